What follows belongs to an exercise in optimizing a design on an open flow for small area and a short achievable clock period; a production flow would make more cautious choices. At most, simulation tests tie the RTL to the original design; equivalence was not proved. Runs are listed by start time; runs that overlapped did not see each other's results, and the first one shown may already differ from the original design. Not every run is shown, and edits may drop behaviour that the tests do not exercise. For runs 3 and 5 to 13, only the layout was checked, not whether the RTL still works.

--- flow/run.sh ---
#!/bin/bash
# synth_recipe.tcl (not shown) runs the flow's synth.tcl, then flattens the netlist and writes it again
# the make line also repeats each setting of config.mk as NAME=value (left out here)
make -C /OpenROAD-flow-scripts/flow DESIGN_CONFIG=/design/flow/config.mk WORK_HOME=/design/flow/orfs CLKGATE_MAP_FILE= SYNTH_SCRIPT=/design/flow/synth_recipe.tcl finish
--- flow/config.mk ---
export PLATFORM = sky130hd
export DESIGN_NAME = controller_datapath
export DESIGN_NICKNAME = controller_datapath
export VERILOG_FILES = /design/flow/design.v
export SDC_FILE = /design/flow/constraint.sdc
export NUM_CORES = 4
export LEC_CHECK = 0
export CAP_MARGIN = 20
export CORE_MARGIN = 2
export CORE_UTILIZATION = 40
export SLEW_MARGIN = 20
--- flow/constraint.sdc ---
create_clock -name core_clock -period 7.5 [get_ports {clk}]
set_input_delay 1.5000 -clock core_clock [delete_from_list [all_inputs] [get_ports {clk}]]
set_output_delay 1.5000 -clock core_clock [all_outputs]
set_load 0.01 [all_outputs]
--- flow/design.v ---
package controller_datapath_pkg;
  localparam int DATA_W = 16;
  localparam logic [3:0] OP_HALT  = 4'h0;
  localparam logic [3:0] OP_ADD   = 4'h1;
  localparam logic [3:0] OP_SUB   = 4'h2;
  localparam logic [3:0] OP_AND   = 4'h3;
  localparam logic [3:0] OP_OR    = 4'h4;
  localparam logic [3:0] OP_XOR   = 4'h5;
  localparam logic [3:0] OP_JMP   = 4'h8;
  localparam logic [3:0] OP_BEQZ  = 4'h9;
  localparam logic [3:0] OP_LDI   = 4'hA;
  localparam logic [3:0] OP_PUSHI = 4'hB;
  localparam logic [3:0] OP_POP   = 4'hC;
  localparam logic [3:0] OP_PUSH  = 4'hD;
  localparam logic [3:0] OP_SADD  = 4'hE;
  typedef enum logic [1:0] {
    MEMIN_IMM = 2'b00,
    MEMIN_REG = 2'b01,
    MEMIN_SUM = 2'b10
  } memin_e;
  typedef enum logic [1:0] {
    SPI_HOLD = 2'b00,
    SPI_INC  = 2'b01,
    SPI_DEC  = 2'b10
  } spi_e;
endpackage
module cd_control (
  input  logic [3:0] op,
  output logic       regw,
  output logic       memw,
  output logic [1:0] memin,
  output logic       sflag,
  output logic [1:0] spi,
  output logic       pcin,
  output logic       pci
);
  always_comb begin
    regw  = 1'b0;
    memw  = 1'b0;
    memin = controller_datapath_pkg::MEMIN_IMM;
    sflag = 1'b0;
    spi   = controller_datapath_pkg::SPI_HOLD;
    pcin  = 1'b0;
    pci   = 1'b1;
    case (op)
      controller_datapath_pkg::OP_HALT: pci = 1'b0;
      controller_datapath_pkg::OP_ADD, controller_datapath_pkg::OP_SUB, controller_datapath_pkg::OP_AND, controller_datapath_pkg::OP_OR, controller_datapath_pkg::OP_XOR, controller_datapath_pkg::OP_LDI: regw = 1'b1;
      controller_datapath_pkg::OP_JMP: begin
        pcin = 1'b1;
        pci  = 1'b0;
      end
      controller_datapath_pkg::OP_BEQZ: pcin = 1'b1;
      controller_datapath_pkg::OP_PUSHI: begin
        memw = 1'b1;
        spi  = controller_datapath_pkg::SPI_INC;
      end
      controller_datapath_pkg::OP_POP: begin
        regw  = 1'b1;
        sflag = 1'b1;
        spi   = controller_datapath_pkg::SPI_DEC;
      end
      controller_datapath_pkg::OP_PUSH: begin
        memw  = 1'b1;
        memin = controller_datapath_pkg::MEMIN_REG;
        spi   = controller_datapath_pkg::SPI_INC;
      end
      controller_datapath_pkg::OP_SADD: begin
        memw  = 1'b1;
        memin = controller_datapath_pkg::MEMIN_SUM;
        spi   = controller_datapath_pkg::SPI_DEC;
      end
      default: ;
    endcase
  end
endmodule
module controller_datapath #(
  parameter int NREG   = 16,
  parameter int SDEPTH = 16
) (
  input  logic        clk,
  input  logic        reset,
  input  logic [15:0] isr,
  input  logic        stall,
  output logic [15:0] pcout,
  output logic [15:0] tos,
  output logic        halted,
  output logic        err
);
  localparam int SPW  = $clog2(SDEPTH + 1);
  localparam int IDXW = $clog2(SDEPTH);
  localparam logic [SPW-1:0] SP_FULL = SPW'(SDEPTH);
  localparam logic [SPW-1:0] SP_ONE  = SPW'(1);
  localparam logic [SPW-1:0] SP_TWO  = SPW'(2);
  logic [3:0]        op, fa, fb, fc;
  logic [controller_datapath_pkg::DATA_W-1:0] imm12, imm8;
  logic              regw, memw, sflag, pcin, pci;
  logic [1:0]        memin, spi;
  logic [controller_datapath_pkg::DATA_W-1:0] regs  [NREG];
  logic [controller_datapath_pkg::DATA_W-1:0] stack [SDEPTH];
  logic [SPW-1:0]    sp;
  logic [IDXW-1:0]   top_idx, sec_idx, wr_idx;
  logic [controller_datapath_pkg::DATA_W-1:0] rega, regb, regc, top_val, sec_val;
  logic [controller_datapath_pkg::DATA_W-1:0] reg_wdata, stk_wdata, pc_next;
  logic              sp_ok, run;
  assign op    = isr[15:12];
  assign fa    = isr[11:8];
  assign fb    = isr[7:4];
  assign fc    = isr[3:0];
  assign imm12 = {4'h0, isr[11:0]};
  assign imm8  = {8'h00, isr[7:0]};
  cd_control u_ctrl (
    .op    (op),
    .regw  (regw),
    .memw  (memw),
    .memin (memin),
    .sflag (sflag),
    .spi   (spi),
    .pcin  (pcin),
    .pci   (pci)
  );
  function automatic logic [controller_datapath_pkg::DATA_W-1:0] alu(input logic [3:0] f,
                                            input logic [controller_datapath_pkg::DATA_W-1:0] x,
                                            input logic [controller_datapath_pkg::DATA_W-1:0] y);
    logic [controller_datapath_pkg::DATA_W-1:0] r;
    case (f)
      controller_datapath_pkg::OP_ADD:  r = x + y;
      controller_datapath_pkg::OP_SUB:  r = x - y;
      controller_datapath_pkg::OP_AND:  r = x & y;
      controller_datapath_pkg::OP_OR:   r = x | y;
      controller_datapath_pkg::OP_XOR:  r = x ^ y;
      default: r = '0;
    endcase
    alu = r;
  endfunction
  assign run     = !halted && !stall;
  assign rega    = regs[fa];
  assign regb    = regs[fb];
  assign regc    = regs[fc];
  assign top_idx = IDXW'(sp - SP_ONE);
  assign sec_idx = IDXW'(sp - SP_TWO);
  assign top_val = stack[top_idx];
  assign sec_val = stack[sec_idx];
  assign wr_idx  = (memin == controller_datapath_pkg::MEMIN_SUM) ? sec_idx : IDXW'(sp);
  assign tos     = (sp == '0) ? '0 : top_val;
  always_comb begin
    sp_ok = 1'b1;
    if (op == controller_datapath_pkg::OP_SADD)       sp_ok = (sp >= SP_TWO);
    else if (spi == controller_datapath_pkg::SPI_INC) sp_ok = (sp != SP_FULL);
    else if (spi == controller_datapath_pkg::SPI_DEC) sp_ok = (sp != '0);
    if (sflag)              reg_wdata = sp_ok ? top_val : '0;
    else if (op == controller_datapath_pkg::OP_LDI)  reg_wdata = imm8;
    else                    reg_wdata = alu(op, regb, regc);
    case (memin)
      controller_datapath_pkg::MEMIN_REG: stk_wdata = rega;
      controller_datapath_pkg::MEMIN_SUM: stk_wdata = top_val + sec_val;
      default:   stk_wdata = imm12;
    endcase
    pc_next = pcout;
    if (pcin && (op == controller_datapath_pkg::OP_JMP || rega == '0))
      pc_next = (op == controller_datapath_pkg::OP_JMP) ? imm12 : imm8;
    else if (pci)
      pc_next = pcout + 16'd1;
  end
  always_ff @(posedge clk or posedge reset) begin
    if (reset) begin
      pcout  <= '0;
      sp     <= '0;
      halted <= 1'b0;
      err    <= 1'b0;
      for (int i = 0; i < NREG; i++)   regs[i]  <= '0;
      for (int i = 0; i < SDEPTH; i++) stack[i] <= '0;
    end else if (run) begin
      pcout <= pc_next;
      if (op == controller_datapath_pkg::OP_HALT)    halted <= 1'b1;
      if (!sp_ok)           err <= 1'b1;
      if (regw)             regs[fa] <= reg_wdata;
      if (memw && sp_ok)    stack[wr_idx] <= stk_wdata;
      if (sp_ok) begin
        case (spi)
          controller_datapath_pkg::SPI_INC: sp <= sp + SP_ONE;
          controller_datapath_pkg::SPI_DEC: sp <= sp - SP_ONE;
          default: ;
        endcase
      end
    end
  end
endmodule
==> impl_metrics.env, run 1 <==
export IMPL_core_um2=83400
export IMPL_ios=53
export IMPL_wl_um=157000
export IMPL_max_freq_ghz=0.141
export IMPL_fin_nets=3674
export IMPL_grt_total_usage=0.357
export IMPL_synthMuxAreaShare=0.143
export IMPL_period_share=0.949
export IMPL_ys_seq_area_frac=0.398
export IMPL_path_depth=11
export IMPL_cp_startpoint="sp[1]"
export IMPL_synth_edff_count=0
export IMPL_cts_hold_buf=0
export IMPL_cts_buffers=60
export IMPL_yosys_area_top_type="dfrtp_1"
export IMPL_finalMaxSlewViolations=0
export IMPL_synth_top_area_share=0.398
export IMPL_drtAntennaViolNets=0
export IMPL_synth_area_um2=33600
export IMPL_die_w_um=294
export IMPL_tightest_slew_ns=1.20
export IMPL_synth_compound_area_frac=0.229
export IMPL_tns_ns=0
export IMPL_yosysWarnings=4
export IMPL_wl_per_cell_um=33.3
export IMPL_cp_common_cell="a21oi_1"
export IMPL_gp_congestion=1.08
export IMPL_cts_buffer_depth=3
export IMPL_synth_common_cells="535 x dfrtp_1, 402 x nand2_1, 325 x mux2_2"
export IMPL_hp_class="register to register"
export IMPL_ys_flop_type="dfrtp_1"
export IMPL_critPathRequiredTime_ns=6.00
export IMPL_cp_cell_sequence="inv_1 > ha_1 > a21boi_1 > xnor2_2 > and3_1 > a222oi_1 > nand2_1 > a21oi_1 > a21oi_1 > nor2b_1 > clkdlybuf4s50_1"
export IMPL_synth_comb_area_leader="compound AO/OA/AOI/OAI gates"
export IMPL_rsz0062_at_grt="no"
export IMPL_cp_top_family="simple AND/OR/NAND/NOR gates"
export IMPL_htreeDepth=2
export IMPL_drtIter0Drc=4384
export IMPL_synth_most_common_cell="dfrtp_1"
export IMPL_drive_above_1_share=0.212
export IMPL_critical_path_slowest_cell="and3_1"
export IMPL_synth_cell_types=94
export IMPL_worst_path_largest_cell_delay_ns=0.98
export IMPL_outcome="finished clean"
export IMPL_synthArstFlopShare=1.00
export IMPL_arrival_ns=5.61
export IMPL_reg2reg_depth=22
export IMPL_yosys_area_share_adder=0.0314
export IMPL_start_util=0.403
export IMPL_insertion_delay_ns=0.70
export IMPL_fin_crit_ns=7.11
export IMPL_met2_usage=0.542
export IMPL_synth_xor_xnor_area_share=0.0141
export IMPL_slew_headroom=0.188
export IMPL_grt_overflow=0
export IMPL_rrSetupSlack_ns=0.70
export IMPL_die_h_um=294
export IMPL_syn_inst=3535
export IMPL_dr_pass1_iters=8
export IMPL_num_vias=31740
export IMPL_synth_nets=3637
export IMPL_io_buffer_count=52
export IMPL_post_cts_resized=0
export IMPL_ys_ff_latch=535
export IMPL_crit_fanout=11
export IMPL_start_kind="register"
export IMPL_clock_sinks=535
export IMPL_hold_viol_final=0
export IMPL_critical_path_buf_inv_count=2
export IMPL_dieArea_um2=86300
export IMPL_busiest_layer="met2"
export IMPL_ys_top_cells_by_area="dfrtp_1 40%, mux2_2 11%, a22oi_1 4.8%"
export IMPL_cp_end_kind="output pin"
export IMPL_yosys_area_share_simple=0.137
export IMPL_whs_ns=0.476
export IMPL_place_hpwl_um=109000
export IMPL_use_met3=0.0998
export IMPL_drc_errors=0
export IMPL_tritoncts="done"
export IMPL_post_cts_buffers=0
export IMPL_grt_first_pass_wirelength_um=224000
export IMPL_setup_viol=0
export IMPL_final_core_util=0.459
export IMPL_crit_end="tos[13]"
export IMPL_area_delta_synth_final_pct=14.0
export IMPL_vias_per_cell=6.75
export IMPL_grt_max_degree=174
export IMPL_clk_pin_slew_ns=0.06
export IMPL_worstSetupPathType="register to output pin"
export IMPL_syn_avg_cell_area_um2=9.50
export IMPL_drv_cap=0
export IMPL_cts_root_buf="clkbuf_16"
export IMPL_first_global_vias=30655
export IMPL_rr_endpoint="stack[6][14]"
export IMPL_antenna_found_initial=6
export IMPL_fin_skew_ns=0.0666
export IMPL_r2r_start="sp[1]"
export IMPL_row_count=106
export IMPL_groute_layer_met1_usage=0.445
[layout make-up]
class | instances | area (um^2)
Fill cell | 7942 | 45100
Multi-Input combinational cell | 2618 | 18800
Sequential cell | 535 | 13400
Timing Repair Buffer | 278 | 2320
Clock buffer | 80 | 1710
Tap cell | 1080 | 1350
Clock inverter | 30 | 387
Inverter | 79 | 300
Antenna cell | 2 | 5.00
[through the flow]
stage / setup slack [ns] / area [um^2] / std cells
6_report: 0.386 / 38300 / 4702
3_5_place_dp: 0.268 / 36200 / 4589
5_1_grt: 0.286 / 38300 / 4700
3_3_place_gp: 0.164 / 36200 / 4589
2_1_floorplan: -1.27 / 33600 / 3535
4_1_cts: 0.590 / 38300 / 4699
[registers in the layout (all words and copies together) (netlist names)]
name and flops:
halted 1, pcout 16, stack 256, regs 256, err 1, sp 5
[cell families after synthesis]
| family | Yosys count |
|---|---|
| flops | 535 |
| fa+ha+maj | 83 |
| mux | 414 |
| buf+inv | 382 |
| compound gates | 1105 |
| simple gates | 962 |
| xor+xnor | 54 |
[cells in the final DEF (no fill, tap or decap), types with 15 or more instances in the layout]
| master | instances |
|---|---|
| a32oi_1 | 24 |
| mux2i_1 | 67 |
| a22o_1 | 50 |
| xor2_1 | 15 |
| mux4_2 | 20 |
| clkbuf_16 | 60 |
| inv_1 | 74 |
| mux2_2 | 325 |
| nor3_1 | 26 |
| nand3_1 | 109 |
| nand2b_1 | 24 |
| a22oi_1 | 217 |
| o21ai_0 | 291 |
| ha_1 | 81 |
| dfrtp_1 | 535 |
| nor2_1 | 160 |
| o221ai_1 | 19 |
| a211oi_1 | 19 |
| nand2_1 | 392 |
| a31oi_1 | 29 |
| nor2b_1 | 45 |
| and3_1 | 41 |
| a32o_1 | 15 |
| clkdlybuf4s50_1 | 44 |
| nand4_1 | 35 |
| o22a_1 | 24 |
| a21oi_1 | 151 |
| a222oi_1 | 36 |
| buf_4 | 216 |
| o22ai_1 | 17 |
| a221oi_1 | 60 |
| xnor2_1 | 35 |
| and2_1 | 16 |
[metal layers]
layer  share of wire  vias up  wire length (um)
met5         0.00018        -                28
met4           0.078        4             12200
met3            0.11      656             16900
met2            0.43     2134             67700
met1            0.38    15596             59700
li1                -    13350                 -
[how the worst min path moves through the flow]
stage | start | to | slack [ns] | cells past startpoint
finish | err | err | 0.48 | 1
global route | err | err | 0.49 | 1
CTS | err | err | 0.48 | 1
detailed placement | err | err | 0.46 | 1
global placement | err | err | 0.46 | 1
floorplan | regs[8][13] | regs[8][13] | 0.48 | 2
Power of run 1 is not shown: the default activity estimate is doubtful for this run.
==> inputs of run 2 (changes only) <==
==> flow/design.v (replaced) <==
package controller_datapath_pkg;
  localparam int DATA_W = 16;
  localparam logic [3:0] OP_HALT  = 4'h0;
  localparam logic [3:0] OP_ADD   = 4'h1;
  localparam logic [3:0] OP_SUB   = 4'h2;
  localparam logic [3:0] OP_AND   = 4'h3;
  localparam logic [3:0] OP_OR    = 4'h4;
  localparam logic [3:0] OP_XOR   = 4'h5;
  localparam logic [3:0] OP_JMP   = 4'h8;
  localparam logic [3:0] OP_BEQZ  = 4'h9;
  localparam logic [3:0] OP_LDI   = 4'hA;
  localparam logic [3:0] OP_PUSHI = 4'hB;
  localparam logic [3:0] OP_POP   = 4'hC;
  localparam logic [3:0] OP_PUSH  = 4'hD;
  localparam logic [3:0] OP_SADD  = 4'hE;
  typedef enum logic [1:0] {
    MEMIN_IMM = 2'b00,
    MEMIN_REG = 2'b01,
    MEMIN_SUM = 2'b10
  } memin_e;
  typedef enum logic [1:0] {
    SPI_HOLD = 2'b00,
    SPI_INC  = 2'b01,
    SPI_DEC  = 2'b10
  } spi_e;
endpackage
module cd_control (
  input  logic [3:0] op,
  output logic       is_halt,
  output logic       is_alu,
  output logic       is_sub,
  output logic       is_jmp,
  output logic       is_beqz,
  output logic       is_ldi,
  output logic       is_push,
  output logic       is_pushr,
  output logic       is_pop,
  output logic       is_sadd
);
  assign is_halt  = (op == controller_datapath_pkg::OP_HALT);
  assign is_alu   = (op >= controller_datapath_pkg::OP_ADD) && (op <= controller_datapath_pkg::OP_XOR);
  assign is_sub   = (op == controller_datapath_pkg::OP_SUB);
  assign is_jmp   = (op == controller_datapath_pkg::OP_JMP);
  assign is_beqz  = (op == controller_datapath_pkg::OP_BEQZ);
  assign is_ldi   = (op == controller_datapath_pkg::OP_LDI);
  assign is_push  = (op == controller_datapath_pkg::OP_PUSHI) || (op == controller_datapath_pkg::OP_PUSH);
  assign is_pushr = (op == controller_datapath_pkg::OP_PUSH);
  assign is_pop   = (op == controller_datapath_pkg::OP_POP);
  assign is_sadd  = (op == controller_datapath_pkg::OP_SADD);
endmodule
module controller_datapath #(
  parameter int NREG   = 16,
  parameter int SDEPTH = 16
) (
  input  logic        clk,
  input  logic        reset,
  input  logic [15:0] isr,
  input  logic        stall,
  output logic [15:0] pcout,
  output logic [15:0] tos,
  output logic        halted,
  output logic        err
);
  localparam int DW  = controller_datapath_pkg::DATA_W;
  localparam int SPW = $clog2(SDEPTH + 1);
  logic [3:0]    op, fa, fb, fc;
  logic          is_halt, is_alu, is_sub, is_jmp, is_beqz, is_ldi;
  logic          is_push, is_pushr, is_pop, is_sadd;
  logic [DW-1:0] regs [NREG];
  logic [NREG-1:0] rvalid;
  logic [DW-1:0] arr [SDEPTH-1];
  logic [DW-1:0] tos_q;
  logic [SPW-1:0] sp;
  logic [DW-1:0] rega, regb, regc, sec_val, alu_r, reg_wdata, push_val, pc_next;
  logic          run, sp_empty, sp_full, sp_ge2, stk_err;
  assign op = isr[15:12];
  assign fa = isr[11:8];
  assign fb = isr[7:4];
  assign fc = isr[3:0];
  cd_control u_ctrl (
    .op      (op),
    .is_halt (is_halt),
    .is_alu  (is_alu),
    .is_sub  (is_sub),
    .is_jmp  (is_jmp),
    .is_beqz (is_beqz),
    .is_ldi  (is_ldi),
    .is_push (is_push),
    .is_pushr(is_pushr),
    .is_pop  (is_pop),
    .is_sadd (is_sadd)
  );
  logic [3:0] fab;
  assign fab = op[3] ? fa : fb;
  always_comb begin
    regb = '0;
    regc = '0;
    for (int i = 0; i < NREG; i++) begin
      if (fab == 4'(i) && rvalid[i]) regb = regb | regs[i];
      if (fc == 4'(i) && rvalid[i]) regc = regc | regs[i];
    end
  end
  assign rega = regb;
  always_comb begin
    sec_val = '0;
    for (int i = 0; i < SDEPTH - 1; i++)
      if (sp == SPW'(i + 2)) sec_val = sec_val | arr[i];
  end
  assign sp_empty = (sp == '0);
  assign sp_full  = (sp == SPW'(SDEPTH));
  assign sp_ge2   = !sp_empty && (sp != SPW'(1));
  assign stk_err  = (is_push && sp_full) || (is_pop && sp_empty) || (is_sadd && !sp_ge2);
  always_comb begin
    logic [DW-1:0] y, s;
    y = is_sub ? ~regc : regc;
    s = regb + y + DW'(is_sub);
    case (op[2:0])
      3'd3:    alu_r = regb & regc;
      3'd4:    alu_r = regb | regc;
      3'd5:    alu_r = regb ^ regc;
      default: alu_r = s;
    endcase
  end
  assign reg_wdata = is_pop ? tos_q : (is_ldi ? {8'h00, isr[7:0]} : alu_r);
  assign push_val  = is_pushr ? rega : {4'h0, isr[11:0]};
  always_comb begin
    pc_next = pcout + 16'd1;
    if (is_jmp)                      pc_next = {4'h0, isr[11:0]};
    else if (is_beqz && rega == '0)  pc_next = {8'h00, isr[7:0]};
    else if (is_halt)                pc_next = pcout;
  end
  assign run = !halted && !stall;
  assign tos = tos_q;
  always_ff @(posedge clk or posedge reset) begin
    if (reset) begin
      pcout  <= '0;
      sp     <= '0;
      halted <= 1'b0;
      err    <= 1'b0;
      tos_q  <= '0;
      rvalid <= '0;
    end else if (run) begin
      pcout <= pc_next;
      if (is_halt) halted <= 1'b1;
      if (stk_err) err <= 1'b1;
      if (is_alu || is_ldi || is_pop) rvalid[fa] <= 1'b1;
      if (is_push && !sp_full) begin
        tos_q <= push_val;
        sp    <= sp + SPW'(1);
      end
      if (is_pop && !sp_empty) begin
        tos_q <= sec_val;
        sp    <= sp - SPW'(1);
      end
      if (is_sadd && sp_ge2) begin
        tos_q <= tos_q + sec_val;
        sp    <= sp - SPW'(1);
      end
    end
  end
  always_ff @(posedge clk) begin
    if (run) begin
      if (is_alu || is_ldi || is_pop) regs[fa] <= reg_wdata;
      for (int i = 0; i < SDEPTH - 1; i++)
        if (is_push && sp == SPW'(i + 1)) arr[i] <= tos_q;
    end
  end
endmodule
==> impl_metrics.env, run 2 <==
export IMPL_gp_congestion=1.03
export IMPL_htreeDepth=2
export IMPL_ys_seq_area_frac=0.623
export IMPL_dieArea_um2=67400
export IMPL_fin_nets=2257
export IMPL_grt_max_degree=56
export IMPL_place_hpwl_um=64600
export IMPL_critical_path_buf_inv_count=1
export IMPL_ys_top_cells_by_area="edfxtp_1 57%, a22oi_1 6.8%, dfrtp_1 5.3%"
export IMPL_largest_registers="regs: 256 flops, arr: 240 flops"
export IMPL_cp_cell_sequence="clkdlybuf4s50_1 > and3_1 > nor2_1 > o32ai_1 > or4_1 > nor4_1 > nor2_1 > fa_1 > a21o_1 > a21oi_1 > nor2b_1 > o21a_1 > o22ai_1 > o211ai_1 > a41oi_1 > xor2_1 > nor4_1 > a211o_1"
export IMPL_drtIter0Drc=3314
export IMPL_slew_headroom=0.255
export IMPL_tritoncts="done"
export IMPL_drive_above_1_share=0.118
export IMPL_worstSetupPathType="input pin to register"
export IMPL_worst_path_largest_cell_delay_ns=0.75
export IMPL_arrival_ns=7.11
export IMPL_clock_sinks=551
export IMPL_yosysWarnings=2
export IMPL_synth_area_um2=26100
export IMPL_layout_commonest_cell="edfxtp_1"
export IMPL_finalMaxSlewViolations=0
export IMPL_cp_top_family="simple AND/OR/NAND/NOR gates"
export IMPL_num_vias=20218
export IMPL_hold_viol_final=0
export IMPL_fin_skew_ns=0.0257
export IMPL_synth_common_cells="496 x edfxtp_1, 237 x a22oi_1, 149 x nand2_1"
export IMPL_most_common_layout_cells="496 x edfxtp_1, 237 x a22oi_1, 149 x nand2_1"
export IMPL_dr_pass1_iters=8
export IMPL_synthArstFlopShare=0.0998
export IMPL_cts_hold_buf=0
export IMPL_grt_first_pass_wirelength_um=139000
export IMPL_min_to="pcout[15]"
export IMPL_synth_cell_types=76
export IMPL_diodes=0
export IMPL_fin_crit_ns=6.83
export IMPL_syn_avg_cell_area_um2=12.7
export IMPL_largest_register="regs"
export IMPL_synth_top_area_share=0.570
export IMPL_tightest_slew_ns=1.11
export IMPL_start_util=0.405
export IMPL_cts_buffer_depth=3
export IMPL_rsz0062_at_grt="no"
export IMPL_insertion_delay_ns=0.63
export IMPL_largest_reg_flops=256
export IMPL_die_w_um=260
export IMPL_start_kind="input pin"
export IMPL_synth_nets=2146
export IMPL_ys_flop_type="edfxtp_1"
export IMPL_hp_class="register to register"
export IMPL_row_count=93
export IMPL_die_h_um=260
export IMPL_drc_errors=0
export IMPL_tns_ns=0
export IMPL_wl_um=97300
export IMPL_drtAntennaViolNets=0
export IMPL_r2r_start="rvalid[6]"
export IMPL_outcome="finished clean"
export IMPL_setup_viol=0
export IMPL_post_cts_buffers=0
export IMPL_synth_most_common_cell="edfxtp_1"
export IMPL_antenna_found_initial=0
export IMPL_whs_path_depth=1
export IMPL_hold_start="pcout[15]"
export IMPL_cts_root_buf="clkbuf_16"
export IMPL_fill_cells=5745
export IMPL_area_delta_synth_final_pct=15.5
export IMPL_io_buffer_count=52
export IMPL_core_um2=64500
export IMPL_cts_buffers=56
export IMPL_wl_per_cell_um=31.8
export IMPL_rrSetupSlack_ns=2.00
export IMPL_critical_path_slowest_cell="clkdlybuf4s50_1"
export IMPL_ys_ff_latch=551
export IMPL_clk_pin_slew_ns=0.06
export IMPL_period_share=0.910
export IMPL_grt_total_usage=0.286
export IMPL_yosys_area_top_type="edfxtp_1"
export IMPL_critPathRequiredTime_ns=7.79
export IMPL_vias_per_cell=6.60
export IMPL_synth_edff_count=496
export IMPL_cp_end_kind="register"
export IMPL_post_cts_resized=0
export IMPL_ios=53
export IMPL_max_freq_ghz=0.146
export IMPL_drv_cap=0
export IMPL_grt_overflow=0
export IMPL_syn_inst=2052
export IMPL_reg2reg_depth=17
export IMPL_crit_fanout=16
export IMPL_first_global_vias=19807
export IMPL_rr_endpoint="regs[2][14]"
run 2: cell count changes after synthesis, moves of 29 or more:
cell,before,now
nand3_1,109,39
edfxtp_1,0,496
o21ai_0,291,81
mux2i_1,67,11
mux2_2,325,0
a21oi_1,153,58
clkbuf_1,220,109
a221oi_1,64,35
dfrtp_1,535,55
nor2b_1,48,12
nand2_1,402,149
nor2_1,162,79
buf_2,50,12
run 2: cell type report:
cell class                      count  area [um^2]  share of cell area
Sequential cell                   551        16300               0.539
Multi-Input combinational cell   1309         9160               0.304
Clock buffer                       71         1520              0.0504
Timing Repair Buffer              186         1520              0.0503
Tap cell                          855         1070              0.0355
Clock inverter                     32          407              0.0135
Inverter                           59          221             0.00734
run 2: worst reg2reg max path, delay by kind of cell (launching register included):
kind	cells	cell delay, ns
flops	1	0.74
fa+ha+maj	1	0.50
simple gates	7	1.92
xor+xnor	1	0.16
compound gates	8	1.84
run 2: worst max path at each step:
stage	depth (start not counted)	end	from	slack, ns
2_1_floorplan	18	regs[0][6]	isr[7]	1.61
3_3_place_gp	18	regs[6][14]	isr[8]	0.28
3_5_place_dp	18	regs[7][14]	isr[8]	0.23
4_1_cts	18	regs[12][14]	isr[8]	0.85
5_1_grt	18	regs[3][14]	isr[8]	0.46
6_report	18	regs[2][14]	isr[8]	0.67
run 2: cell families after synthesis:
group / after synthesis / share of synthesized area
compound gates: 664 / 0.189
xor+xnor: 44 / 0.0147
fa+ha+maj: 75 / 0.0365
buf+inv: 192 / 0.0300
flops: 551 / 0.623
mux: 11 / 0.00421
simple gates: 515 / 0.103
run 2: metal layers:
layer | up-vias | GRT usage | part of all wire
li1 | 8462 | - | -
met1 | 10110 | 0.366 | 0.39
met2 | 1302 | 0.468 | 0.47
met3 | 344 | 0.0493 | 0.089
met4 | 0 | 0.145 | 0.055
met5 | - | 0 | 0
run 2: stage by stage:
step / util / setup WS, ns / area, um^2 / cells / hold WS, ns
4_1_cts: 0.468 / 0.848 / 30200 / 3062 / 0.529
3_5_place_dp: 0.438 / 0.225 / 28200 / 2959 / 0.515
2_1_floorplan: - / 1.61 / 26100 / 2052 / 0.468
6_report: 0.468 / 0.673 / 30200 / 3063 / 0.535
5_1_grt: 0.468 / 0.459 / 30200 / 3063 / 0.549
3_3_place_gp: 0.438 / 0.281 / 28200 / 2959 / 0.503
Power of run 2 is not shown: the default activity estimate is doubtful for this run.
==> inputs of run 3 (changes only) <==
--- a/flow/design.v
+++ b/flow/design.v
@@ -63,15 +63,19 @@
 );
   localparam int DW  = controller_datapath_pkg::DATA_W;
   localparam int SPW = $clog2(SDEPTH + 1);
-  logic [3:0]    op, fa, fb, fc;
+  logic [3:0]    op, fa, fb, fc, fab;
   logic          is_halt, is_alu, is_sub, is_jmp, is_beqz, is_ldi;
-  logic          is_push, is_pushr, is_pop, is_sadd;
+  logic          is_push, is_pushr, is_pop, is_sadd, regw;
   logic [DW-1:0] regs [NREG];
-  logic [NREG-1:0] rvalid;
+  logic [NREG-1:0] rvalid, slot_ok, slot_fwd;
   logic [DW-1:0] arr [SDEPTH-1];
   logic [DW-1:0] tos_q;
   logic [SPW-1:0] sp;
-  logic [DW-1:0] rega, regb, regc, sec_val, alu_r, reg_wdata, push_val, pc_next;
+  logic          p_v;
+  logic [3:0]    p_dst;
+  logic [2:0]    p_k;
+  logic [DW-1:0] p_x, p_y, p_res;
+  logic [DW-1:0] rd1, rd2, sec_val, x_in, push_val, pc_next;
   logic          run, sp_empty, sp_full, sp_ge2, stk_err;
   assign op = isr[15:12];
   assign fa = isr[11:8];
@@ -90,17 +94,42 @@
     .is_pop  (is_pop),
     .is_sadd (is_sadd)
   );
-  logic [3:0] fab;
+  assign regw = is_alu || is_ldi || is_pop;
+  always_comb begin
+    logic [DW-1:0] y;
+    logic          sub;
+    sub = (p_k == 3'd2);
+    y   = sub ? ~p_y : p_y;
+    case (p_k)
+      3'd1, 3'd2: p_res = p_x + y + DW'(sub);
+      3'd3:       p_res = p_x & p_y;
+      3'd4:       p_res = p_x | p_y;
+      3'd5:       p_res = p_x ^ p_y;
+      default:    p_res = p_x;
+    endcase
+  end
+  always_comb begin
+    for (int i = 0; i < NREG; i++) begin
+      slot_fwd[i] = p_v && (p_dst == 4'(i));
+      slot_ok[i]  = rvalid[i] && !slot_fwd[i];
+    end
+  end
   assign fab = op[3] ? fa : fb;
   always_comb begin
-    regb = '0;
-    regc = '0;
+    logic f1, f2;
+    rd1 = '0;
+    rd2 = '0;
+    f1  = 1'b0;
+    f2  = 1'b0;
     for (int i = 0; i < NREG; i++) begin
-      if (fab == 4'(i) && rvalid[i]) regb = regb | regs[i];
-      if (fc == 4'(i) && rvalid[i]) regc = regc | regs[i];
+      if (fab == 4'(i) && slot_ok[i]) rd1 = rd1 | regs[i];
+      if (fc  == 4'(i) && slot_ok[i]) rd2 = rd2 | regs[i];
+      if (fab == 4'(i) && slot_fwd[i]) f1 = 1'b1;
+      if (fc  == 4'(i) && slot_fwd[i]) f2 = 1'b1;
     end
+    if (f1) rd1 = rd1 | p_res;
+    if (f2) rd2 = rd2 | p_res;
   end
-  assign rega = regb;
   always_comb begin
     sec_val = '0;
     for (int i = 0; i < SDEPTH - 1; i++)
@@ -110,24 +139,13 @@
   assign sp_full  = (sp == SPW'(SDEPTH));
   assign sp_ge2   = !sp_empty && (sp != SPW'(1));
   assign stk_err  = (is_push && sp_full) || (is_pop && sp_empty) || (is_sadd && !sp_ge2);
-  always_comb begin
-    logic [DW-1:0] y, s;
-    y = is_sub ? ~regc : regc;
-    s = regb + y + DW'(is_sub);
-    case (op[2:0])
-      3'd3:    alu_r = regb & regc;
-      3'd4:    alu_r = regb | regc;
-      3'd5:    alu_r = regb ^ regc;
-      default: alu_r = s;
-    endcase
-  end
-  assign reg_wdata = is_pop ? tos_q : (is_ldi ? {8'h00, isr[7:0]} : alu_r);
-  assign push_val  = is_pushr ? rega : {4'h0, isr[11:0]};
+  assign x_in     = is_pop ? tos_q : (is_ldi ? {8'h00, isr[7:0]} : rd1);
+  assign push_val = is_pushr ? rd1 : {4'h0, isr[11:0]};
   always_comb begin
     pc_next = pcout + 16'd1;
-    if (is_jmp)                      pc_next = {4'h0, isr[11:0]};
-    else if (is_beqz && rega == '0)  pc_next = {8'h00, isr[7:0]};
-    else if (is_halt)                pc_next = pcout;
+    if (is_jmp)                     pc_next = {4'h0, isr[11:0]};
+    else if (is_beqz && rd1 == '0)  pc_next = {8'h00, isr[7:0]};
+    else if (is_halt)               pc_next = pcout;
   end
   assign run = !halted && !stall;
   assign tos = tos_q;
@@ -139,30 +157,37 @@
       err    <= 1'b0;
       tos_q  <= '0;
       rvalid <= '0;
-    end else if (run) begin
-      pcout <= pc_next;
-      if (is_halt) halted <= 1'b1;
-      if (stk_err) err <= 1'b1;
-      if (is_alu || is_ldi || is_pop) rvalid[fa] <= 1'b1;
-      if (is_push && !sp_full) begin
-        tos_q <= push_val;
-        sp    <= sp + SPW'(1);
-      end
-      if (is_pop && !sp_empty) begin
-        tos_q <= sec_val;
-        sp    <= sp - SPW'(1);
-      end
-      if (is_sadd && sp_ge2) begin
-        tos_q <= tos_q + sec_val;
-        sp    <= sp - SPW'(1);
+      p_v    <= 1'b0;
+    end else begin
+      p_v <= run && regw;
+      if (p_v) rvalid[p_dst] <= 1'b1;
+      if (run) begin
+        pcout <= pc_next;
+        if (is_halt) halted <= 1'b1;
+        if (stk_err) err <= 1'b1;
+        if (is_push && !sp_full) begin
+          tos_q <= push_val;
+          sp    <= sp + SPW'(1);
+        end
+        if (is_pop && !sp_empty) begin
+          tos_q <= sec_val;
+          sp    <= sp - SPW'(1);
+        end
+        if (is_sadd && sp_ge2) begin
+          tos_q <= tos_q + sec_val;
+          sp    <= sp - SPW'(1);
+        end
       end
     end
   end
   always_ff @(posedge clk) begin
-    if (run) begin
-      if (is_alu || is_ldi || is_pop) regs[fa] <= reg_wdata;
+    p_dst <= fa;
+    p_k   <= is_alu ? op[2:0] : 3'd0;
+    p_x   <= x_in;
+    p_y   <= rd2;
+    if (p_v) regs[p_dst] <= p_res;
+    if (run)
       for (int i = 0; i < SDEPTH - 1; i++)
         if (is_push && sp == SPW'(i + 1)) arr[i] <= tos_q;
-    end
   end
 endmodule
--- a/flow/config.mk
+++ b/flow/config.mk
@@ -8,4 +8,5 @@
 export CAP_MARGIN = 20
 export CORE_MARGIN = 2
 export CORE_UTILIZATION = 40
+export SETUP_SLACK_MARGIN = 4.0
 export SLEW_MARGIN = 20
==> impl_metrics.env, run 3 <==
export IMPL_outcome="finished clean"
export IMPL_fin_skew_ns=0.0368
export IMPL_final_cells=3606
export IMPL_drv_cap=0
export IMPL_core_um2=68700
export IMPL_place_ws_ns=0.899
export IMPL_synth_cell_types=82
export IMPL_setup_viol=0
export IMPL_hold_start="err"
export IMPL_synth_area_um2=27800
export IMPL_yosys_area_top_type="edfxtp_1"
export IMPL_fin_crit_ns=4.43
export IMPL_ys_seq_area_frac=0.614
export IMPL_drtAntennaViolNets=0
export IMPL_most_common_layout_cells="496 x edfxtp_1, 271 x buf_4, 256 x a22oi_1"
export IMPL_tns_ns=0
export IMPL_start_util=0.404
export IMPL_hp_class="register to register"
export IMPL_final_core_util=0.534
export IMPL_cts_buffers=59
export IMPL_layout_commonest_cell="edfxtp_1"
export IMPL_grt_overflow=0
export IMPL_period_share=0.591
export IMPL_whs_path_depth=2
export IMPL_ys_ff_latch=591
export IMPL_start_kind="register"
export IMPL_syn_inst=2283
export IMPL_cts_root_buf="clkbuf_16"
export IMPL_vias_per_cell=6.50
export IMPL_area_delta_synth_final_pct=32.0
export IMPL_dieArea_um2=71600
export IMPL_critPathRequiredTime_ns=7.99
export IMPL_cp_end_kind="register"
export IMPL_drive_above_1_share=0.299
export IMPL_syn_avg_cell_area_um2=12.2
export IMPL_clk_pin_slew_ns=0.06
export IMPL_rsz0062_at_grt="yes"
export IMPL_largest_registers="regs: 256 flops, arr: 240 flops"
export IMPL_cts_buffer_depth=3
export IMPL_synth_nets=2377
export IMPL_grt_total_usage=0.300
export IMPL_htreeDepth=2
export IMPL_fill_cells=5792
export IMPL_dr_pass1_iters=6
export IMPL_synthArstFlopShare=0.0948
export IMPL_grt_max_degree=57
export IMPL_min_to="err"
export IMPL_insertion_delay_ns=0.64
export IMPL_ys_top_cells_by_area="edfxtp_1 54%, a22oi_1 7.0%, dfrtp_1 5.0%"
export IMPL_io_buffer_count=52
export IMPL_die_w_um=268
export IMPL_tightest_slew_ns=1.17
export IMPL_wl_um=110000
export IMPL_largest_reg_flops=256
export IMPL_r2r_start="p_k[2]"
export IMPL_arrival_ns=4.92
export IMPL_diodes=0
export IMPL_finalMaxSlewViolations=0
export IMPL_drtIter0Drc=3488
export IMPL_slew_headroom=0.216
export IMPL_tritoncts="done"
export IMPL_grt_first_pass_wirelength_um=155000
export IMPL_place_hpwl_um=68000
export IMPL_rr_endpoint="pcout[1]"
export IMPL_gp_congestion=0.991
export IMPL_final_setup_worst_slack_ns=3.07
export IMPL_rrSetupSlack_ns=3.07
export IMPL_die_h_um=268
export IMPL_fin_nets=2721
export IMPL_placed_cells=3238
export IMPL_yosysWarnings=2
export IMPL_worstSetupPathType="register to register"
export IMPL_hold_viol_final=0
export IMPL_antenna_found_initial=3
export IMPL_largest_register="regs"
export IMPL_synth_common_cells="496 x edfxtp_1, 260 x a22oi_1, 169 x nor2_1"
export IMPL_clock_sinks=591
export IMPL_reg2reg_depth=17
export IMPL_row_count=96
export IMPL_synth_top_area_share=0.536
export IMPL_synth_edff_count=496
export IMPL_max_freq_ghz=0.226
export IMPL_drc_errors=0
export IMPL_crit_fanout=8
export IMPL_ys_flop_type="edfxtp_1"
export IMPL_num_vias=23437
export IMPL_first_global_vias=22251
export IMPL_ios=53
export IMPL_wl_per_cell_um=30.6
export IMPL_synth_most_common_cell="edfxtp_1"
## run 3: stage by stage
stage               cell area (um^2)  hold slack, ns
floorplan                      28400           0.433
detailed placement             30400           0.499
global placement               30300           0.496
CTS                            35200           0.514
finish                         36700           0.526
global route                   36700           0.551
## run 3: cells by family (layout without fill, tap and decap cells)
group | Yosys count | count (layout) | share of synthesized area
xor+xnor | 42 | 42 | 0.0132
simple gates | 689 | 690 | 0.127
fa+ha+maj | 75 | 75 | 0.0343
mux | 14 | 14 | 0.00509
buf+inv | 203 | 594 | 0.0287
compound gates | 669 | 669 | 0.177
flops | 591 | 591 | 0.614
## run 3: how the worst max path moves through the flow
stage,startpoint,endpoint,depth (start not counted)
floorplan,isr[15],pcout[2],13
global placement,isr[15],pcout[2],13
detailed placement,isr[15],pcout[2],12
CTS,p_k[2],pcout[4],17
global route,p_k[1],pcout[4],18
finish,p_k[2],pcout[1],17
## run 3: cell type report
cell class,count,area [um^2],share of cell area
timing repair buffer,399,3770,0.103
clock inverter,32,334,0.00911
clock buffer,77,1620,0.0441
sequential,591,17100,0.467
tap,931,1160,0.0318
inverter,85,347,0.00945
multi-input combinational,1490,12300,0.336
timing repair inverter,1,7.51,0.000205
## run 3: timing repair
action,4_1_cts,5_1_grt
pin swaps,121,124
endpoints found under the setup margin,221,138
gates cloned,2,1
hold buffers,0,0
gates resized for setup,383,154
endpoints found under the hold margin,0,0
setup buffers,168,87
## run 3: metal layers
metal / global-route usage / part of all wire / vias to the layer above
met2: 0.488 / 0.46 / 1657
met4: 0.145 / 0.064 / 4
li1: - / - / 9774
met1: 0.386 / 0.38 / 11576
met5: 0 / 0.00026 / -
met3: 0.0561 / 0.095 / 426
## run 3: critical path: stages, from the launching register on
cell,delay [ns]
dfxtp_4,0.38
or4b_4,0.55
a21boi_1,0.16
fa_2,0.40
nor2b_4,0.15
o211a_1,0.16
o31ai_2,0.08
buf_4,0.15
nand3_1,0.06
or3b_4,0.41
a2111o_1,0.51
or2_4,0.29
nor4_4,0.28
buf_6,0.18
a21oi_4,0.10
buf_6,0.19
mux2i_1,0.14
o21ai_1,0.07
Power of run 3 is not shown: the default activity estimate is doubtful for this run.
==> inputs of run 4 (changes only) <==
==> flow/design.v: back to that of run 2 <==
--- a/flow/config.mk
+++ b/flow/config.mk
@@ -8,5 +8,5 @@
 export CAP_MARGIN = 20
 export CORE_MARGIN = 2
 export CORE_UTILIZATION = 40
-export SETUP_SLACK_MARGIN = 4.0
+export SETUP_SLACK_MARGIN = 3.0
 export SLEW_MARGIN = 20
==> impl_metrics.env, run 4 <==
export IMPL_yosys_area_top_type="edfxtp_1"
export IMPL_cts_buffer_depth=3
export IMPL_area_delta_synth_final_pct=26.5
export IMPL_synth_edff_count=496
export IMPL_min_to="pcout[15]"
export IMPL_outcome="finished clean"
export IMPL_hold_viol_final=0
export IMPL_finalMaxSlewViolations=0
export IMPL_setup_viol=0
export IMPL_yosysWarnings=2
export IMPL_syn_inst=2052
export IMPL_grt_first_pass_wirelength_um=143000
export IMPL_worst_path_largest_cell_delay_ns=0.41
export IMPL_dpl_instance_area_um2=28300
export IMPL_start_util=0.405
export IMPL_critical_path_buf_inv_count=4
export IMPL_critPathRequiredTime_ns=7.84
export IMPL_slew_headroom=0.139
export IMPL_fin_crit_ns=5.14
export IMPL_die_w_um=260
export IMPL_r2r_start="rvalid[6]"
export IMPL_drtIter0Drc=3791
export IMPL_hp_class="register to register"
export IMPL_cp_end_kind="register"
export IMPL_max_freq_ghz=0.194
export IMPL_ys_top_cells_by_area="edfxtp_1 57%, a22oi_1 6.8%, dfrtp_1 5.3%"
export IMPL_drive_above_1_share=0.251
export IMPL_drtAntennaViolNets=0
export IMPL_critical_path_slowest_cell="fa_2"
export IMPL_period_share=0.686
export IMPL_vias_per_cell=6.54
export IMPL_drv_cap=0
export IMPL_cp_cell_sequence="buf_16 > and3b_2 > o221a_4 > a22o_1 > a221o_1 > nor4_4 > inv_2 > fa_2 > a21o_1 > a21oi_2 > nor2b_1 > o21a_1 > o22ai_2 > buf_4 > buf_6 > nor2_1 > nor2_1 > xor2_1 > nand2_1 > a22o_4"
export IMPL_dieArea_um2=67400
export IMPL_layout_commonest_cell="edfxtp_1"
export IMPL_dr_pass1_iters=8
export IMPL_fill_cells=5486
export IMPL_grt_total_usage=0.292
export IMPL_synthArstFlopShare=0.0998
export IMPL_tightest_slew_ns=1.29
export IMPL_ys_seq_area_frac=0.623
export IMPL_synth_common_cells="496 x edfxtp_1, 237 x a22oi_1, 149 x nand2_1"
export IMPL_synth_cell_types=76
export IMPL_tritoncts="done"
export IMPL_start_kind="input pin"
export IMPL_clk_pin_slew_ns=0.06
export IMPL_drc_errors=0
export IMPL_synth_area_um2=26100
export IMPL_grt_max_degree=56
export IMPL_reg2reg_depth=19
export IMPL_crit_fanout=16
export IMPL_fin_area_um2=33100
export IMPL_rsz0062_at_grt="yes"
export IMPL_rrSetupSlack_ns=2.87
export IMPL_largest_register="regs"
export IMPL_fin_skew_ns=0.0368
export IMPL_gp_congestion=0.982
export IMPL_whs_path_depth=1
export IMPL_synth_nets=2146
export IMPL_htreeDepth=2
export IMPL_num_vias=20965
export IMPL_wl_per_cell_um=31.5
export IMPL_place_hpwl_um=62700
export IMPL_arrival_ns=5.48
export IMPL_ys_ff_latch=551
export IMPL_syn_avg_cell_area_um2=12.7
export IMPL_rr_endpoint="regs[3][10]"
export IMPL_hold_start="pcout[15]"
export IMPL_largest_registers="regs: 256 flops, arr: 240 flops"
export IMPL_regArea_um2=16300
export IMPL_cts_buffers=57
export IMPL_ys_flop_type="edfxtp_1"
export IMPL_cts_root_buf="clkbuf_16"
export IMPL_first_global_vias=20432
export IMPL_worstSetupPathType="input pin to register"
export IMPL_io_buffer_count=52
export IMPL_cp_common_cell="nor2_1"
export IMPL_cp_top_family="compound AO/OA/AOI/OAI gates"
export IMPL_clock_sinks=551
export IMPL_core_um2=64500
export IMPL_row_count=93
export IMPL_ios=53
export IMPL_multi_input_area_um2=10500
export IMPL_grt_overflow=0
export IMPL_wl_um=101000
export IMPL_synth_top_area_share=0.570
export IMPL_die_h_um=260
export IMPL_most_common_layout_cells="496 x edfxtp_1, 229 x a22oi_1, 195 x buf_4"
export IMPL_antenna_found_initial=1
export IMPL_tns_ns=0
export IMPL_largest_reg_flops=256
export IMPL_fin_nets=2395
export IMPL_final_core_util=0.513
export IMPL_synth_most_common_cell="edfxtp_1"
export IMPL_insertion_delay_ns=0.64
[run 4: cell types whose count changed in the layout (fill, tap and decap cells not counted), moves of 20 or more]
| cell | delta |
|---|---|
| nand3_1 | -49 |
| nor3b_1 | -21 |
| nor2_1 | -71 |
| a22oi_1 | -27 |
| buf_4 | -76 |
| dfrtp_2 | -21 |
| dfrtp_1 | +20 |
| dfxtp_1 | -33 |
| nand4_1 | -42 |
[run 4: kinds of logic after synthesis]
group | Yosys count | synth area share
compound gates | 664 | 0.189
flops | 551 | 0.623
simple gates | 515 | 0.103
buf+inv | 192 | 0.0300
fa+ha+maj | 75 | 0.0365
xor+xnor | 44 | 0.0147
mux | 11 | 0.00421
[run 4: metal layers]
| metal | track usage | up-vias | part of all wire |
|---|---|---|---|
| li1 | - | 8768 | - |
| met1 | 0.367 | 10388 | 0.37 |
| met2 | 0.477 | 1445 | 0.46 |
| met3 | 0.0613 | 364 | 0.10 |
| met4 | 0.147 | 0 | 0.058 |
| met5 | 0 | - | 0 |
[run 4: worst max path at each step]
stage	cells after the start	slack [ns]	endpoint	from
CTS	18	2.53	regs[15][14]	isr[11]
floorplan	21	2.05	regs[0][14]	isr[15]
global route	22	2.24	regs[4][10]	isr[0]
finish	20	2.36	regs[3][10]	isr[15]
detailed placement	18	0.54	regs[3][14]	isr[11]
global placement	18	0.68	regs[15][14]	isr[11]
[run 4: layout make-up]
cell class	count	area share
antenna	1	0.0000757
clock buffer	64	0.0439
clock inverter	42	0.0134
inverter	59	0.00670
multi-input combinational	1314	0.318
sequential	551	0.492
tap	855	0.0324
timing repair buffer	318	0.0928
[run 4: timing repair]
action | in CTS | in global routing
resized for setup | 312 | 72
setup buffers | 122 | 31
gates cloned | 9 | 3
hold buffers | 0 | 0
endpoints found under the setup margin | 371 | 258
pin swaps | 81 | 49
endpoints found under the hold margin | 0 | 0
[run 4: per-stage QoR]
stage | std cells | hold slack, ns | setup slack (ns)
after floorplan | 2052 | 0.468 | 2.05
after global placement | 2932 | 0.514 | 0.677
after detailed placement | 2932 | 0.521 | 0.541
after CTS | 3169 | 0.535 | 2.53
after global routing | 3203 | 0.559 | 2.24
final | 3204 | 0.537 | 2.36
Power of run 4 is not shown: the default activity estimate is doubtful for this run.
==> inputs of run 5 (changes only) <==
--- a/flow/design.v
+++ b/flow/design.v
@@ -63,15 +63,20 @@
 );
   localparam int DW  = controller_datapath_pkg::DATA_W;
   localparam int SPW = $clog2(SDEPTH + 1);
-  logic [3:0]    op, fa, fb, fc;
+  logic [3:0]    op, fa, fb, fc, fab;
   logic          is_halt, is_alu, is_sub, is_jmp, is_beqz, is_ldi;
-  logic          is_push, is_pushr, is_pop, is_sadd;
+  logic          is_push, is_pushr, is_pop, is_sadd, regw;
   logic [DW-1:0] regs [NREG];
-  logic [NREG-1:0] rvalid;
+  logic [NREG-1:0] rvalid, slot_ok, slot_fwd, nz;
   logic [DW-1:0] arr [SDEPTH-1];
   logic [DW-1:0] tos_q;
   logic [SPW-1:0] sp;
-  logic [DW-1:0] rega, regb, regc, sec_val, alu_r, reg_wdata, push_val, pc_next;
+  logic          p_v;
+  logic [3:0]    p_dst;
+  logic [2:0]    p_k;
+  logic [DW-1:0] p_x, p_y, p_res;
+  logic [DW-1:0] rd1, rd2, sec_val, x_in, push_val, pc_next;
+  logic          a_zero, res_zero;
   logic          run, sp_empty, sp_full, sp_ge2, stk_err;
   assign op = isr[15:12];
   assign fa = isr[11:8];
@@ -90,17 +95,61 @@
     .is_pop  (is_pop),
     .is_sadd (is_sadd)
   );
-  logic [3:0] fab;
+  assign regw = is_alu || is_ldi || is_pop;
+  always_comb begin
+    logic [DW-1:0] y;
+    logic          sub;
+    sub = (p_k == 3'd2);
+    y   = sub ? ~p_y : p_y;
+    case (p_k)
+      3'd1, 3'd2: p_res = p_x + y + DW'(sub);
+      3'd3:       p_res = p_x & p_y;
+      3'd4:       p_res = p_x | p_y;
+      3'd5:       p_res = p_x ^ p_y;
+      default:    p_res = p_x;
+    endcase
+  end
+  always_comb begin
+    for (int i = 0; i < NREG; i++) begin
+      slot_fwd[i] = p_v && (p_dst == 4'(i));
+      slot_ok[i]  = rvalid[i] && !slot_fwd[i];
+    end
+  end
   assign fab = op[3] ? fa : fb;
   always_comb begin
-    regb = '0;
-    regc = '0;
+    logic f1, f2;
+    rd1 = '0;
+    rd2 = '0;
+    f1  = 1'b0;
+    f2  = 1'b0;
     for (int i = 0; i < NREG; i++) begin
-      if (fab == 4'(i) && rvalid[i]) regb = regb | regs[i];
-      if (fc == 4'(i) && rvalid[i]) regc = regc | regs[i];
+      if (fab == 4'(i) && slot_ok[i]) rd1 = rd1 | regs[i];
+      if (fc  == 4'(i) && slot_ok[i]) rd2 = rd2 | regs[i];
+      if (fab == 4'(i) && slot_fwd[i]) f1 = 1'b1;
+      if (fc  == 4'(i) && slot_fwd[i]) f2 = 1'b1;
     end
-  end
-  assign rega = regb;
+    if (f1) rd1 = rd1 | p_res;
+    if (f2) rd2 = rd2 | p_res;
+  end
+  always_comb begin
+    logic [DW-1:0] y, hs;
+    logic          sub;
+    sub = (p_k == 3'd2);
+    y   = sub ? ~p_y : p_y;
+    hs  = p_x ^ y;
+    case (p_k)
+      3'd1, 3'd2: res_zero = (hs == {(p_x[DW-2:0] | y[DW-2:0]), sub});
+      3'd3:       res_zero = ((p_x & p_y) == '0);
+      3'd4:       res_zero = ((p_x | p_y) == '0);
+      3'd5:       res_zero = (p_x == p_y);
+      default:    res_zero = (p_x == '0);
+    endcase
+  end
+  always_comb begin
+    a_zero = 1'b1;
+    for (int i = 0; i < NREG; i++)
+      if (fa == 4'(i)) a_zero = slot_fwd[i] ? res_zero : !nz[i];
+  end
   always_comb begin
     sec_val = '0;
     for (int i = 0; i < SDEPTH - 1; i++)
@@ -110,24 +159,13 @@
   assign sp_full  = (sp == SPW'(SDEPTH));
   assign sp_ge2   = !sp_empty && (sp != SPW'(1));
   assign stk_err  = (is_push && sp_full) || (is_pop && sp_empty) || (is_sadd && !sp_ge2);
-  always_comb begin
-    logic [DW-1:0] y, s;
-    y = is_sub ? ~regc : regc;
-    s = regb + y + DW'(is_sub);
-    case (op[2:0])
-      3'd3:    alu_r = regb & regc;
-      3'd4:    alu_r = regb | regc;
-      3'd5:    alu_r = regb ^ regc;
-      default: alu_r = s;
-    endcase
-  end
-  assign reg_wdata = is_pop ? tos_q : (is_ldi ? {8'h00, isr[7:0]} : alu_r);
-  assign push_val  = is_pushr ? rega : {4'h0, isr[11:0]};
+  assign x_in     = is_pop ? tos_q : (is_ldi ? {8'h00, isr[7:0]} : rd1);
+  assign push_val = is_pushr ? rd1 : {4'h0, isr[11:0]};
   always_comb begin
     pc_next = pcout + 16'd1;
-    if (is_jmp)                      pc_next = {4'h0, isr[11:0]};
-    else if (is_beqz && rega == '0)  pc_next = {8'h00, isr[7:0]};
-    else if (is_halt)                pc_next = pcout;
+    if (is_jmp)                     pc_next = {4'h0, isr[11:0]};
+    else if (is_beqz && a_zero)     pc_next = {8'h00, isr[7:0]};
+    else if (is_halt)               pc_next = pcout;
   end
   assign run = !halted && !stall;
   assign tos = tos_q;
@@ -139,30 +177,41 @@
       err    <= 1'b0;
       tos_q  <= '0;
       rvalid <= '0;
-    end else if (run) begin
-      pcout <= pc_next;
-      if (is_halt) halted <= 1'b1;
-      if (stk_err) err <= 1'b1;
-      if (is_alu || is_ldi || is_pop) rvalid[fa] <= 1'b1;
-      if (is_push && !sp_full) begin
-        tos_q <= push_val;
-        sp    <= sp + SPW'(1);
+      nz     <= '0;
+      p_v    <= 1'b0;
+    end else begin
+      p_v <= run && regw;
+      if (p_v) begin
+        rvalid[p_dst] <= 1'b1;
+        nz[p_dst]     <= !res_zero;
       end
-      if (is_pop && !sp_empty) begin
-        tos_q <= sec_val;
-        sp    <= sp - SPW'(1);
-      end
-      if (is_sadd && sp_ge2) begin
-        tos_q <= tos_q + sec_val;
-        sp    <= sp - SPW'(1);
+      if (run) begin
+        pcout <= pc_next;
+        if (is_halt) halted <= 1'b1;
+        if (stk_err) err <= 1'b1;
+        if (is_push && !sp_full) begin
+          tos_q <= push_val;
+          sp    <= sp + SPW'(1);
+        end
+        if (is_pop && !sp_empty) begin
+          tos_q <= sec_val;
+          sp    <= sp - SPW'(1);
+        end
+        if (is_sadd && sp_ge2) begin
+          tos_q <= tos_q + sec_val;
+          sp    <= sp - SPW'(1);
+        end
       end
     end
   end
   always_ff @(posedge clk) begin
-    if (run) begin
-      if (is_alu || is_ldi || is_pop) regs[fa] <= reg_wdata;
+    p_dst <= fa;
+    p_k   <= is_alu ? op[2:0] : 3'd0;
+    p_x   <= x_in;
+    p_y   <= rd2;
+    if (p_v) regs[p_dst] <= p_res;
+    if (run)
       for (int i = 0; i < SDEPTH - 1; i++)
         if (is_push && sp == SPW'(i + 1)) arr[i] <= tos_q;
-    end
   end
 endmodule
--- a/flow/config.mk
+++ b/flow/config.mk
@@ -8,5 +8,6 @@
 export CAP_MARGIN = 20
 export CORE_MARGIN = 2
 export CORE_UTILIZATION = 40
-export SETUP_SLACK_MARGIN = 3.0
+export SETUP_SLACK_MARGIN = 4.0
 export SLEW_MARGIN = 20
+export TNS_END_PERCENT = 0
==> impl_metrics.env, run 5 <==
export IMPL_synth_top_area_share=0.516
export IMPL_dieArea_um2=74400
export IMPL_hold_viol_final=0
export IMPL_syn_inst=2343
export IMPL_ys_top_cells_by_area="edfxtp_1 52%, a22oi_1 7.6%, dfrtp_1 6.2%"
export IMPL_layout_commonest_cell="edfxtp_1"
export IMPL_largest_register="regs"
export IMPL_cp_end_kind="register"
export IMPL_period_share=0.590
export IMPL_clk_pin_slew_ns=0.06
export IMPL_row_count=98
export IMPL_fin_skew_ns=0.0311
export IMPL_synth_edff_count=496
export IMPL_cts_buffer_depth=3
export IMPL_tritoncts="done"
export IMPL_num_vias=23084
export IMPL_ys_ff_latch=607
export IMPL_fin_nets=2606
export IMPL_slew_headroom=0.165
export IMPL_cts_buffers=66
export IMPL_start_kind="input pin"
export IMPL_drtIter0Drc=3616
export IMPL_vias_per_cell=6.60
export IMPL_drive_above_1_share=0.163
export IMPL_io_buffer_count=52
export IMPL_cts_hold_buf=0
export IMPL_grt_max_degree=73
export IMPL_largest_registers="regs: 256 flops, arr: 240 flops"
export IMPL_synthArstFlopShare=0.119
export IMPL_critPathRequiredTime_ns=7.94
export IMPL_grt_overflow=0
export IMPL_antenna_found_initial=3
export IMPL_htreeDepth=3
export IMPL_wl_per_cell_um=30.1
export IMPL_place_hpwl_um=64500
export IMPL_ys_flop_type="edfxtp_1"
export IMPL_synth_most_common_cell="edfxtp_1"
export IMPL_drv_cap=0
export IMPL_fin_crit_ns=4.43
export IMPL_synth_common_cells="496 x edfxtp_1, 294 x a22oi_1, 128 x nand2_1"
export IMPL_yosysWarnings=2
export IMPL_grt_total_usage=0.276
export IMPL_die_w_um=273
export IMPL_fill_cells=6263
export IMPL_drtAntennaViolNets=0
export IMPL_syn_avg_cell_area_um2=12.3
export IMPL_ys_seq_area_frac=0.605
export IMPL_synth_area_um2=28900
export IMPL_die_h_um=273
export IMPL_outcome="finished clean"
export IMPL_final_core_util=0.484
export IMPL_core_um2=71500
export IMPL_start_util=0.404
export IMPL_max_freq_ghz=0.226
export IMPL_gp_congestion=0.938
export IMPL_yosys_area_top_type="edfxtp_1"
export IMPL_setup_viol=0
export IMPL_tns_ns=0
export IMPL_grt_first_pass_wirelength_um=151000
export IMPL_area_delta_synth_final_pct=19.9
export IMPL_most_common_layout_cells="496 x edfxtp_1, 294 x a22oi_1, 135 x buf_4"
export IMPL_synth_nets=2451
export IMPL_cts_root_buf="clkbuf_16"
export IMPL_first_global_vias=22407
export IMPL_crit_fanout=16
export IMPL_synth_cell_types=82
export IMPL_dr_pass1_iters=7
export IMPL_tightest_slew_ns=1.25
export IMPL_worstSetupPathType="input pin to register"
export IMPL_ios=53
export IMPL_rsz0062_at_grt="yes"
export IMPL_insertion_delay_ns=0.62
export IMPL_hp_class="register to register"
export IMPL_arrival_ns=4.87
export IMPL_drc_errors=0
export IMPL_clock_sinks=607
export IMPL_largest_reg_flops=256
export IMPL_wl_um=105000
export IMPL_finalMaxSlewViolations=0
==> run 5: cell count changes after synthesis, moves of 30 or more <==
cell,delta
nor2_1,+35
dfxtp_1,+39
inv_1,+33
nand4_1,+56
nor3_1,+30
a22oi_1,+57
==> run 5: critical path, stage by stage <==
cell and delay, ns:
clkdlybuf4s50_1 0.86, nand2_1 0.52, o31ai_1 0.11, a21oi_1 0.19, o21ai_0 0.11, or4_1 0.98, a211o_1 0.60
==> run 5: cells by family after synthesis <==
| group | count (synthesis) | synth area share |
|---|---|---|
| AOI/OAI and AO/OA | 721 | 0.187 |
| xor gates and xnor gates | 58 | 0.0176 |
| adders and majority gates | 89 | 0.0391 |
| buffers and inverters | 225 | 0.0300 |
| DFF | 607 | 0.605 |
| muxes | 12 | 0.00451 |
| and+or+nand+nor | 631 | 0.116 |
==> run 5: routing by layer <==
layer	vias up	track usage	wire, um
li1	9690	-	-
met1	11391	0.355	40300
met2	1631	0.442	48400
met3	370	0.0654	11200
met4	2	0.128	5580
met5	-	0	12
==> run 5: final timing paths <==
kind	start	endpoint	slack (ns)	depth (start not counted)
max	isr[3]	p_y[7]	3.07	7
min	rvalid[10]	rvalid[10]	0.47	1
max reg2reg	p_k[2]	pcout[8]	3.11	20
min reg2reg	rvalid[10]	rvalid[10]	0.47	1
max in group asynchronous	reset	sp[2]	5.24	3
min in group asynchronous	reset	err	1.51	3
==> run 5: repair_timing <==
item                       in CTS  in global routing
setup buffers                  23                 40
cloned                          3                  3
pin swaps                      12                 19
resized for setup              59                 64
setup endpoints to repair     290                310
==> run 5: layout make-up <==
class	instances	area, um^2	area share
inverter	92	353	0.0102
multi-input combinational	1512	11300	0.328
antenna	2	5.00	0.000145
tap	950	1190	0.0343
timing repair buffer	219	2050	0.0591
clock buffer	87	1790	0.0517
clock inverter	31	398	0.0115
sequential	607	17500	0.505
==> run 5: through the flow <==
step | setup slack [ns] | cell area (um^2) | cells | hold slack (ns)
2_1_floorplan | 3.64 | 29200 | 2343 | 0.435
3_3_place_gp | 2.03 | 31200 | 3308 | 0.442
3_5_place_dp | 1.91 | 31200 | 3309 | 0.443
4_1_cts | 3.16 | 34000 | 3453 | 0.465
5_1_grt | 3.02 | 34600 | 3498 | 0.482
6_report | 3.07 | 34600 | 3500 | 0.469
Power of run 5 is not shown: the default activity estimate is doubtful for this run.
==> inputs of run 6 (changes only) <==
--- a/flow/config.mk
+++ b/flow/config.mk
@@ -10,4 +10,3 @@
 export CORE_UTILIZATION = 40
 export SETUP_SLACK_MARGIN = 4.0
 export SLEW_MARGIN = 20
-export TNS_END_PERCENT = 0
==> impl_metrics.env, run 6 <==
export IMPL_outcome="finished clean"
export IMPL_drc_errors=0
export IMPL_cts_buffer_depth=3
export IMPL_worstSetupPathType="register to register"
export IMPL_multi_input_area_um2=12500
export IMPL_antenna_found_initial=1
export IMPL_ys_flop_type="edfxtp_1"
export IMPL_grt_overflow=0
export IMPL_rr_endpoint="tos_q[14]"
export IMPL_regArea_um2=17500
export IMPL_grt_total_usage=0.286
export IMPL_synthMuxAreaShare=0.00451
export IMPL_fin_crit_ns=4.25
export IMPL_wl_per_cell_um=29.8
export IMPL_yosys_area_share_adder=0.0391
export IMPL_synth_most_common_cell="edfxtp_1"
export IMPL_ys_seq_area_frac=0.605
export IMPL_worst_path_largest_cell_delay_ns=0.37
export IMPL_yosys_area_top_type="edfxtp_1"
export IMPL_grt_first_pass_wirelength_um=157000
export IMPL_cp_cell_sequence="buf_12 > nor3b_4 > buf_12 > buf_4 > buf_6 > xnor2_2 > inv_2 > buf_4 > fa_2 > nor2b_4 > o2111ai_4 > buf_6 > and4b_2 > o211a_1 > o31a_1 > o32a_4 > a211oi_4 > o211ai_1 > o221a_2"
export IMPL_rrSetupSlack_ns=3.25
export IMPL_drtIter0Drc=3720
export IMPL_synth_edff_count=496
export IMPL_io_buffer_count=52
export IMPL_ys_ff_latch=607
export IMPL_synth_comb_area_leader="compound AO/OA/AOI/OAI gates"
export IMPL_yosys_area_share_simple=0.116
export IMPL_finalMaxSlewViolations=0
export IMPL_fill_cells=5923
export IMPL_area_delta_synth_final_pct=29.3
export IMPL_layout_commonest_cell="edfxtp_1"
export IMPL_min_to="rvalid[7]"
export IMPL_ys_top_cells_by_area="edfxtp_1 52%, a22oi_1 7.6%, dfrtp_1 6.2%"
export IMPL_critPathRequiredTime_ns=7.97
export IMPL_cts_buffers=66
export IMPL_arrival_ns=4.72
export IMPL_ios=53
export IMPL_first_global_vias=23235
export IMPL_clock_sinks=607
export IMPL_gp_congestion=0.910
export IMPL_drtAntennaViolNets=0
export IMPL_max_freq_ghz=0.235
export IMPL_hp_class="register to register"
export IMPL_hold_viol_final=0
export IMPL_setup_viol=0
export IMPL_start_util=0.404
export IMPL_die_w_um=273
export IMPL_hold_start="rvalid[7]"
export IMPL_crit_fanout=5
export IMPL_tightest_slew_ns=1.23
export IMPL_insertion_delay_ns=0.63
export IMPL_reg2reg_depth=19
export IMPL_rsz0062_at_grt="yes"
export IMPL_cts_root_buf="clkbuf_16"
export IMPL_critical_path_slowest_cell="a211oi_4"
export IMPL_wl_um=109000
export IMPL_largest_register="regs"
export IMPL_drv_cap=0
export IMPL_whs_path_depth=1
export IMPL_yosysWarnings=2
export IMPL_clk_pin_slew_ns=0.06
export IMPL_num_vias=24275
export IMPL_synth_area_um2=28900
export IMPL_start_kind="register"
export IMPL_synth_cell_types=82
export IMPL_fin_nets=2753
export IMPL_whs_ns=0.474
export IMPL_synth_compound_area_frac=0.187
export IMPL_dieArea_um2=74400
export IMPL_synthArstFlopShare=0.119
export IMPL_synth_common_cells="496 x edfxtp_1, 294 x a22oi_1, 128 x nand2_1"
export IMPL_row_count=98
export IMPL_most_common_layout_cells="496 x edfxtp_1, 292 x a22oi_1, 225 x buf_4"
export IMPL_dr_pass1_iters=7
export IMPL_die_h_um=273
export IMPL_synth_top_area_share=0.516
export IMPL_synth_nets=2451
export IMPL_cts_hold_buf=0
export IMPL_place_hpwl_um=64200
export IMPL_syn_inst=2343
export IMPL_tns_ns=0
export IMPL_period_share=0.567
export IMPL_htreeDepth=3
export IMPL_core_um2=71500
export IMPL_cp_end_kind="register"
export IMPL_cp_startpoint="p_k[0]"
export IMPL_vias_per_cell=6.65
export IMPL_r2r_start="p_k[0]"
export IMPL_largest_registers="regs: 256 flops, arr: 240 flops"
export IMPL_synth_xor_xnor_area_share=0.0176
export IMPL_tritoncts="done"
export IMPL_drive_above_1_share=0.272
export IMPL_slew_headroom=0.178
export IMPL_largest_reg_flops=256
export IMPL_syn_avg_cell_area_um2=12.3
export IMPL_grt_max_degree=73
export IMPL_fin_skew_ns=0.0477
[run 6: what timing repair did]
| item | CTS | global route |
|---|---|---|
| pin swaps | 116 | 103 |
| setup buffers | 168 | 45 |
| endpoints found under the setup margin | 394 | 219 |
| resized for setup | 312 | 133 |
| gates cloned | 7 | 1 |
[run 6: cell type report]
cell class              instances  share of cell area
clock buffers                  81              0.0478
well taps                     950              0.0318
diodes                          2            0.000134
repair buffers                366              0.0967
multi-input cells            1512               0.335
inverters                      92             0.00972
flip-flops and latches        607               0.469
clock inverters                41             0.00968
[run 6: stage by stage]
stage / utilization / setup slack [ns] / cell area [um^2] / instances
2_1_floorplan: - / 3.65 / 29600 / 2343
3_3_place_gp: 0.439 / 1.85 / 31400 / 3306
3_5_place_dp: 0.440 / 1.79 / 31400 / 3306
4_1_cts: 0.508 / 3.13 / 36300 / 3603
5_1_grt: 0.522 / 3.14 / 37300 / 3649
6_report: 0.522 / 3.25 / 37300 / 3651
[run 6: how the worst max path moves through the flow]
stage,end,depth (start not counted)
after floorplan,pcout[6],17
after global placement,tos_q[1],13
after detailed placement,tos_q[1],13
after CTS,pcout[4],17
after global routing,pcout[2],17
final,tos_q[14],19
[run 6: worst max-delay path: cells and delay by family (launching register included)]
| family | cells | cell delay (ns) |
|---|---|---|
| flops | 1 | 0.35 |
| xor+xnor | 1 | 0.12 |
| simple gates | 3 | 0.70 |
| fa+ha+maj | 1 | 0.36 |
| compound gates | 7 | 1.71 |
| buf+inv | 7 | 0.86 |
[run 6: routing by layer]
metal,vias up,wire length (um),global-route usage
met4,2,5390,0.123
met1,12066,41200,0.374
li1,10009,-,-
met2,1777,50200,0.456
met5,-,24,0.00257
met3,421,12000,0.0646
[run 6: cells by family (layout without fill, tap and decap cells)]
logic type	after synthesis	after routing
compound gates	721	722
xor+xnor	58	58
fa+ha+maj	89	89
buf+inv	225	580
flops	607	607
mux	12	12
other cells	0	2
simple gates	631	631
Power of run 6 is not shown: the default activity estimate is doubtful for this run.
==> inputs of run 7 (changes only) <==
==> flow/flow/run.sh (new file) <==
#!/bin/bash
# Standard ORFS layout, with gate sizing free to change a cell's footprint
# and plain buffers on the ports.
set -euo pipefail
bash standard.sh MATCH_CELL_FOOTPRINT=0 "BUFFER_PORTS_ARGS=-buffer_cell sky130_fd_sc_hd__buf_2" finish > standard.log 2>&1
==> flow/standard.sh (new file) <==
#!/bin/bash
# synth_recipe.tcl (not shown) runs the flow's synth.tcl, then flattens the netlist and writes it again
# the make line also repeats each setting of config.mk as NAME=value (left out here)
make -C /OpenROAD-flow-scripts/flow DESIGN_CONFIG=/design/flow/config.mk WORK_HOME=/design/flow/orfs CLKGATE_MAP_FILE= SYNTH_SCRIPT=/design/flow/synth_recipe.tcl "${@:-finish}"
--- a/flow/config.mk
+++ b/flow/config.mk
@@ -10,3 +10,4 @@
 export CORE_UTILIZATION = 40
 export SETUP_SLACK_MARGIN = 4.0
 export SLEW_MARGIN = 20
+export TNS_END_PERCENT = 0
removed: flow/run.sh
==> impl_metrics.env, run 7 <==
export IMPL_outcome="finished clean"
export IMPL_final_core_util=0.481
export IMPL_grt_first_pass_wirelength_um=148000
export IMPL_hp_class="register to register"
export IMPL_setup_viol=0
export IMPL_dr_pass1_iters=8
export IMPL_synth_edff_count=496
export IMPL_first_global_vias=21941
export IMPL_drc_errors=0
export IMPL_drive_above_1_share=0.182
export IMPL_grt_total_usage=0.269
export IMPL_largest_reg_flops=256
export IMPL_die_h_um=273
export IMPL_ios=53
export IMPL_slew_headroom=0.171
export IMPL_drv_cap=0
export IMPL_core_um2=71500
export IMPL_dieArea_um2=74400
export IMPL_cp_cell_sequence="inv_1 > ha_1 > nand4_1 > clkinvlp_4 > buf_4 > nand2_1 > o21ai_0 > nand3b_1 > a21oi_1 > or4_1 > a211o_1"
export IMPL_synth_cell_types=82
export IMPL_wl_um=103000
export IMPL_die_w_um=273
export IMPL_synthArstFlopShare=0.119
export IMPL_place_ws_ns=2.37
export IMPL_critical_path_slowest_cell="or4_1"
export IMPL_rsz0062_at_grt="yes"
export IMPL_worst_path_largest_cell_delay_ns=1.10
export IMPL_tightest_slew_ns=1.24
export IMPL_synth_nets=2451
export IMPL_critPathRequiredTime_ns=7.97
export IMPL_crit_fanout=16
export IMPL_clock_sinks=607
export IMPL_synth_top_area_share=0.516
export IMPL_arrival_ns=4.81
export IMPL_insertion_delay_ns=0.62
export IMPL_cts_buffers=66
export IMPL_largest_register="regs"
export IMPL_htreeDepth=3
export IMPL_antenna_found_initial=1
export IMPL_clk_pin_slew_ns=0.06
export IMPL_most_common_layout_cells="496 x edfxtp_1, 294 x a22oi_1, 137 x buf_4"
export IMPL_diodes=0
export IMPL_fin_nets=2602
export IMPL_largest_registers="regs: 256 flops, arr: 240 flops"
export IMPL_vias_per_cell=6.59
export IMPL_grt_max_degree=73
export IMPL_final_setup_worst_slack_ns=3.16
export IMPL_syn_inst=2343
export IMPL_wl_per_cell_um=29.4
export IMPL_max_freq_ghz=0.230
export IMPL_period_share=0.579
export IMPL_drtAntennaViolNets=0
export IMPL_ys_seq_area_frac=0.605
export IMPL_start_util=0.404
export IMPL_syn_avg_cell_area_um2=12.3
export IMPL_yosysWarnings=2
export IMPL_gp_congestion=0.959
export IMPL_yosys_area_top_type="edfxtp_1"
export IMPL_num_vias=23022
export IMPL_cts_root_buf="clkbuf_16"
export IMPL_row_count=98
export IMPL_hold_viol_final=0
export IMPL_ys_ff_latch=607
export IMPL_fin_skew_ns=0.0337
export IMPL_area_delta_synth_final_pct=19.1
export IMPL_synth_area_um2=28900
export IMPL_whs_ns=0.474
export IMPL_finalMaxSlewViolations=0
export IMPL_cts_buffer_depth=3
export IMPL_io_buffer_count=52
export IMPL_worstSetupPathType="register to register"
export IMPL_tritoncts="done"
export IMPL_drtIter0Drc=3454
export IMPL_synth_most_common_cell="edfxtp_1"
export IMPL_synth_common_cells="496 x edfxtp_1, 294 x a22oi_1, 128 x nand2_1"
export IMPL_tns_ns=0
export IMPL_ys_flop_type="edfxtp_1"
export IMPL_place_hpwl_um=64000
export IMPL_cp_end_kind="register"
export IMPL_grt_overflow=0
export IMPL_ys_top_cells_by_area="edfxtp_1 52%, a22oi_1 7.6%, dfrtp_1 6.2%"
export IMPL_fin_crit_ns=4.34
export IMPL_layout_commonest_cell="edfxtp_1"
export IMPL_start_kind="register"
[run 7: changes by cell type in the layout (fill, tap and decap cells not counted), sizes merged]
cell / previous run / this run
clkinv: 35 / 25
dlygate4sd2: 1 / 0
clkdlybuf4s18: 1 / 0
bufbuf: 5 / 0
clkdlybuf4s50: 36 / 0
diode: 2 / 0
inv: 90 / 92
bufinv: 3 / 9
buf: 312 / 209
clkdlybuf4s15: 7 / 0
[run 7: per-stage QoR]
step           std cells  cell area [um^2]
6_report            3494             34400
5_1_grt             3494             34400
4_1_cts             3459             33800
3_5_place_dp        3305             30900
3_3_place_gp        3304             30900
2_1_floorplan       2343             29200
[run 7: cell families after synthesis]
kind of cell | Yosys count | synth area share
compound gates | 721 | 0.187
xor+xnor | 58 | 0.0176
fa+ha+maj | 89 | 0.0391
buf+inv | 225 | 0.0300
flops | 607 | 0.605
mux | 12 | 0.00451
simple gates | 631 | 0.116
[run 7: final cells by class]
| cell class | instances | area (um^2) |
|---|---|---|
| clock inverter | 39 | 512 |
| sequential | 607 | 17500 |
| clock buffer | 79 | 1750 |
| inverter | 92 | 354 |
| fill | 6304 | 37100 |
| timing repair buffer | 215 | 1730 |
| multi-input combinational | 1512 | 11300 |
| tap | 950 | 1190 |
[run 7: timing repair]
item                                    4_1_cts  5_1_grt
hold buffers                                  0        0
resized for setup                            59       48
pin swaps                                    18       24
endpoints found under the setup margin      226      245
cloned                                        6        2
setup buffers                                30       31
[run 7: path summary, 6_finish.rpt]
kind                          start       end  slack [ns]  cells after the start
max                        p_dst[0]    p_y[9]        3.16                     11
min                             err       err        0.47                      1
max reg2reg                p_dst[0]    p_y[9]        3.16                     11
min reg2reg                     err       err        0.47                      1
max in group asynchronous     reset    nz[12]        5.93                      4
min in group asynchronous     reset  pcout[7]        0.98                      3
[run 7: critical path: cells and delay by family (launching register included)]
kind	cells	cell delay (ns)
buffers and inverters	3	0.99
AND/OR/NAND/NOR	4	1.64
flip-flops	1	0.44
AO/OA/AOI/OAI	3	0.73
adder cells (fa/ha/maj)	1	0.37
[run 7: routing by layer]
layer,vias up,global-route usage,part of all wire
met5,-,0,0
met4,0,0.119,0.050
met3,370,0.0518,0.099
met2,1581,0.427,0.46
met1,11378,0.358,0.39
li1,9693,-,-
Power of run 7 is not shown: the default activity estimate is doubtful for this run.
==> inputs of run 8 (changes only) <==
--- a/flow/design.v
+++ b/flow/design.v
@@ -67,17 +67,18 @@
   logic          is_halt, is_alu, is_sub, is_jmp, is_beqz, is_ldi;
   logic          is_push, is_pushr, is_pop, is_sadd, regw;
   logic [DW-1:0] regs [NREG];
-  logic [NREG-1:0] rvalid, slot_ok, slot_fwd, nz;
+  logic [NREG-1:0] rvalid, nz, slot_ok;
   logic [DW-1:0] arr [SDEPTH-1];
   logic [DW-1:0] tos_q;
   logic [SPW-1:0] sp;
   logic          p_v;
   logic [3:0]    p_dst;
-  logic [2:0]    p_k;
+  logic          k_as, k_sub, k_and, k_or, k_xor, k_pass;
   logic [DW-1:0] p_x, p_y, p_res;
-  logic [DW-1:0] rd1, rd2, sec_val, x_in, push_val, pc_next;
-  logic          a_zero, res_zero;
-  logic          run, sp_empty, sp_full, sp_ge2, stk_err;
+  logic          res_zero;
+  logic [DW-1:0] rd1, rd2, sec_val, x_in, push_val, pc_seq, pc_next;
+  logic          fwd1, fwd2, fwd_a, a_zero, nz_a;
+  logic          run, sp_empty, sp_full, sp_ge2, push_ok, pop_ok, sadd_ok, stk_err;
   assign op = isr[15:12];
   assign fa = isr[11:8];
   assign fb = isr[7:4];
@@ -97,76 +98,55 @@
   );
   assign regw = is_alu || is_ldi || is_pop;
   always_comb begin
-    logic [DW-1:0] y;
-    logic          sub;
-    sub = (p_k == 3'd2);
-    y   = sub ? ~p_y : p_y;
-    case (p_k)
-      3'd1, 3'd2: p_res = p_x + y + DW'(sub);
-      3'd3:       p_res = p_x & p_y;
-      3'd4:       p_res = p_x | p_y;
-      3'd5:       p_res = p_x ^ p_y;
-      default:    p_res = p_x;
-    endcase
-  end
+    logic [DW-1:0] y, hs, cz;
+    y     = p_y ^ {DW{k_sub}};
+    hs    = p_x ^ y;
+    p_res = ({DW{k_as}}   & (p_x + y + DW'(k_sub)))
+          | ({DW{k_and}}  & (p_x & p_y))
+          | ({DW{k_or}}   & (p_x | p_y))
+          | ({DW{k_xor}}  & hs)
+          | ({DW{k_pass}} & p_x);
+    cz       = hs ^ {(p_x[DW-2:0] | y[DW-2:0]), k_sub};
+    res_zero = (k_as   && cz == '0)
+            || (k_and  && (p_x & p_y) == '0)
+            || (k_or   && (p_x | p_y) == '0)
+            || (k_xor  && hs == '0)
+            || (k_pass && p_x == '0);
+  end
+  always_comb
+    for (int i = 0; i < NREG; i++)
+      slot_ok[i] = rvalid[i] && !(p_v && p_dst == 4'(i));
+  assign fab  = op[3] ? fa : fb;
+  assign fwd1 = p_v && (p_dst == fab);
+  assign fwd2 = p_v && (p_dst == fc);
+  assign fwd_a = p_v && (p_dst == fa);
   always_comb begin
-    for (int i = 0; i < NREG; i++) begin
-      slot_fwd[i] = p_v && (p_dst == 4'(i));
-      slot_ok[i]  = rvalid[i] && !slot_fwd[i];
-    end
-  end
-  assign fab = op[3] ? fa : fb;
-  always_comb begin
-    logic f1, f2;
-    rd1 = '0;
-    rd2 = '0;
-    f1  = 1'b0;
-    f2  = 1'b0;
+    rd1  = fwd1 ? p_res : '0;
+    rd2  = fwd2 ? p_res : '0;
+    nz_a = 1'b0;
     for (int i = 0; i < NREG; i++) begin
       if (fab == 4'(i) && slot_ok[i]) rd1 = rd1 | regs[i];
       if (fc  == 4'(i) && slot_ok[i]) rd2 = rd2 | regs[i];
-      if (fab == 4'(i) && slot_fwd[i]) f1 = 1'b1;
-      if (fc  == 4'(i) && slot_fwd[i]) f2 = 1'b1;
+      if (fa  == 4'(i)) nz_a = nz[i];
     end
-    if (f1) rd1 = rd1 | p_res;
-    if (f2) rd2 = rd2 | p_res;
-  end
-  always_comb begin
-    logic [DW-1:0] y, hs;
-    logic          sub;
-    sub = (p_k == 3'd2);
-    y   = sub ? ~p_y : p_y;
-    hs  = p_x ^ y;
-    case (p_k)
-      3'd1, 3'd2: res_zero = (hs == {(p_x[DW-2:0] | y[DW-2:0]), sub});
-      3'd3:       res_zero = ((p_x & p_y) == '0);
-      3'd4:       res_zero = ((p_x | p_y) == '0);
-      3'd5:       res_zero = (p_x == p_y);
-      default:    res_zero = (p_x == '0);
-    endcase
-  end
-  always_comb begin
-    a_zero = 1'b1;
-    for (int i = 0; i < NREG; i++)
-      if (fa == 4'(i)) a_zero = slot_fwd[i] ? res_zero : !nz[i];
-  end
+  end
+  assign a_zero = fwd_a ? res_zero : !nz_a;
   always_comb begin
     sec_val = '0;
     for (int i = 0; i < SDEPTH - 1; i++)
       if (sp == SPW'(i + 2)) sec_val = sec_val | arr[i];
   end
   assign sp_empty = (sp == '0);
-  assign sp_full  = (sp == SPW'(SDEPTH));
-  assign sp_ge2   = !sp_empty && (sp != SPW'(1));
+  assign sp_full  = sp[SPW-1];
+  assign sp_ge2   = (sp[SPW-1:1] != '0);
+  assign push_ok  = is_push && !sp_full;
+  assign pop_ok   = is_pop && !sp_empty;
+  assign sadd_ok  = is_sadd && sp_ge2;
   assign stk_err  = (is_push && sp_full) || (is_pop && sp_empty) || (is_sadd && !sp_ge2);
   assign x_in     = is_pop ? tos_q : (is_ldi ? {8'h00, isr[7:0]} : rd1);
   assign push_val = is_pushr ? rd1 : {4'h0, isr[11:0]};
-  always_comb begin
-    pc_next = pcout + 16'd1;
-    if (is_jmp)                     pc_next = {4'h0, isr[11:0]};
-    else if (is_beqz && a_zero)     pc_next = {8'h00, isr[7:0]};
-    else if (is_halt)               pc_next = pcout;
-  end
+  assign pc_seq  = is_jmp ? {4'h0, isr[11:0]} : (is_halt ? pcout : pcout + 16'd1);
+  assign pc_next = (is_beqz && a_zero) ? {8'h00, isr[7:0]} : pc_seq;
   assign run = !halted && !stall;
   assign tos = tos_q;
   always_ff @(posedge clk or posedge reset) begin
@@ -189,15 +169,15 @@
         pcout <= pc_next;
         if (is_halt) halted <= 1'b1;
         if (stk_err) err <= 1'b1;
-        if (is_push && !sp_full) begin
+        if (push_ok) begin
           tos_q <= push_val;
           sp    <= sp + SPW'(1);
         end
-        if (is_pop && !sp_empty) begin
+        if (pop_ok) begin
           tos_q <= sec_val;
           sp    <= sp - SPW'(1);
         end
-        if (is_sadd && sp_ge2) begin
+        if (sadd_ok) begin
           tos_q <= tos_q + sec_val;
           sp    <= sp - SPW'(1);
         end
@@ -205,13 +185,18 @@
     end
   end
   always_ff @(posedge clk) begin
-    p_dst <= fa;
-    p_k   <= is_alu ? op[2:0] : 3'd0;
-    p_x   <= x_in;
-    p_y   <= rd2;
+    p_dst  <= fa;
+    k_as   <= is_alu && (op[2:0] == 3'd1 || op[2:0] == 3'd2);
+    k_sub  <= is_sub;
+    k_and  <= is_alu && op[2:0] == 3'd3;
+    k_or   <= is_alu && op[2:0] == 3'd4;
+    k_xor  <= is_alu && op[2:0] == 3'd5;
+    k_pass <= !is_alu;
+    p_x    <= x_in;
+    p_y    <= rd2;
     if (p_v) regs[p_dst] <= p_res;
-    if (run)
+    if (push_ok && run)
       for (int i = 0; i < SDEPTH - 1; i++)
-        if (is_push && sp == SPW'(i + 1)) arr[i] <= tos_q;
+        if (sp == SPW'(i + 1)) arr[i] <= tos_q;
   end
 endmodule
==> flow/run.sh (new file) <==
#!/bin/bash
# synth_recipe.tcl (not shown) runs the flow's synth.tcl, then flattens the netlist and writes it again
# the make line also repeats each setting of config.mk as NAME=value (left out here)
make -C /OpenROAD-flow-scripts/flow DESIGN_CONFIG=/design/flow/config.mk WORK_HOME=/design/flow/orfs CLKGATE_MAP_FILE= SYNTH_SCRIPT=/design/flow/synth_recipe.tcl finish
removed: flow/flow/run.sh
removed: flow/standard.sh
==> impl_metrics.env, run 8 <==
export IMPL_gp_congestion=0.913
export IMPL_finalMaxSlewViolations=0
export IMPL_vias_per_cell=6.48
export IMPL_tightest_slew_ns=1.14
export IMPL_synth_cell_types=89
export IMPL_largest_registers="regs: 256 flops, arr: 240 flops"
export IMPL_fin_nets=2447
export IMPL_start_kind="input pin"
export IMPL_cts_buffer_depth=3
export IMPL_drc_errors=0
export IMPL_hp_class="register to register"
export IMPL_grt_first_pass_wirelength_um=144000
export IMPL_core_um2=70000
export IMPL_synth_most_common_cell="edfxtp_1"
export IMPL_row_count=97
export IMPL_fin_crit_ns=3.96
export IMPL_syn_avg_cell_area_um2=12.9
export IMPL_clock_sinks=610
export IMPL_yosys_area_top_type="edfxtp_1"
export IMPL_most_common_layout_cells="496 x edfxtp_1, 276 x a22oi_1, 150 x buf_4"
export IMPL_fin_skew_ns=0.0277
export IMPL_outcome="finished clean"
export IMPL_synth_common_cells="496 x edfxtp_1, 277 x a22oi_1, 132 x nand2_1"
export IMPL_cts_root_buf="clkbuf_16"
export IMPL_critPathRequiredTime_ns=7.98
export IMPL_grt_overflow=0
export IMPL_period_share=0.529
export IMPL_cts_buffers=66
export IMPL_cts_hold_buf=0
export IMPL_die_h_um=270
export IMPL_setup_viol=0
export IMPL_cp_end_kind="register"
export IMPL_clk_pin_slew_ns=0.06
export IMPL_die_w_um=270
export IMPL_wl_per_cell_um=29.5
export IMPL_grt_total_usage=0.266
export IMPL_num_vias=21737
export IMPL_synth_top_area_share=0.527
export IMPL_synth_area_um2=28200
export IMPL_drv_cap=0
export IMPL_place_hpwl_um=60000
export IMPL_critical_path_slowest_cell="clkdlybuf4s50_1"
export IMPL_drtIter0Drc=3535
export IMPL_layout_commonest_cell="edfxtp_1"
export IMPL_synthArstFlopShare=0.118
export IMPL_rsz0062_at_grt="yes"
export IMPL_area_delta_synth_final_pct=19.1
export IMPL_wl_um=99100
export IMPL_antenna_found_initial=1
export IMPL_crit_fanout=16
export IMPL_ys_seq_area_frac=0.621
export IMPL_insertion_delay_ns=0.61
export IMPL_largest_register="regs"
export IMPL_first_global_vias=21186
export IMPL_worst_path_largest_cell_delay_ns=0.77
export IMPL_diodes=0
export IMPL_arrival_ns=4.44
export IMPL_start_util=0.403
export IMPL_dieArea_um2=72800
export IMPL_yosysWarnings=2
export IMPL_synth_nets=2269
export IMPL_largest_reg_flops=256
export IMPL_critical_path_buf_inv_count=3
export IMPL_syn_inst=2191
export IMPL_ys_flop_type="edfxtp_1"
export IMPL_cp_cell_sequence="clkdlybuf4s50_1 > inv_1 > a32oi_4 > nor3_2 > buf_4 > a22oi_1 > nand4_1 > a211oi_1 > o221ai_1 > a21oi_1 > nor3_1"
export IMPL_drive_above_1_share=0.176
export IMPL_io_buffer_count=52
export IMPL_worstSetupPathType="input pin to register"
export IMPL_synth_edff_count=496
export IMPL_ios=53
export IMPL_cp_top_family="compound AO/OA/AOI/OAI gates"
export IMPL_tns_ns=0
export IMPL_drtAntennaViolNets=0
export IMPL_ys_top_cells_by_area="edfxtp_1 53%, a22oi_1 7.4%, dfrtp_1 6.4%"
export IMPL_grt_max_degree=73
export IMPL_dr_pass1_iters=9
export IMPL_hold_viol_final=0
export IMPL_ys_ff_latch=610
export IMPL_tritoncts="done"
export IMPL_max_freq_ghz=0.252
export IMPL_slew_headroom=0.242
export IMPL_fill_cells=6129
export IMPL_htreeDepth=3
run 8: cell types whose count changed in the layout (fill, tap and decap cells not counted), sizes merged, moves of 27 or more:
cell and delta:
nor2 -28, buf -31, ha -30, clkdlybuf4s50 +45, o21ai +27
run 8: logic make-up after synthesis:
kind of cell,count (synthesis),share of synthesized area
AO/OA/AOI/OAI,683,0.184
XOR/XNOR,69,0.0214
adder cells (fa/ha/maj),59,0.0267
buffers and inverters,195,0.0314
flip-flops,610,0.621
multiplexers,23,0.00983
AND/OR/NAND/NOR,552,0.106
run 8: per-stage QoR:
step,utilization,std cells,setup WS [ns],cell area [um^2],hold WS (ns)
floorplan,-,2191,3.65,28300,0.427
global placement,0.432,3147,2.48,30200,0.450
detailed placement,0.432,3147,2.43,30200,0.451
CTS,0.478,3347,3.59,33500,0.469
global route,0.480,3355,3.42,33600,0.482
finish,0.480,3355,3.54,33600,0.466
run 8: routing by layer:
metal | part of all wire | track usage
met4 | 0.050 | 0.122
met1 | 0.39 | 0.347
met5 | 0 | 0
met3 | 0.10 | 0.0591
met2 | 0.46 | 0.425
run 8: final timing paths:
check,start,endpoint,slack (ns),cells past startpoint
max reg2reg,sp[1],tos_q[15],3.57,18
min in group asynchronous,reset,sp[2],1.33,3
min,rvalid[11],rvalid[11],0.47,1
min reg2reg,rvalid[11],rvalid[11],0.47,1
max in group asynchronous,reset,rvalid[8],5.54,4
max,isr[10],tos_q[15],3.54,11
run 8: worst register-to-register path, cell delays in order, from the launching register on:
cell	delay (ns)
dfrtp_2	0.47
ha_4	0.20
and3_1	0.18
ha_1	0.20
buf_12	0.17
a22oi_2	0.19
nand4_1	0.17
nor2_4	0.23
inv_1	0.07
ha_1	0.30
a211oi_2	0.29
o21ai_2	0.10
a31oi_2	0.19
a21oi_2	0.11
a211o_1	0.28
a21oi_2	0.18
xnor2_2	0.14
mux2i_1	0.27
nor3_1	0.08
run 8: cell type report:
| type | instances | area, um^2 | share of cell area |
|---|---|---|---|
| clock buffer | 80 | 1780 | 0.0528 |
| clock inverter | 34 | 352 | 0.0104 |
| inverter | 74 | 282 | 0.00837 |
| multi-input combinational | 1387 | 10400 | 0.309 |
| sequential | 610 | 17500 | 0.521 |
| tap | 940 | 1180 | 0.0350 |
| timing repair buffer | 230 | 2110 | 0.0626 |
run 8: timing repair:
action | in CTS | in global routing
setup buffers | 86 | 5
cloned | 0 | 1
gates resized for setup | 84 | 18
pin swaps | 29 | 16
setup endpoints to repair | 331 | 359
Power of run 8 is not shown: the default activity estimate is doubtful for this run.
==> inputs of run 9 (changes only) <==
==> flow/flow/run.sh (new file) <==
#!/bin/bash
# Standard ORFS layout, with gate sizing free to change a cell's footprint
# and plain buffers on the ports.
set -euo pipefail
bash standard.sh MATCH_CELL_FOOTPRINT=0 "BUFFER_PORTS_ARGS=-buffer_cell sky130_fd_sc_hd__buf_2" finish > standard.log 2>&1
==> flow/standard.sh (new file) <==
#!/bin/bash
# synth_recipe.tcl (not shown) runs the flow's synth.tcl, then flattens the netlist and writes it again
# the make line also repeats each setting of config.mk as NAME=value (left out here)
make -C /OpenROAD-flow-scripts/flow DESIGN_CONFIG=/design/flow/config.mk WORK_HOME=/design/flow/orfs CLKGATE_MAP_FILE= SYNTH_SCRIPT=/design/flow/synth_recipe.tcl "${@:-finish}"
removed: flow/run.sh
==> impl_metrics.env, run 9 <==
export IMPL_wl_per_cell_um=29.3
export IMPL_outcome="finished clean"
export IMPL_grt_total_usage=0.263
export IMPL_ys_ff_latch=610
export IMPL_hold_viol_final=0
export IMPL_antenna_found_initial=1
export IMPL_die_w_um=270
export IMPL_yosysWarnings=2
export IMPL_die_h_um=270
export IMPL_drtIter0Drc=3506
export IMPL_rrSetupSlack_ns=3.52
export IMPL_whs_ns=0.468
export IMPL_rsz0062_at_grt="yes"
export IMPL_tns_ns=0
export IMPL_fill_cells=6134
export IMPL_synth_top_area_share=0.527
export IMPL_cts_buffer_depth=3
export IMPL_clk_pin_slew_ns=0.07
export IMPL_worstSetupPathType="register to register"
export IMPL_r2r_start="k_sub"
export IMPL_insertion_delay_ns=0.66
export IMPL_largest_register="regs"
export IMPL_start_kind="register"
export IMPL_cp_end_kind="register"
export IMPL_synth_common_cells="496 x edfxtp_1, 277 x a22oi_1, 132 x nand2_1"
export IMPL_area_delta_synth_final_pct=17.6
export IMPL_htreeDepth=2
export IMPL_ys_seq_area_frac=0.621
export IMPL_whs_path_depth=1
export IMPL_fin_crit_ns=3.98
export IMPL_grt_overflow=0
export IMPL_critical_path_slowest_cell="a21boi_0"
export IMPL_ys_flop_type="edfxtp_1"
export IMPL_critPathRequiredTime_ns=7.77
export IMPL_cp_cell_sequence="buf_6 > xor2_1 > inv_1 > fa_1 > nand3b_1 > a211oi_2 > nor3_1 > xnor2_1 > a21boi_0 > inv_1"
export IMPL_path_depth=10
export IMPL_first_global_vias=21242
export IMPL_cp_common_cell="inv_1"
export IMPL_reg2reg_depth=10
export IMPL_cts_buffers=60
export IMPL_synth_nets=2269
export IMPL_hp_class="register to register"
export IMPL_min_to="rvalid[0]"
export IMPL_core_um2=70000
export IMPL_worst_path_largest_cell_delay_ns=0.82
export IMPL_ios=53
export IMPL_fin_nets=2441
export IMPL_drtAntennaViolNets=0
export IMPL_grt_first_pass_wirelength_um=143000
export IMPL_drv_cap=0
export IMPL_layout_commonest_cell="edfxtp_1"
export IMPL_synth_cell_types=89
export IMPL_synthArstFlopShare=0.118
export IMPL_largest_registers="regs: 256 flops, arr: 240 flops"
export IMPL_max_freq_ghz=0.251
export IMPL_grt_max_degree=73
export IMPL_wl_um=98500
export IMPL_synth_edff_count=496
export IMPL_num_vias=21934
export IMPL_io_buffer_count=52
export IMPL_synth_most_common_cell="edfxtp_1"
export IMPL_drc_errors=0
export IMPL_ys_top_cells_by_area="edfxtp_1 53%, a22oi_1 7.4%, dfrtp_1 6.4%"
export IMPL_setup_viol=0
export IMPL_vias_per_cell=6.54
export IMPL_critical_path_buf_inv_count=3
export IMPL_crit_fanout=21
export IMPL_arrival_ns=4.25
export IMPL_dieArea_um2=72800
export IMPL_start_util=0.403
export IMPL_tightest_slew_ns=1.18
export IMPL_period_share=0.530
export IMPL_yosys_area_top_type="edfxtp_1"
export IMPL_tritoncts="done"
export IMPL_drive_above_1_share=0.206
export IMPL_clock_sinks=610
export IMPL_place_hpwl_um=58500
export IMPL_row_count=97
export IMPL_syn_inst=2191
export IMPL_largest_reg_flops=256
export IMPL_fin_skew_ns=0.0536
export IMPL_syn_avg_cell_area_um2=12.9
export IMPL_most_common_layout_cells="496 x edfxtp_1, 276 x a22oi_1, 155 x buf_4"
export IMPL_cp_top_family="compound AO/OA/AOI/OAI gates"
export IMPL_dr_pass1_iters=9
export IMPL_cts_root_buf="clkbuf_16"
export IMPL_rr_endpoint="regs[14][8]"
export IMPL_slew_headroom=0.213
export IMPL_gp_congestion=0.922
export IMPL_synth_area_um2=28200
export IMPL_finalMaxSlewViolations=0
export IMPL_hold_start="rvalid[0]"
run 9: cell counts after synthesis:
Identical to the previous run, type by type.
run 9: worst max path at each step:
stage | startpoint | end | slack, ns
finish | k_sub | regs[14][8] | 3.52
global route | sp[4] | tos_q[14] | 3.41
CTS | sp[0] | tos_q[14] | 3.66
detailed placement | isr[15] | sp[3] | 2.51
global placement | isr[15] | sp[3] | 2.53
floorplan | stall | arr[13][0] | 3.65
run 9: repair_timing:
action | in CTS | in global routing
hold endpoints to repair | 0 | 0
pin swaps | 26 | 23
resized for setup | 96 | 24
setup buffers | 74 | 19
hold buffers | 0 | 0
cloned | 2 | 1
setup endpoints to repair | 191 | 271
run 9: worst reg2reg max path, stage by stage (launching register included):
cell      delay [ns]
dfxtp_1         0.37
buf_6           0.28
xor2_1          0.27
inv_1           0.10
fa_1            0.41
nand3b_1        0.25
a211oi_2        0.36
nor3_1          0.10
xnor2_1         0.13
a21boi_0        0.82
inv_1           0.49
run 9: cells by family after synthesis:
group	share of synthesized area
xor gates and xnor gates	0.0214
DFF	0.621
adders and majority gates	0.0267
and+or+nand+nor	0.106
AOI/OAI and AO/OA	0.184
buffers and inverters	0.0314
muxes	0.00983
run 9: cell type report:
cell class                      count  area, um^2  share of cell area
Multi-Input combinational cell   1388       10500               0.317
Clock inverter                     39         373              0.0112
Tap cell                          940        1180              0.0354
Clock buffer                       74        1570              0.0474
Timing Repair Buffer              229        1740              0.0522
Antenna cell                        1        2.50           0.0000753
Inverter                           74         284             0.00855
Sequential cell                   610       17500               0.528
run 9: metrics by stage:
step / cells / util / worst slack [ns] / area (um^2)
after floorplan: 2191 / - / 3.65 / 28300
after global placement: 3143 / 0.428 / 2.53 / 29900
after detailed placement: 3144 / 0.428 / 2.51 / 30000
after CTS: 3333 / 0.470 / 3.66 / 32900
after global routing: 3354 / 0.474 / 3.41 / 33200
final: 3355 / 0.474 / 3.52 / 33200
run 9: layer usage:
layer | vias to the layer above | track usage | share of wire
met4 | 2 | 0.117 | 0.050
li1 | 9144 | - | -
met2 | 1608 | 0.425 | 0.46
met1 | 10803 | 0.339 | 0.37
met5 | - | 0 | 0.00016
met3 | 377 | 0.0599 | 0.11
Power of run 9 is not shown: the default activity estimate is doubtful for this run.
==> inputs of run 10 (changes only) <==
--- a/flow/design.v
+++ b/flow/design.v
@@ -68,17 +68,33 @@
   logic          is_push, is_pushr, is_pop, is_sadd, regw;
   logic [DW-1:0] regs [NREG];
   logic [NREG-1:0] rvalid, nz, slot_ok;
-  logic [DW-1:0] arr [SDEPTH-1];
-  logic [DW-1:0] tos_q;
+  logic [DW-1:0] arr [SDEPTH-2];
+  logic [DW-1:0] tos_q, nos_q;
   logic [SPW-1:0] sp;
   logic          p_v;
   logic [3:0]    p_dst;
   logic          k_as, k_sub, k_and, k_or, k_xor, k_pass;
   logic [DW-1:0] p_x, p_y, p_res;
   logic          res_zero;
-  logic [DW-1:0] rd1, rd2, sec_val, x_in, push_val, pc_seq, pc_next;
+  logic [DW-1:0] rd1, rd2, thd_val, x_in, push_val, pc_seq, pc_next;
   logic          fwd1, fwd2, fwd_a, a_zero, nz_a;
   logic          run, sp_empty, sp_full, sp_ge2, push_ok, pop_ok, sadd_ok, stk_err;
+  function automatic logic [DW-1:0] fast_add(input logic [DW-1:0] a,
+                                             input logic [DW-1:0] b,
+                                             input logic          cin);
+    logic [DW-1:0] g, p, gg, pp;
+    g  = a & b;
+    p  = a ^ b;
+    gg = g;
+    pp = p;
+    gg[0] = g[0] | (p[0] & cin);
+    for (int d = 1; d < DW; d = d * 2)
+      for (int i = DW - 1; i >= d; i--) begin
+        gg[i] = gg[i] | (pp[i] & gg[i-d]);
+        pp[i] = pp[i] & pp[i-d];
+      end
+    fast_add = p ^ {gg[DW-2:0], cin};
+  endfunction
   assign op = isr[15:12];
   assign fa = isr[11:8];
   assign fb = isr[7:4];
@@ -101,7 +117,7 @@
     logic [DW-1:0] y, hs, cz;
     y     = p_y ^ {DW{k_sub}};
     hs    = p_x ^ y;
-    p_res = ({DW{k_as}}   & (p_x + y + DW'(k_sub)))
+    p_res = ({DW{k_as}}   & fast_add(p_x, y, k_sub))
           | ({DW{k_and}}  & (p_x & p_y))
           | ({DW{k_or}}   & (p_x | p_y))
           | ({DW{k_xor}}  & hs)
@@ -132,9 +148,9 @@
   end
   assign a_zero = fwd_a ? res_zero : !nz_a;
   always_comb begin
-    sec_val = '0;
-    for (int i = 0; i < SDEPTH - 1; i++)
-      if (sp == SPW'(i + 2)) sec_val = sec_val | arr[i];
+    thd_val = '0;
+    for (int i = 0; i < SDEPTH - 2; i++)
+      if (sp == SPW'(i + 3)) thd_val = thd_val | arr[i];
   end
   assign sp_empty = (sp == '0);
   assign sp_full  = sp[SPW-1];
@@ -156,6 +172,7 @@
       halted <= 1'b0;
       err    <= 1'b0;
       tos_q  <= '0;
+      nos_q  <= '0;
       rvalid <= '0;
       nz     <= '0;
       p_v    <= 1'b0;
@@ -171,14 +188,17 @@
         if (stk_err) err <= 1'b1;
         if (push_ok) begin
           tos_q <= push_val;
+          nos_q <= tos_q;
           sp    <= sp + SPW'(1);
         end
         if (pop_ok) begin
-          tos_q <= sec_val;
+          tos_q <= nos_q;
+          nos_q <= thd_val;
           sp    <= sp - SPW'(1);
         end
         if (sadd_ok) begin
-          tos_q <= tos_q + sec_val;
+          tos_q <= fast_add(tos_q, nos_q, 1'b0);
+          nos_q <= thd_val;
           sp    <= sp - SPW'(1);
         end
       end
@@ -196,7 +216,7 @@
     p_y    <= rd2;
     if (p_v) regs[p_dst] <= p_res;
     if (push_ok && run)
-      for (int i = 0; i < SDEPTH - 1; i++)
-        if (sp == SPW'(i + 1)) arr[i] <= tos_q;
+      for (int i = 0; i < SDEPTH - 2; i++)
+        if (sp == SPW'(i + 2)) arr[i] <= nos_q;
   end
 endmodule
--- a/flow/config.mk
+++ b/flow/config.mk
@@ -8,6 +8,8 @@
 export CAP_MARGIN = 20
 export CORE_MARGIN = 2
 export CORE_UTILIZATION = 40
+export CTS_CLUSTER_DIAMETER = 100
+export CTS_CLUSTER_SIZE = 30
 export SETUP_SLACK_MARGIN = 4.0
 export SLEW_MARGIN = 20
 export TNS_END_PERCENT = 0
==> impl_metrics.env, run 10 <==
export IMPL_max_freq_ghz=0.279
export IMPL_outcome="finished clean"
export IMPL_hold_viol_final=0
export IMPL_start_kind="input pin"
export IMPL_antenna_found_initial=3
export IMPL_ys_seq_area_frac=0.615
export IMPL_synthArstFlopShare=0.144
export IMPL_worst_path_largest_cell_delay_ns=1.04
export IMPL_tritoncts="done"
export IMPL_synth_cell_types=94
export IMPL_arrival_ns=4.02
export IMPL_drtIter0Drc=3994
export IMPL_num_vias=21769
export IMPL_grt_first_pass_wirelength_um=143000
export IMPL_drtAntennaViolNets=0
export IMPL_ys_top_cells_by_area="edfxtp_1 51%, dfrtp_1 7.8%, a22oi_1 4.2%"
export IMPL_ys_flop_type="edfxtp_1"
export IMPL_gp_congestion=0.957
export IMPL_place_hpwl_um=61600
export IMPL_vias_per_cell=6.69
export IMPL_grt_total_usage=0.261
export IMPL_largest_register="regs"
export IMPL_synth_xor_xnor_area_share=0.0185
export IMPL_synth_compound_area_frac=0.191
export IMPL_die_h_um=270
export IMPL_cts_buffers=25
export IMPL_dr_pass1_iters=12
export IMPL_syn_avg_cell_area_um2=12.8
export IMPL_synth_edff_count=480
export IMPL_tightest_slew_ns=1.21
export IMPL_cts_hold_buf=0
export IMPL_ys_ff_latch=610
export IMPL_syn_inst=2218
export IMPL_drive_above_1_share=0.151
export IMPL_most_common_layout_cells="480 x edfxtp_1, 160 x a22oi_1, 144 x nand2_1"
export IMPL_yosys_area_share_simple=0.110
export IMPL_worstSetupPathType="input pin to register"
export IMPL_critical_path_slowest_cell="nor3_4"
export IMPL_ios=53
export IMPL_finalMaxSlewViolations=0
export IMPL_final_core_util=0.453
export IMPL_hp_class="register to register"
export IMPL_fin_skew_ns=0.0543
export IMPL_yosys_area_top_type="edfxtp_1"
export IMPL_synth_common_cells="480 x edfxtp_1, 160 x a22oi_1, 145 x nand2_1"
export IMPL_yosysWarnings=2
export IMPL_area_delta_synth_final_pct=12.0
export IMPL_cp_cell_sequence="buf_2 > nand2_1 > nor3_4 > a221oi_1 > and4_1 > o2111ai_1"
export IMPL_drc_errors=0
export IMPL_clock_sinks=610
export IMPL_synth_area_um2=28400
export IMPL_htreeDepth=1
export IMPL_grt_overflow=0
export IMPL_dieArea_um2=73100
export IMPL_synth_most_common_cell="edfxtp_1"
export IMPL_critPathRequiredTime_ns=7.94
export IMPL_synthMuxAreaShare=0.00860
export IMPL_insertion_delay_ns=0.64
export IMPL_yosys_area_share_adder=0.0274
export IMPL_grt_max_degree=49
export IMPL_rsz0062_at_grt="yes"
export IMPL_setup_viol=0
export IMPL_wl_per_cell_um=30.3
export IMPL_slew_headroom=0.193
export IMPL_drv_cap=0
export IMPL_layout_commonest_cell="edfxtp_1"
export IMPL_clk_pin_slew_ns=0.12
export IMPL_period_share=0.478
export IMPL_synth_top_area_share=0.508
export IMPL_first_global_vias=21087
export IMPL_synth_comb_area_leader="compound AO/OA/AOI/OAI gates"
export IMPL_io_buffer_count=52
export IMPL_core_um2=70100
export IMPL_fin_nets=2374
export IMPL_fill_cells=6299
export IMPL_fin_crit_ns=3.58
export IMPL_wl_um=98800
export IMPL_cts_buffer_depth=3
export IMPL_crit_fanout=16
export IMPL_row_count=97
export IMPL_cp_end_kind="register"
export IMPL_whs_ns=0.487
export IMPL_tns_ns=0
export IMPL_largest_reg_flops=256
export IMPL_place_ws_ns=2.69
export IMPL_largest_registers="regs: 256 flops, arr: 224 flops"
export IMPL_final_setup_worst_slack_ns=3.92
export IMPL_synth_nets=2298
export IMPL_cts_root_buf="clkbuf_16"
export IMPL_start_util=0.405
export IMPL_die_w_um=270
## run 10: changes by cell type in the layout (fill, tap and decap cells not counted), sizes merged, moves of 16 or more
cell	delta
a221oi	+38
a22o	+17
nand4	-21
clkinv	-22
edfxtp	-16
clkbuf	-35
a222oi	+29
buf	-59
a22oi	-118
dfrtp	+16
## run 10: logic make-up (layout without fill, tap and decap cells)
group | Yosys count | in the layout
AO/OA/AOI/OAI | 688 | 689
flip-flops | 610 | 610
AND/OR/NAND/NOR | 582 | 584
buffers and inverters | 200 | 292
adder cells (fa/ha/maj) | 61 | 61
XOR/XNOR | 59 | 59
multiplexers | 18 | 18
other | 0 | 2
## run 10: timing repair
action	in CTS	in global routing
gates cloned	1	2
setup endpoints to repair	147	102
resized for setup	49	32
setup buffers	20	14
pin swaps	10	12
## run 10: layout make-up
cell class / count / area [um^2] / area share
flip-flops and latches: 610 / 17500 / 0.550
well taps: 940 / 1180 / 0.0370
diodes: 2 / 5.00 / 0.000158
inverters: 77 / 297 / 0.00933
clock buffers: 40 / 692 / 0.0218
multi-input cells: 1411 / 10800 / 0.341
clock inverters: 6 / 88.8 / 0.00280
repair buffers: 169 / 1200 / 0.0379
## run 10: worst max-delay path: cells and delay by family
family	cells	cell delay, ns
buffers and inverters	1	0.37
and+or+nand+nor	3	1.65
AOI/OAI and AO/OA	2	0.48
## run 10: worst paths after layout
check / startpoint / end / slack [ns] / cells after the start
worst max-delay path: isr[1] / p_y[5] / 3.92 / 6
worst min-delay path: err / err / 0.49 / 2
worst max register to register: k_as / tos_q[1] / 4.06 / 7
worst min register to register: err / err / 0.49 / 2
max in group asynchronous: reset / p_v / 5.39 / 4
min in group asynchronous: reset / nos_q[4] / 0.92 / 2
## run 10: per-stage QoR
step	cells	instance area, um^2
3_5_place_dp	3170	30300
5_1_grt	3254	31800
6_report	3255	31800
3_3_place_gp	3169	30300
2_1_floorplan	2218	28400
4_1_cts	3237	31500
## run 10: layer usage
metal / GRT usage / wire length (um) / vias to the layer above
li1: - / - / 9089
met1: 0.350 / 37900 / 10739
met2: 0.421 / 45400 / 1589
met3: 0.0482 / 10500 / 352
met4: 0.103 / 4980 / 0
met5: 0 / 0 / -
Power of run 10 is not shown: the default activity estimate is doubtful for this run.
==> inputs of run 11 (changes only) <==
--- a/flow/config.mk
+++ b/flow/config.mk
@@ -8,8 +8,6 @@
 export CAP_MARGIN = 20
 export CORE_MARGIN = 2
 export CORE_UTILIZATION = 40
-export CTS_CLUSTER_DIAMETER = 100
-export CTS_CLUSTER_SIZE = 30
 export SETUP_SLACK_MARGIN = 4.0
 export SLEW_MARGIN = 20
 export TNS_END_PERCENT = 0
==> impl_metrics.env, run 11 <==
export IMPL_outcome="finished clean"
export IMPL_start_util=0.405
export IMPL_start_kind="input pin"
export IMPL_cts_buffer_depth=3
export IMPL_antenna_found_initial=2
export IMPL_synth_area_um2=28400
export IMPL_whs_path_depth=1
export IMPL_reg2reg_depth=13
export IMPL_row_count=97
export IMPL_hold_viol_final=0
export IMPL_critPathRequiredTime_ns=7.94
export IMPL_synth_common_cells="480 x edfxtp_1, 160 x a22oi_1, 145 x nand2_1"
export IMPL_die_w_um=270
export IMPL_rsz0062_at_grt="yes"
export IMPL_insertion_delay_ns=0.66
export IMPL_most_common_layout_cells="480 x edfxtp_1, 160 x a22oi_1, 144 x nand2_1"
export IMPL_io_buffer_count=52
export IMPL_synth_top_area_share=0.508
export IMPL_drv_cap=0
export IMPL_core_um2=70100
export IMPL_tritoncts="done"
export IMPL_area_delta_synth_final_pct=16.0
export IMPL_drc_errors=0
export IMPL_dr_pass1_iters=13
export IMPL_fin_nets=2402
export IMPL_layout_commonest_cell="edfxtp_1"
export IMPL_place_ws_ns=2.69
export IMPL_cts_buffers=60
export IMPL_fill_cells=6195
export IMPL_placed_cells=3170
export IMPL_num_vias=22132
export IMPL_fin_skew_ns=0.0599
export IMPL_vias_per_cell=6.68
export IMPL_syn_inst=2218
export IMPL_hp_class="register to register"
export IMPL_grt_max_degree=49
export IMPL_largest_registers="regs: 256 flops, arr: 224 flops"
export IMPL_clock_sinks=610
export IMPL_dieArea_um2=73100
export IMPL_synth_edff_count=480
export IMPL_place_hpwl_um=61600
export IMPL_finalMaxSlewViolations=0
export IMPL_crit_fanout=16
export IMPL_htreeDepth=2
export IMPL_cp_cell_sequence="buf_2 > nand2_1 > nor3_4 > a221oi_1 > and4_1 > o2111ai_1"
export IMPL_worst_path_largest_cell_delay_ns=1.03
export IMPL_cp_end_kind="register"
export IMPL_largest_reg_flops=256
export IMPL_setup_viol=0
export IMPL_fin_crit_ns=3.61
export IMPL_tightest_slew_ns=1.23
export IMPL_ys_flop_type="edfxtp_1"
export IMPL_ys_ff_latch=610
export IMPL_grt_total_usage=0.264
export IMPL_clk_pin_slew_ns=0.06
export IMPL_wl_per_cell_um=30.1
export IMPL_final_cells=3315
export IMPL_cts_root_buf="clkbuf_16"
export IMPL_slew_headroom=0.178
export IMPL_synthArstFlopShare=0.144
export IMPL_wl_um=99900
export IMPL_critical_path_slowest_cell="nor3_4"
export IMPL_yosys_area_top_type="edfxtp_1"
export IMPL_tns_ns=0
export IMPL_yosysWarnings=2
export IMPL_cts_hold_buf=0
export IMPL_grt_overflow=0
export IMPL_synth_cell_types=94
export IMPL_synth_most_common_cell="edfxtp_1"
export IMPL_ios=53
export IMPL_final_setup_worst_slack_ns=3.89
export IMPL_first_global_vias=21299
export IMPL_ys_seq_area_frac=0.615
export IMPL_drtAntennaViolNets=0
export IMPL_die_h_um=270
export IMPL_syn_avg_cell_area_um2=12.8
export IMPL_largest_register="regs"
export IMPL_max_freq_ghz=0.277
export IMPL_ys_top_cells_by_area="edfxtp_1 51%, dfrtp_1 7.8%, a22oi_1 4.2%"
export IMPL_arrival_ns=4.04
export IMPL_worstSetupPathType="input pin to register"
export IMPL_drive_above_1_share=0.167
export IMPL_period_share=0.481
export IMPL_synth_nets=2298
export IMPL_drtIter0Drc=4454
export IMPL_grt_first_pass_wirelength_um=144000
export IMPL_gp_congestion=0.957
[run 11: cell count changes in the layout (fill, tap and decap cells not counted), sizes merged]
| cell | before | now |
|---|---|---|
| a21oi | 50 | 49 |
| diode | 2 | 1 |
| clkinv | 2 | 25 |
| inv | 78 | 75 |
| buf | 168 | 162 |
| bufinv | 1 | 8 |
| clkbuf | 41 | 81 |
| clkinvlp | 2 | 3 |
[run 11: through the flow]
stage / hold WS [ns] / area, um^2 / util
finish: 0.472 / 32900 / 0.469
global route: 0.499 / 32900 / 0.469
CTS: 0.473 / 32500 / 0.463
detailed placement: 0.456 / 30300 / 0.432
global placement: 0.455 / 30300 / 0.431
floorplan: 0.431 / 28400 / -
[run 11: path summary, 6_finish.rpt]
path                            from  slack (ns)         to
min in group asynchronous      reset        0.88      sp[4]
max reg2reg                 p_dst[0]        3.97   tos_q[7]
min                        rvalid[0]        0.47  rvalid[0]
max in group asynchronous      reset        5.39        p_v
min reg2reg                rvalid[0]        0.47  rvalid[0]
max                           isr[1]        3.89     p_y[5]
[run 11: metal layers]
| metal | up-vias | GRT usage | wire [um] |
|---|---|---|---|
| li1 | 9199 | - | - |
| met2 | 1619 | 0.417 | 45800 |
| met3 | 383 | 0.0621 | 11300 |
| met5 | - | 0 | 9 |
| met1 | 10929 | 0.348 | 38000 |
| met4 | 2 | 0.113 | 4850 |
[run 11: cells by family (layout without fill, tap and decap cells)]
| group | Yosys count | in the layout | share of synthesized area |
|---|---|---|---|
| other | 0 | 1 | 0 |
| buffers and inverters | 200 | 354 | 0.0287 |
| DFF | 610 | 610 | 0.615 |
| xor gates and xnor gates | 59 | 59 | 0.0185 |
| and+or+nand+nor | 582 | 584 | 0.110 |
| muxes | 18 | 18 | 0.00860 |
| AOI/OAI and AO/OA | 688 | 688 | 0.191 |
| adders and majority gates | 61 | 61 | 0.0274 |
[run 11: what timing repair did]
item | in CTS | in global routing
setup buffers | 3 | 25
pin swaps | 1 | 15
gates resized for setup | 23 | 50
cloned | 0 | 2
endpoints found under the setup margin | 164 | 159
[run 11: layout make-up]
type | count | area [um^2] | share of cell area
sequential | 610 | 17500 | 0.530
multi-input combinational | 1410 | 10800 | 0.328
clock buffer | 80 | 1610 | 0.0488
tap | 940 | 1180 | 0.0357
timing repair buffer | 163 | 1160 | 0.0353
clock inverter | 34 | 417 | 0.0127
inverter | 77 | 297 | 0.00901
antenna | 1 | 2.50 | 0.0000760
[run 11: critical path, delay by kind of cell]
kind	cells	cell delay (ns)
compound gates	2	0.48
buf+inv	1	0.40
simple gates	3	1.64
Power of run 11 is not shown: the default activity estimate is doubtful for this run.
==> inputs of run 12 (changes only) <==
--- a/flow/config.mk
+++ b/flow/config.mk
@@ -8,6 +8,8 @@
 export CAP_MARGIN = 20
 export CORE_MARGIN = 2
 export CORE_UTILIZATION = 40
+export CTS_CLUSTER_DIAMETER = 80
+export CTS_CLUSTER_SIZE = 24
 export SETUP_SLACK_MARGIN = 4.0
 export SLEW_MARGIN = 20
 export TNS_END_PERCENT = 0
==> impl_metrics.env, run 12 <==
export IMPL_htreeDepth=2
export IMPL_fin_nets=2379
export IMPL_gp_congestion=0.957
export IMPL_drv_cap=0
export IMPL_ys_flop_type="edfxtp_1"
export IMPL_fin_crit_ns=3.62
export IMPL_crit_fanout=14
export IMPL_drive_above_1_share=0.157
export IMPL_yosys_area_top_type="edfxtp_1"
export IMPL_cts_buffers=35
export IMPL_cp_end_kind="register"
export IMPL_cp_top_family="simple AND/OR/NAND/NOR gates"
export IMPL_largest_register="regs"
export IMPL_r2r_start="p_dst[0]"
export IMPL_place_ws_ns=2.69
export IMPL_setup_viol=0
export IMPL_synth_common_cells="480 x edfxtp_1, 160 x a22oi_1, 145 x nand2_1"
export IMPL_synth_xor_xnor_area_share=0.0185
export IMPL_first_global_vias=21024
export IMPL_insertion_delay_ns=0.61
export IMPL_finalMaxSlewViolations=0
export IMPL_period_share=0.483
export IMPL_ys_top_cells_by_area="edfxtp_1 51%, dfrtp_1 7.8%, a22oi_1 4.2%"
export IMPL_row_count=97
export IMPL_synth_compound_area_frac=0.191
export IMPL_largest_registers="regs: 256 flops, arr: 224 flops"
export IMPL_outcome="finished clean"
export IMPL_synth_area_um2=28400
export IMPL_core_um2=70100
export IMPL_grt_overflow=0
export IMPL_cp_cell_sequence="buf_2 > inv_1 > a32oi_4 > buf_12 > buf_4 > nor3_4 > a222oi_1 > nand2_1 > nor3_4 > a211o_1 > a21oi_1"
export IMPL_start_kind="input pin"
export IMPL_largest_reg_flops=256
export IMPL_cts_buffer_depth=3
export IMPL_start_util=0.405
export IMPL_die_w_um=270
export IMPL_fin_skew_ns=0.0367
export IMPL_wl_um=99400
export IMPL_hold_start="err"
export IMPL_grt_first_pass_wirelength_um=142000
export IMPL_synth_most_common_cell="edfxtp_1"
export IMPL_critical_path_slowest_cell="nor3_4"
export IMPL_die_h_um=270
export IMPL_cts_root_buf="clkbuf_16"
export IMPL_num_vias=21959
export IMPL_arrival_ns=4.14
export IMPL_syn_inst=2218
export IMPL_cp_common_cell="nor3_4"
export IMPL_whs_ns=0.480
export IMPL_ios=53
export IMPL_place_hpwl_um=61600
export IMPL_final_setup_worst_slack_ns=3.88
export IMPL_synth_edff_count=480
export IMPL_worstSetupPathType="input pin to register"
export IMPL_drc_errors=0
export IMPL_final_core_util=0.458
export IMPL_critical_path_buf_inv_count=4
export IMPL_ys_seq_area_frac=0.615
export IMPL_clock_sinks=610
export IMPL_most_common_layout_cells="480 x edfxtp_1, 160 x a22oi_1, 144 x nand2_1"
export IMPL_synthMuxAreaShare=0.00860
export IMPL_layout_commonest_cell="edfxtp_1"
export IMPL_drtIter0Drc=4311
export IMPL_synth_cell_types=94
export IMPL_drtAntennaViolNets=0
export IMPL_vias_per_cell=6.72
export IMPL_tns_ns=0
export IMPL_synthArstFlopShare=0.144
export IMPL_cp_startpoint="isr[8]"
export IMPL_dieArea_um2=73100
export IMPL_yosys_area_share_simple=0.110
export IMPL_yosysWarnings=2
export IMPL_slew_headroom=0.177
export IMPL_synth_nets=2298
export IMPL_tightest_slew_ns=1.23
export IMPL_ys_ff_latch=610
export IMPL_synth_comb_area_leader="compound AO/OA/AOI/OAI gates"
export IMPL_io_buffer_count=52
export IMPL_grt_total_usage=0.261
export IMPL_hold_viol_final=0
export IMPL_critPathRequiredTime_ns=8.02
export IMPL_rsz0062_at_grt="yes"
export IMPL_area_delta_synth_final_pct=13.3
export IMPL_max_freq_ghz=0.276
export IMPL_tritoncts="done"
export IMPL_wl_per_cell_um=30.4
export IMPL_clk_pin_slew_ns=0.09
export IMPL_worst_path_largest_cell_delay_ns=0.84
export IMPL_grt_max_degree=49
export IMPL_dr_pass1_iters=13
export IMPL_syn_avg_cell_area_um2=12.8
export IMPL_yosys_area_share_adder=0.0274
export IMPL_synth_top_area_share=0.508
export IMPL_antenna_found_initial=2
export IMPL_hp_class="register to register"
run 12: worst paths after layout:
check                           slack, ns       end  cells after the start
min in group asynchronous            0.94     sp[4]                      2
worst max register to register       4.04  tos_q[7]                     13
max in group asynchronous            5.33       p_v                      4
worst max-delay path                 3.88  tos_q[2]                     11
worst min register to register       0.48       err                      2
worst min-delay path                 0.48       err                      2
run 12: kinds of logic (layout without fill, tap and decap cells):
family / Yosys count / after routing
muxes: 18 / 18
xor gates and xnor gates: 59 / 59
other: 0 / 1
buffers and inverters: 200 / 304
adders and majority gates: 61 / 61
and+or+nand+nor: 582 / 584
DFF: 610 / 610
AOI/OAI and AO/OA: 688 / 689
run 12: per-stage QoR:
stage,area (um^2),instances
2_1_floorplan,28400,2218
3_3_place_gp,30300,3169
3_5_place_dp,30300,3170
4_1_cts,31600,3239
5_1_grt,32100,3266
6_report,32100,3266
run 12: repair_timing:
action / in CTS / in global routing
resized for setup: 23 / 59
setup buffers: 6 / 23
hold buffers: 0 / 0
cloned: 0 / 3
endpoints found under the setup margin: 165 / 177
pin swaps: 3 / 17
run 12: cell type report:
type,count,area (um^2)
multi-input cells,1411,10800
fillers,6270,38000
well taps,940,1180
repair buffers,164,1210
flip-flops and latches,610,17500
clock inverters,16,213
diodes,1,2.50
inverters,77,297
clock buffers,47,931
run 12: per-layer routing:
metal / up-vias / wire, um / track usage
met5: - / 0 / 0
met4: 0 / 4740 / 0.106
met3: 373 / 10900 / 0.0561
met2: 1553 / 45900 / 0.417
met1: 10904 / 37900 / 0.346
li1: 9129 / - / -
run 12: worst min-delay path, cell delays in order, from the launching register on:
cell      delay [ns]
dfrtp_1         0.35
inv_1           0.04
o221ai_1        0.05
Power of run 12 is not shown: the default activity estimate is doubtful for this run.
==> inputs of run 13 (changes only) <==
--- a/flow/config.mk
+++ b/flow/config.mk
@@ -8,8 +8,8 @@
 export CAP_MARGIN = 20
 export CORE_MARGIN = 2
 export CORE_UTILIZATION = 40
-export CTS_CLUSTER_DIAMETER = 80
-export CTS_CLUSTER_SIZE = 24
-export SETUP_SLACK_MARGIN = 4.0
+export CTS_CLUSTER_DIAMETER = 100
+export CTS_CLUSTER_SIZE = 30
+export SETUP_SLACK_MARGIN = 4.2
 export SLEW_MARGIN = 20
-export TNS_END_PERCENT = 0
+export TNS_END_PERCENT = 10
==> impl_metrics.env, run 13 <==
export IMPL_synth_common_cells="480 x edfxtp_1, 160 x a22oi_1, 145 x nand2_1"
export IMPL_period_share=0.470
export IMPL_crit_end="p_y[3]"
export IMPL_wl_um=100000
export IMPL_yosys_area_top_type="edfxtp_1"
export IMPL_r2r_start="k_sub"
export IMPL_antenna_found_initial=2
export IMPL_die_w_um=270
export IMPL_vias_per_cell=6.80
export IMPL_fin_crit_ns=3.53
export IMPL_wl_per_cell_um=30.7
export IMPL_tns_ns=0
export IMPL_hold_viol_final=0
export IMPL_clock_sinks=610
export IMPL_grt_total_usage=0.264
export IMPL_synth_cell_types=94
export IMPL_critical_path_slowest_cell="nor3_4"
export IMPL_start_kind="input pin"
export IMPL_drtAntennaViolNets=0
export IMPL_crit_fanout=16
export IMPL_ys_flop_type="edfxtp_1"
export IMPL_largest_register="regs"
export IMPL_synth_top_area_share=0.508
export IMPL_num_vias=22230
export IMPL_grt_overflow=0
export IMPL_rsz0062_at_grt="yes"
export IMPL_drc_errors=0
export IMPL_gp_congestion=0.957
export IMPL_drtIter0Drc=4180
export IMPL_ys_ff_latch=610
export IMPL_rrSetupSlack_ns=4.12
export IMPL_insertion_delay_ns=0.65
export IMPL_max_freq_ghz=0.284
export IMPL_worst_path_largest_cell_delay_ns=1.01
export IMPL_arrival_ns=3.99
export IMPL_tritoncts="done"
export IMPL_ys_top_cells_by_area="edfxtp_1 51%, dfrtp_1 7.8%, a22oi_1 4.2%"
export IMPL_syn_inst=2218
export IMPL_yosysWarnings=2
export IMPL_tightest_slew_ns=1.32
export IMPL_layout_commonest_cell="edfxtp_1"
export IMPL_place_hpwl_um=61400
export IMPL_drv_cap=0
export IMPL_die_h_um=270
export IMPL_cp_cell_sequence="buf_2 > nand2_1 > nor3_4 > a22o_1 > a221oi_1 > and4_1 > o2111ai_1"
export IMPL_fin_skew_ns=0.0501
export IMPL_most_common_layout_cells="480 x edfxtp_1, 160 x a22oi_1, 144 x nand2_1"
export IMPL_cts_root_buf="clkbuf_16"
export IMPL_hp_class="register to register"
export IMPL_cts_buffer_depth=3
export IMPL_largest_registers="regs: 256 flops, arr: 224 flops"
export IMPL_synth_area_um2=28400
export IMPL_clk_pin_slew_ns=0.12
export IMPL_cp_startpoint="isr[0]"
export IMPL_io_buffer_count=52
export IMPL_rr_endpoint="p_x[4]"
export IMPL_grt_first_pass_wirelength_um=145000
export IMPL_dr_pass1_iters=10
export IMPL_synth_most_common_cell="edfxtp_1"
export IMPL_ios=53
export IMPL_drive_above_1_share=0.169
export IMPL_critPathRequiredTime_ns=7.97
export IMPL_syn_avg_cell_area_um2=12.8
export IMPL_synthArstFlopShare=0.144
export IMPL_synth_nets=2298
export IMPL_core_um2=70100
export IMPL_ys_seq_area_frac=0.615
export IMPL_finalMaxSlewViolations=0
export IMPL_row_count=97
export IMPL_first_global_vias=21532
export IMPL_start_util=0.405
export IMPL_grt_max_degree=52
export IMPL_cts_buffers=26
export IMPL_slew_headroom=0.120
export IMPL_cts_hold_buf=0
export IMPL_cp_end_kind="register"
export IMPL_largest_reg_flops=256
export IMPL_htreeDepth=1
export IMPL_worstSetupPathType="input pin to register"
export IMPL_synth_edff_count=480
export IMPL_outcome="finished clean"
export IMPL_setup_viol=0
export IMPL_dieArea_um2=73100
export IMPL_reg2reg_depth=12
export IMPL_area_delta_synth_final_pct=13.9
export IMPL_fin_nets=2387
==> run 13: cell counts after synthesis <==
No cell type changed its count.
==> run 13: worst min path at each step <==
stage | from | to | cells after the start
floorplan | rvalid[0] | rvalid[0] | 1
global placement | rvalid[0] | rvalid[0] | 1
detailed placement | rvalid[4] | rvalid[4] | 1
CTS | rvalid[4] | rvalid[4] | 1
global route | rvalid[4] | rvalid[4] | 1
finish | rvalid[0] | rvalid[0] | 1
==> run 13: layout make-up <==
cell class	count	area (um^2)
fillers	6306	37800
flip-flops and latches	610	17500
multi-input cells	1410	11100
repair buffers	182	1440
well taps	940	1180
clock buffers	41	728
inverters	77	297
clock inverters	7	134
diodes	3	7.51
==> run 13: through the flow <==
| stage | cells | hold slack, ns | setup slack [ns] | utilization | instance area [um^2] |
|---|---|---|---|---|---|
| after detailed placement | 3167 | 0.456 | 2.64 | 0.432 | 30300 |
| after CTS | 3236 | 0.487 | 4.01 | 0.451 | 31700 |
| final | 3270 | 0.501 | 3.97 | 0.461 | 32300 |
| after global placement | 3167 | 0.460 | 2.58 | 0.432 | 30300 |
| after floorplan | 2218 | 0.431 | 3.79 | - | 28500 |
| after global routing | 3268 | 0.525 | 3.96 | 0.461 | 32300 |
==> run 13: layer usage <==
layer | up-vias | track usage | routed length [um]
met3 | 388 | 0.0529 | 10800
met2 | 1540 | 0.426 | 46100
li1 | 9148 | - | -
met1 | 11154 | 0.350 | 38200
met5 | - | 0 | 0
met4 | 0 | 0.108 | 5160
==> run 13: logic make-up after synthesis <==
| logic type | Yosys count | synth area share |
|---|---|---|
| adders and majority gates | 61 | 0.0274 |
| buffers and inverters | 200 | 0.0287 |
| and+or+nand+nor | 582 | 0.110 |
| AOI/OAI and AO/OA | 688 | 0.191 |
| muxes | 18 | 0.00860 |
| xor gates and xnor gates | 59 | 0.0185 |
| DFF | 610 | 0.615 |
==> run 13: worst max-delay path, delay by kind of cell <==
kind	cells	cell delay [ns]
buffers and inverters	1	0.37
AND/OR/NAND/NOR	3	1.56
AO/OA/AOI/OAI	3	0.55
==> run 13: what timing repair did <==
item / in CTS / in global routing
setup endpoints to repair: 325 / 106
gates resized for setup: 66 / 79
setup buffers: 19 / 26
pin swaps: 15 / 29
gates cloned: 2 / 1
Power of run 13 is not shown: the default activity estimate is doubtful for this run.

## separate check: timing with driven ports
How much do the figures lean on ideal ports? The routed layouts below were timed once more, with nothing changed but the port constraints. Step 1, drivers: a clkbuf_16 drives clk and a buf_2 each remaining input, both assumed. Step 2 adds t to the input delays and takes it off the output delays; t is the mean of the earliest and latest rising clock arrival at the registers after step 1. Input paths then give back, and output paths get back, about the clock's delay inside the block. a / b / c = ideal ports / drivers / drivers and shift; a / b = the first two.
run	t (ns)	setup WS [ns]	latest minus earliest clock arrival (ns)	worst data-port slew with drivers (ns)	cell pins on the clock port's net
run 1	0.746	0.386 / 0.310 / 0.104	0.068 / 0.067	0.04	1
run 2	0.677	0.673 / 0.711 / 0.034	0.026 / 0.026	0.09	1
run 3	0.680	3.070 / 3.070 / 2.448	0.040 / 0.039	0.11	1
run 4	0.680	2.358 / 2.208 / 1.528	0.038 / 0.039	0.26	1
run 5	0.659	3.075 / 3.104 / 2.445	0.038 / 0.038	0.06	1
run 6	0.666	3.250 / 3.250 / 3.092	0.053 / 0.053	0.05	1
run 7	0.669	3.161 / 3.161 / 2.573	0.038 / 0.038	0.07	1
run 8	0.666	3.536 / 3.570 / 2.912	0.032 / 0.032	0.06	1
run 9	0.695	3.524 / 3.524 / 2.993	0.055 / 0.055	0.06	1
run 10	0.672	3.916 / 3.958 / 3.286	0.058 / 0.058	0.07	1
run 11	0.693	3.895 / 3.939 / 3.247	0.061 / 0.061	0.06	1
run 12	0.660	3.881 / 3.932 / 3.272	0.044 / 0.044	0.07	1
run 13	0.688	3.974 / 4.015 / 3.327	0.054 / 0.054	0.16	1
After both steps every run listed still meets setup and hold. For run 4, which loses most, drivers alone change the setup slack by -0.150 ns; drivers and shift together by -0.830 ns.
